This is an optimization exercise on Yosys and OpenROAD, whose aim is small area, a short achievable clock period and few clock cycles per item, not a production implementation. Function was checked by simulation only, so behaviour that the tests miss may differ from the original. The runs stand in the order in which they began. Some may have run side by side, so a run need not build on the results above it, and the first need not be the original design. Not every run is shown, and edits may drop behaviour that the tests do not exercise.

**flow/design.v**
```verilog
`default_nettype none
package cache_pkg;
  localparam int ADDR_W         = 32;
  localparam int DATA_W         = 32;
  localparam int LINE_W         = 128;
  localparam int WORDS_PER_LINE = 4;
  localparam int NUM_SETS       = 8;
  localparam int NUM_WAYS       = 2;
  localparam int IDX_W          = 3;
  localparam int OFS_W          = 4;
  typedef enum logic [2:0] {
    READ       = 3'd0,
    WRITE      = 3'd1,
    WRITE_INIT = 3'd2,
    AMO_ADD    = 3'd3,
    AMO_AND    = 3'd4,
    AMO_OR     = 3'd5
  } req_type_e;
  typedef enum logic {
    MEM_READ  = 1'b0,
    MEM_WRITE = 1'b1
  } mem_type_e;
  typedef struct packed {
    req_type_e          req_type;
    logic [ADDR_W-1:0]  addr;
    logic [DATA_W-1:0]  data;
  } cache_req_t;
  typedef struct packed {
    req_type_e          resp_type;
    logic [DATA_W-1:0]  data;
  } cache_resp_t;
  typedef struct packed {
    mem_type_e          mem_type;
    logic [ADDR_W-1:0]  addr;
    logic [LINE_W-1:0]  data;
  } line_req_t;
  typedef struct packed {
    logic [LINE_W-1:0]  data;
  } line_resp_t;
  typedef struct packed {
    logic       req_en;
    logic       memresp_en;
    logic       is_refill;
    logic       tag_wen;
    logic       tag_ren;
    logic       data_wen;
    logic       data_ren;
    logic       read_reg_en;
    logic       resp_en;
    logic       amo_en;
    mem_type_e  mem_type;
    logic       way;
  } dpath_ctrl_t;
  typedef struct packed {
    req_type_e             req_type;
    logic [IDX_W-1:0]      idx;
    logic [NUM_WAYS-1:0]   tag_match;
  } dpath_status_t;
endpackage
`default_nettype wire
`default_nettype none
import cache_pkg::*;
module cache_state_bits
#(
  parameter int idx_shamt = 0
) (
  input  logic                 clk,
  input  logic                 reset,
  input  logic [IDX_W-1:0]     index,
  input  logic [NUM_WAYS-1:0]  tag_match,
  input  logic                 record_way,
  input  logic                 valid_wen,
  input  logic                 dirty_wen,
  input  logic                 dirty_in,
  input  logic                 lru_wen,
  output logic                 hit,
  output logic                 victim_dirty,
  output logic                 way
);
  logic [NUM_SETS-1:0] valid_bits [NUM_WAYS];
  logic [NUM_SETS-1:0] dirty_bits [NUM_WAYS];
  logic [NUM_SETS-1:0] lru_bits;
  logic [NUM_WAYS-1:0] way_hit;
  logic                lru_way;
  logic                way_q;
  always_comb begin
    for (int w = 0; w < NUM_WAYS; w++) begin
      way_hit[w] = valid_bits[w][index] && tag_match[w];
    end
  end
  assign hit          = |way_hit;
  assign lru_way      = lru_bits[index];
  assign victim_dirty = dirty_bits[lru_way][index];
  assign way          = way_q;
  always_ff @(posedge clk) begin
    if (reset) begin
      way_q <= 1'b0;
    end else if (record_way) begin
      way_q <= hit ? way_hit[1] : lru_way;
    end
  end
  always_ff @(posedge clk) begin
    if (reset) begin
      for (int w = 0; w < NUM_WAYS; w++) begin
        valid_bits[w] <= '0;
        dirty_bits[w] <= '0;
      end
      lru_bits <= '0;
    end else begin
      if (valid_wen) begin
        valid_bits[way_q][index] <= 1'b1;
      end
      if (dirty_wen) begin
        dirty_bits[way_q][index] <= dirty_in;
      end
      if (lru_wen) begin
        lru_bits[index] <= ~way_q;
      end
    end
  end
endmodule
`default_nettype wire
`default_nettype none
import cache_pkg::*;
module cache_ctrl
#(
  parameter int idx_shamt = 0
) (
  input  logic           clk,
  input  logic           reset,
  input  logic           cachereq_val,
  output logic           cachereq_rdy,
  output logic           cacheresp_val,
  input  logic           cacheresp_rdy,
  output logic           memreq_val,
  input  logic           memreq_rdy,
  input  logic           memresp_val,
  output logic           memresp_rdy,
  input  cache_pkg::dpath_status_t  status,
  output cache_pkg::dpath_ctrl_t    ctrl
);
  typedef enum logic [3:0] {
    IDLE,
    TAG_CHECK,
    READ_ACCESS,
    WRITE_ACCESS,
    INIT_ACCESS,
    AMO_READ,
    AMO_WRITE,
    REFILL_REQUEST,
    REFILL_WAIT,
    REFILL_UPDATE,
    EVICT_PREPARE,
    EVICT_REQUEST,
    EVICT_WAIT,
    WAIT
  } state_e;
  state_e state, state_next;
  logic hit;
  logic victim_dirty;
  logic way;
  logic record_way;
  logic valid_wen;
  logic dirty_wen;
  logic dirty_in;
  logic lru_wen;
  logic is_amo;
  logic is_write;
  cache_state_bits #(
    .idx_shamt (idx_shamt)
  ) state_bits_i (
    .clk          (clk),
    .reset        (reset),
    .index        (status.idx),
    .tag_match    (status.tag_match),
    .record_way   (record_way),
    .valid_wen    (valid_wen),
    .dirty_wen    (dirty_wen),
    .dirty_in     (dirty_in),
    .lru_wen      (lru_wen),
    .hit          (hit),
    .victim_dirty (victim_dirty),
    .way          (way)
  );
  assign is_amo = (status.req_type == AMO_ADD) || (status.req_type == AMO_AND) ||
                  (status.req_type == AMO_OR);
  assign is_write = (status.req_type == WRITE) || (status.req_type == WRITE_INIT);
  always_ff @(posedge clk) begin
    if (reset) begin
      state <= IDLE;
    end else begin
      state <= state_next;
    end
  end
  always_comb begin
    state_next = state;
    case (state)
      IDLE:           if (cachereq_val) state_next = TAG_CHECK;
      TAG_CHECK: begin
        if (!hit)                          state_next = victim_dirty ? EVICT_PREPARE
                                                                     : REFILL_REQUEST;
        else if (is_amo)                   state_next = AMO_READ;
        else if (is_write)                 state_next = WRITE_ACCESS;
        else                               state_next = READ_ACCESS;
      end
      READ_ACCESS,
      WRITE_ACCESS,
      INIT_ACCESS,
      AMO_WRITE:      state_next = WAIT;
      AMO_READ:       state_next = AMO_WRITE;
      REFILL_REQUEST: if (memreq_rdy) state_next = REFILL_WAIT;
      REFILL_WAIT:    if (memresp_val) state_next = REFILL_UPDATE;
      REFILL_UPDATE: begin
        if (is_amo)                        state_next = AMO_READ;
        else if (is_write)                 state_next = WRITE_ACCESS;
        else                               state_next = READ_ACCESS;
      end
      EVICT_PREPARE:  state_next = EVICT_REQUEST;
      EVICT_REQUEST:  if (memreq_rdy) state_next = EVICT_WAIT;
      EVICT_WAIT:     if (memresp_val) state_next = REFILL_REQUEST;
      WAIT:           if (cacheresp_rdy) state_next = IDLE;
      default:        state_next = IDLE;
    endcase
  end
  task automatic cs(
    input logic      req_rdy,
    input logic      resp_val,
    input logic      mreq_val,
    input logic      mresp_rdy,
    input logic      req_en,
    input logic      mresp_en,
    input logic      refill,
    input logic      tag_wen,
    input logic      tag_ren,
    input logic      data_wen,
    input logic      data_ren,
    input logic      rd_reg_en,
    input logic      resp_en,
    input logic      amo_en,
    input cache_pkg::mem_type_e mtype,
    input logic      v_wen,
    input logic      d_wen,
    input logic      d_in,
    input logic      l_wen,
    input logic      record
  );
    cachereq_rdy     = req_rdy;
    cacheresp_val    = resp_val;
    memreq_val       = mreq_val;
    memresp_rdy      = mresp_rdy;
    ctrl.req_en      = req_en;
    ctrl.memresp_en  = mresp_en;
    ctrl.is_refill   = refill;
    ctrl.tag_wen     = tag_wen;
    ctrl.tag_ren     = tag_ren;
    ctrl.data_wen    = data_wen;
    ctrl.data_ren    = data_ren;
    ctrl.read_reg_en = rd_reg_en;
    ctrl.resp_en     = resp_en;
    ctrl.amo_en      = amo_en;
    ctrl.mem_type    = mtype;
    valid_wen        = v_wen;
    dirty_wen        = d_wen;
    dirty_in         = d_in;
    lru_wen          = l_wen;
    record_way       = record;
  endtask
  always_comb begin
    cs(0, 0, 0, 0, 0, 0, 0, 0, 0, 0, 0, 0, 0, 0, MEM_READ, 0, 0, 0, 0, 0);
    ctrl.way = way;
    case (state)
      IDLE:           cs(1, 0, 0, 0, 1, 0, 0, 0, 1, 0, 1, 0, 0, 0, MEM_READ,  0, 0, 0, 0, 0);
      TAG_CHECK:      cs(0, 0, 0, 0, 0, 0, 0, 0, 0, 0, 0, 1, 0, 0, MEM_READ,  0, 0, 0, 0, 1);
      READ_ACCESS:    cs(0, 0, 0, 0, 0, 0, 0, 0, 0, 0, 0, 0, 1, 0, MEM_READ,  0, 0, 0, 1, 0);
      WRITE_ACCESS:   cs(0, 0, 0, 0, 0, 0, 0, 0, 0, 1, 0, 0, 1, 0, MEM_READ,  0, 1, 1, 1, 0);
      INIT_ACCESS:    cs(0, 0, 0, 0, 0, 0, 0, 1, 0, 1, 0, 0, 1, 0, MEM_READ,  1, 1, 0, 1, 0);
      AMO_READ:       cs(0, 0, 0, 0, 0, 0, 0, 0, 0, 0, 0, 0, 1, 0, MEM_READ,  0, 0, 0, 0, 0);
      AMO_WRITE:      cs(0, 0, 0, 0, 0, 0, 0, 0, 0, 1, 0, 0, 0, 1, MEM_READ,  0, 1, 1, 1, 0);
      REFILL_REQUEST: cs(0, 0, 1, 0, 0, 0, 0, 0, 0, 0, 0, 0, 0, 0, MEM_READ,  0, 0, 0, 0, 0);
      REFILL_WAIT:    cs(0, 0, 0, 1, 0, 1, 0, 0, 0, 0, 0, 0, 0, 0, MEM_READ,  0, 0, 0, 0, 0);
      REFILL_UPDATE:  cs(0, 0, 0, 0, 0, 0, 1, 1, 0, 1, 1, 0, 0, 0, MEM_READ,  1, 1, 0, 0, 0);
      EVICT_PREPARE:  cs(0, 0, 0, 0, 0, 0, 0, 0, 0, 0, 0, 1, 0, 0, MEM_WRITE, 0, 0, 0, 0, 0);
      EVICT_REQUEST:  cs(0, 0, 1, 0, 0, 0, 0, 0, 0, 0, 0, 0, 0, 0, MEM_READ,  0, 0, 0, 0, 0);
      EVICT_WAIT:     cs(0, 0, 0, 1, 0, 0, 0, 0, 0, 0, 0, 1, 0, 0, MEM_READ,  0, 0, 0, 0, 0);
      WAIT:           cs(0, 1, 0, 0, 0, 0, 0, 0, 0, 0, 0, 0, 0, 0, MEM_READ,  0, 0, 0, 0, 0);
      default:        cs(0, 0, 0, 0, 0, 0, 0, 0, 0, 0, 0, 0, 0, 0, MEM_READ,  0, 0, 0, 0, 0);
    endcase
  end
endmodule
`default_nettype wire
`default_nettype none
import cache_pkg::*;
module cache_dpath
#(
  parameter int idx_shamt = 0
) (
  input  logic           clk,
  input  logic           reset,
  input  cache_pkg::cache_req_t     cachereq,
  output cache_pkg::cache_resp_t    cacheresp,
  output cache_pkg::line_req_t      memreq,
  input  cache_pkg::line_resp_t     memresp,
  input  cache_pkg::dpath_ctrl_t    ctrl,
  output cache_pkg::dpath_status_t  status
);
  localparam int TAG_W  = ADDR_W - OFS_W;
  localparam int WORD_W = $clog2(WORDS_PER_LINE);
  cache_pkg::cache_req_t             req_q;
  logic [TAG_W-1:0]       tag_array  [NUM_WAYS][NUM_SETS];
  logic [LINE_W-1:0]      data_array [NUM_WAYS][NUM_SETS];
  logic [TAG_W-1:0]       tag_rd     [NUM_WAYS];
  logic [LINE_W-1:0]      data_rd    [NUM_WAYS];
  logic [LINE_W-1:0]      refill_line;
  logic [TAG_W-1:0]       req_tag;
  logic [IDX_W-1:0]       req_idx;
  logic [IDX_W-1:0]       rd_idx;
  logic [WORD_W-1:0]      word_ofs;
  logic [DATA_W-1:0]      old_word;
  logic [DATA_W-1:0]      amo_word;
  logic [DATA_W-1:0]      wr_word;
  assign req_tag  = req_q.addr[ADDR_W-1:OFS_W];
  assign req_idx  = req_q.addr[OFS_W+idx_shamt +: IDX_W];
  assign word_ofs = req_q.addr[2 +: WORD_W];
  assign rd_idx = ctrl.req_en ? cachereq.addr[OFS_W+idx_shamt +: IDX_W] : req_idx;
  always_ff @(posedge clk) begin
    if (ctrl.req_en) begin
      req_q <= cachereq;
    end
    if (ctrl.memresp_en) begin
      refill_line <= memresp.data;
    end
  end
  always_ff @(posedge clk) begin
    for (int w = 0; w < NUM_WAYS; w++) begin
      if (ctrl.tag_ren) begin
        tag_rd[w] <= tag_array[w][rd_idx];
      end
      if (ctrl.data_ren) begin
        if (ctrl.data_wen && ctrl.is_refill && (ctrl.way == w[0])) begin
          data_rd[w] <= refill_line;
        end else begin
          data_rd[w] <= data_array[w][rd_idx];
        end
      end
    end
    if (ctrl.tag_wen) begin
      tag_array[ctrl.way][req_idx] <= req_tag;
    end
    if (ctrl.data_wen) begin
      for (int i = 0; i < WORDS_PER_LINE; i++) begin
        if (ctrl.is_refill) begin
          data_array[ctrl.way][req_idx][i*DATA_W +: DATA_W] <= refill_line[i*DATA_W +: DATA_W];
        end else if (i[WORD_W-1:0] == word_ofs) begin
          data_array[ctrl.way][req_idx][i*DATA_W +: DATA_W] <= wr_word;
        end
      end
    end
  end
  assign old_word = data_rd[ctrl.way][word_ofs*DATA_W +: DATA_W];
  always_comb begin
    case (req_q.req_type)
      AMO_ADD: amo_word = old_word + req_q.data;
      AMO_AND: amo_word = old_word & req_q.data;
      AMO_OR:  amo_word = old_word | req_q.data;
      default: amo_word = req_q.data;
    endcase
  end
  assign wr_word = ctrl.amo_en ? amo_word : req_q.data;
  always_ff @(posedge clk) begin
    if (reset) begin
      cacheresp <= '0;
    end else if (ctrl.resp_en) begin
      cacheresp.resp_type <= req_q.req_type;
      if ((req_q.req_type == WRITE) || (req_q.req_type == WRITE_INIT)) begin
        cacheresp.data <= '0;
      end else begin
        cacheresp.data <= old_word;
      end
    end
  end
  always_ff @(posedge clk) begin
    if (reset) begin
      memreq <= '0;
    end else if (ctrl.read_reg_en) begin
      memreq.mem_type <= ctrl.mem_type;
      if (ctrl.mem_type == MEM_WRITE) begin
        memreq.addr <= {tag_rd[ctrl.way], {OFS_W{1'b0}}};
        memreq.data <= data_rd[ctrl.way];
      end else begin
        memreq.addr <= {req_tag, {OFS_W{1'b0}}};
        memreq.data <= '0;
      end
    end
  end
  always_comb begin
    status.req_type = req_q.req_type;
    status.idx      = req_idx;
    for (int w = 0; w < NUM_WAYS; w++) begin
      status.tag_match[w] = (tag_rd[w] == req_tag);
    end
  end
endmodule
`default_nettype wire
`default_nettype none
import cache_pkg::*;
module blocking_cache
#(
  parameter int idx_shamt = 0
) (
  input  logic         clk,
  input  logic         reset,
  input  logic         cachereq_val,
  output logic         cachereq_rdy,
  input  cache_pkg::cache_req_t   cachereq,
  output logic         cacheresp_val,
  input  logic         cacheresp_rdy,
  output cache_pkg::cache_resp_t  cacheresp,
  output logic         memreq_val,
  input  logic         memreq_rdy,
  output cache_pkg::line_req_t    memreq,
  input  logic         memresp_val,
  output logic         memresp_rdy,
  input  cache_pkg::line_resp_t   memresp
);
  cache_pkg::dpath_ctrl_t   ctrl;
  cache_pkg::dpath_status_t status;
  cache_ctrl #(
    .idx_shamt (idx_shamt)
  ) ctrl_i (
    .clk           (clk),
    .reset         (reset),
    .cachereq_val  (cachereq_val),
    .cachereq_rdy  (cachereq_rdy),
    .cacheresp_val (cacheresp_val),
    .cacheresp_rdy (cacheresp_rdy),
    .memreq_val    (memreq_val),
    .memreq_rdy    (memreq_rdy),
    .memresp_val   (memresp_val),
    .memresp_rdy   (memresp_rdy),
    .status        (status),
    .ctrl          (ctrl)
  );
  cache_dpath #(
    .idx_shamt (idx_shamt)
  ) dpath_i (
    .clk       (clk),
    .reset     (reset),
    .cachereq  (cachereq),
    .cacheresp (cacheresp),
    .memreq    (memreq),
    .memresp   (memresp),
    .ctrl      (ctrl),
    .status    (status)
  );
endmodule
`default_nettype wire
`default_nettype none
module cache_top (
  input  wire          clk,
  input  wire          reset,
  input  wire          cachereq_val,
  output wire          cachereq_rdy,
  input  wire  [2:0]   cachereq_type,
  input  wire  [31:0]  cachereq_addr,
  input  wire  [31:0]  cachereq_data,
  output wire          cacheresp_val,
  input  wire          cacheresp_rdy,
  output wire  [2:0]   cacheresp_type,
  output wire  [31:0]  cacheresp_data,
  output wire          memreq_val,
  input  wire          memreq_rdy,
  output wire          memreq_type,
  output wire  [31:0]  memreq_addr,
  output wire  [127:0] memreq_data,
  input  wire          memresp_val,
  output wire          memresp_rdy,
  input  wire  [127:0] memresp_data
);
  cache_pkg::cache_req_t  cachereq;
  cache_pkg::cache_resp_t cacheresp;
  cache_pkg::line_req_t   memreq;
  cache_pkg::line_resp_t  memresp;
  assign cachereq.req_type = cache_pkg::req_type_e'(cachereq_type);
  assign cachereq.addr     = cachereq_addr;
  assign cachereq.data     = cachereq_data;
  assign cacheresp_type = cacheresp.resp_type;
  assign cacheresp_data = cacheresp.data;
  assign memreq_type = memreq.mem_type;
  assign memreq_addr = memreq.addr;
  assign memreq_data = memreq.data;
  assign memresp.data = memresp_data;
  blocking_cache #(
    .idx_shamt (0)
  ) cache_i (
    .clk           (clk),
    .reset         (reset),
    .cachereq_val  (cachereq_val),
    .cachereq_rdy  (cachereq_rdy),
    .cachereq      (cachereq),
    .cacheresp_val (cacheresp_val),
    .cacheresp_rdy (cacheresp_rdy),
    .cacheresp     (cacheresp),
    .memreq_val    (memreq_val),
    .memreq_rdy    (memreq_rdy),
    .memreq        (memreq),
    .memresp_val   (memresp_val),
    .memresp_rdy   (memresp_rdy),
    .memresp       (memresp)
  );
endmodule
`default_nettype wire
```
**flow/run.sh**
```bash
#!/bin/bash
# synth_recipe.tcl (not shown) runs the flow's synth.tcl, then flattens the netlist and writes it again
# the make line also repeats each setting of config.mk as NAME=value (left out here)
make -C /OpenROAD-flow-scripts/flow DESIGN_CONFIG=/design/flow/config.mk WORK_HOME=/design/flow/orfs CLKGATE_MAP_FILE= SYNTH_SCRIPT=/design/flow/synth_recipe.tcl finish
```
**flow/config.mk**
```make
export PLATFORM = sky130hd
export DESIGN_NAME = cache_top
export DESIGN_NICKNAME = cache_top
export VERILOG_FILES = /design/flow/design.v
export SDC_FILE = /design/flow/constraint.sdc
export NUM_CORES = 4
export LEC_CHECK = 0
export CAP_MARGIN = 20
export CORE_MARGIN = 2
export CORE_UTILIZATION = 40
export PLACE_DENSITY = 0.55
export SLEW_MARGIN = 20
```
**flow/constraint.sdc**
```tcl
create_clock -name core_clock -period 7.5 [get_ports {clk}]
set_input_delay 1.5000 -clock core_clock [delete_from_list [all_inputs] [get_ports {clk}]]
set_output_delay 1.5000 -clock core_clock [all_outputs]
set_load 0.01 [all_outputs]
```
==> results_dict.tcl, run 1 <==
set metrics [dict create \
    layout-drive-gt1-share_pct 23.2 \
    die_w_um 571 \
    synthToLayoutAreaGrowth_pct 17.8 \
    slew-limit-headroom_pct 13.6 \
    grt_usage_pct 24.6 \
    cts.htree.levels 5 \
    synth_edf_count 3033 \
    start_util_pct 40.1 \
    seq_area_frac_synth_pct 74.1 \
    dp_hpwl_mm 249 \
    worst_path_largest_cell_delay_ps 1040 \
    tns_ps 0 \
    ios 401 \
    drc 0 \
    fin_crit_sh_pct 82.0 \
    yosys.area.top_type "edfxtp_1" \
    yosys_warnings 5 \
    grt_max_degree 147 \
    finalWeightedCongestion 0.912 \
    dieArea_sq_um 327000 \
    startpoint_type "flip-flop" \
    final_nets 7911 \
    grt_overflow 0 \
    path_clk_slew_ps 60 \
    r2r_slack_ps 1350 \
    synth_cell_types 83 \
    cts_root_buffer "clkbuf_16" \
    first_pass_iters 8 \
    core_area_sq_um 321000 \
    layout_common_cells "3,033 x edfxtp_1, 661 x mux4_2, 443 x nor2_1" \
    cp-end-kind "flip-flop" \
    synth_top_area_share_pct 70.7 \
    crit_fanout 20 \
    drv_slew 0 \
    outcome "finished clean" \
    hold_viol 0 \
    antenna_found_initial 51 \
    cts_resized 0 \
    tightest_slew_ps 1300 \
    cts_hold_buf 0 \
    finalWirelength_mm 407 \
    port_buffers 394 \
    ant_nets 0 \
    cp.required_ps 8010 \
    num-fill-cells 26900 \
    drt_iter0_markers 8590 \
    max_freq_mhz 163 \
    drv_cap 0 \
    criticalPathCategory "flip-flop to flip-flop" \
    crit_path_cell_trace "buf_12 > buf_12 > mux2_2 > mux4_2 > inv_1 > ha_1 > and4_1 > and4_1 > and3_1 > a32oi_1 > a21oi_1 > nor4_1 > nor3_1 > o31ai_4 > o21ai_1" \
    fin_worst_skew_ps 89.7 \
    regArea_sq_um 95500 \
    cts_made_buffers 344 \
    die_h_um 571 \
    synth_area_leaders "edfxtp_1 71%, mux4_2 12%, dfxtp_1 3.4%" \
    cp.arrival_ps 6660 \
    cts.sink_count 3254 \
    tritoncts "built" \
    postSynthCellCount 6975 \
    netlist_area_sq_um 129000 \
    rsz0062_at_grt "false" \
    clockBufferDepth 4 \
    vias 70500 \
    avgSynthCellArea_sq_um 18.5 \
    via_per_inst 5.75 \
    synthArstFlopShare_pct 0 \
    post-cts-setup-buffers 0 \
    hp-class "flip-flop to flip-flop" \
    grt_pass1_vias 68500 \
    grt_pass1_wl_mm 554 \
    rows 208 \
    final_common_cell "edfxtp_1" \
    finalCriticalPeriod_ps 6150 \
    multi_input_area_sq_um 32300 \
    synth_ff_type "edfxtp_1" \
    worstSkewPairLatency_ps 950 \
    setup_violations 0 \
    ys_seq_elements 3254 \
    slowest_stage "o31ai_4" \
    wl_per_cell_um 33.2 \
]
## per-layer routing
layer	wire (um)	part of all wire (%)	GRT usage [%]
met4	22600	5.5	12.1
met1	164000	40	33.7
met5	80	0.020	0
met2	188000	46	38.0
met3	33200	8.1	4.37
## layout make-up
cell class,count,share of cell area [%]
tap,4305,3.55
antenna,31,0.0511
clock buffer,444,6.07
timing repair buffer,719,4.47
inverter,88,0.223
clock inverter,192,1.40
sequential,3254,63.0
multi-input combinational,3225,21.3
## Yosys cell counts (26+ instances only)
cell type	n
buf_1	40
nor2_1	525
a21oi_1	249
mux2i_1	303
dfxtp_1	221
o21ai_0	308
inv_1	87
mux2_2	185
edfxtp_1	3033
nand2_1	335
clkbuf_1	293
buf_2	71
a211oi_1	39
o31ai_1	26
ha_1	77
nor2b_1	41
a22oi_1	133
xor2_1	62
mux4_2	661
## stage by stage
stage                     util, %  hold WS (ps)  setup slack [ps]  cells  cell area, sq um
after floorplan                 -           414               973   6978            129000
after global placement       43.7           443              1300  11600            140000
after detailed placement     43.7           450              1540  11600            140000
after CTS                    47.2           465              1540  12200            152000
after global routing         47.3           507              1290  12200            152000
final                        47.3           472              1350  12300            152000
## flip-flops by register name, summed over array words and instances, names as in the netlist, 4 cells and up
name,flops
cache_i.ctrl_i.state_bits_i.lru_bits,8
cache_i.ctrl,5
cache_i.dpath_i.tag_rd,56
cache_i.ctrl_i.state,4
cache_i.dpath_i.data_rd,256
cache_i.dpath_i.memreq,157
cache_i.dpath_i.refill_line,128
cache_i.ctrl_i.state_bits_i.valid_bits,16
cache_i.dpath_i.cacheresp,35
cache_i.dpath_i.req_q,65
cache_i.dpath_i.ctrl,4
cache_i.ctrl_i.state_bits_i.dirty_bits,16
cache_i.dpath_i.tag_array,448
cache_i.dpath_i.data_array,2048
## worst paths after layout
kind / startpoint / endpoint / cells after the start
hold reg to reg: cache_i.ctrl_i.record_way$_SDFF_PP0_ / cache_i.ctrl_i.state_bits_i.way_q$_SDFFE_PP0P_ / 1
hold / removal: cache_i.ctrl_i.record_way$_SDFF_PP0_ / cache_i.ctrl_i.state_bits_i.way_q$_SDFFE_PP0P_ / 1
setup / recovery: cache_i.ctrl_i.state_bits_i.way_q$_SDFFE_PP0P_ / cache_i.dpath_i.data_array[13][26]$_DFFE_PP_ / 15
setup reg to reg: cache_i.ctrl_i.state_bits_i.way_q$_SDFFE_PP0P_ / cache_i.dpath_i.data_array[13][26]$_DFFE_PP_ / 15
## critical path, delay by kind of cell, from the launching register on
family | cells | cell delay (ps)
adders and majority gates | 1 | 260
AOI/OAI and AO/OA | 4 | 2150
DFF | 1 | 530
and+or+nand+nor | 5 | 1130
muxes | 2 | 970
buffers and inverters | 3 | 630
## cell families after synthesis
family,after synthesis,share of synthesized area [%]
other cells,1,0.00291
xor+xnor,77,0.524
mux,1150,15.5
simple gates,1049,3.44
fa+ha+maj,78,0.763
buf+inv,499,1.55
flops,3254,74.1
compound gates,867,4.04
Testbench counts, summed over its fixed seeds: cycles 65,786, requests 12,000.
Power of run 1 is not shown: the default activity estimate is doubtful for this run.
==> run 2, diff against run 1 <==
==> flow/design.v (replaced) <==
`default_nettype none
module cache_top (
  input  wire          clk,
  input  wire          reset,
  input  wire          cachereq_val,
  output wire          cachereq_rdy,
  input  wire  [2:0]   cachereq_type,
  input  wire  [31:0]  cachereq_addr,
  input  wire  [31:0]  cachereq_data,
  output wire          cacheresp_val,
  input  wire          cacheresp_rdy,
  output wire  [2:0]   cacheresp_type,
  output wire  [31:0]  cacheresp_data,
  output wire          memreq_val,
  input  wire          memreq_rdy,
  output wire          memreq_type,
  output wire  [31:0]  memreq_addr,
  output wire  [127:0] memreq_data,
  input  wire          memresp_val,
  output wire          memresp_rdy,
  input  wire  [127:0] memresp_data
);
  localparam int N = 12;
  localparam logic [2:0] T_READ  = 3'd0;
  localparam logic [2:0] T_WRITE = 3'd1;
  localparam logic [2:0] T_INIT  = 3'd2;
  localparam logic [2:0] T_ADD   = 3'd3;
  localparam logic [2:0] T_AND   = 3'd4;
  localparam logic [2:0] T_OR    = 3'd5;
  localparam logic [1:0] M_IDLE    = 2'd0;
  localparam logic [1:0] M_RD_WAIT = 2'd1;
  localparam logic [1:0] M_WB_REQ  = 2'd2;
  localparam logic [1:0] M_WB_WAIT = 2'd3;
  logic [27:0]  tag_q   [N];
  logic [127:0] data_q  [N];
  logic [3:0]   age_q   [N];
  logic [N-1:0] valid_q;
  logic [N-1:0] dirty_q;
  logic         r_val;
  logic [2:0]   r_type;
  logic [27:0]  r_line;
  logic [1:0]   r_word;
  logic [31:0]  r_wdata;
  logic         r_hit;
  logic [N-1:0] r_sel;    
  logic [1:0]   m_state;
  logic         wb_need;
  logic [27:0]  wb_line;
  logic [127:0] wb_data;
  logic         s_val;      
  logic [2:0]   s_type;
  logic [27:0]  s_line;
  logic [1:0]   s_word;
  logic [31:0]  s_wdata;
  logic         w_val;      
  logic [N-1:0] w_sel;
  logic [1:0]   w_word;
  logic [2:0]   w_type;
  logic [31:0]  w_old;
  logic [31:0]  w_wdata;
  logic         q0_val, q1_val;
  logic         q1_val_d;
  logic         rdy_q;      
  logic         mv_q;
  logic         mt_q;
  logic [27:0]  ma_q;
  logic         mr_q;
  logic         r_val_d;
  logic         r_hit_d;
  logic [27:0]  r_line_d;
  logic         s_val_d;
  logic [1:0]   m_state_d;
  logic [2:0]   q0_type, q1_type;
  logic [31:0]  q0_data, q1_data;
  logic r_store;      
  logic r_amo;
  logic q_space;
  logic hit_done;     
  logic refill_now;   
  logic miss_done;    
  logic r_done;
  logic hit_wr;       
  logic r_free;
  logic load_r;
  logic to_skid;
  logic rd_fire;
  logic resp_pop;
  assign r_store    = (r_type == T_WRITE) || (r_type == T_INIT);
  assign r_amo      = (r_type == T_ADD) || (r_type == T_AND) || (r_type == T_OR);
  assign q_space    = !q1_val;
  assign hit_done   = r_val && r_hit && q_space;
  assign refill_now = (m_state == M_RD_WAIT) && memresp_val && q_space;
  assign miss_done  = refill_now && !r_amo;
  assign r_done     = hit_done || miss_done;
  assign hit_wr     = hit_done && (r_type != T_READ);
  assign cachereq_rdy = rdy_q;
  assign r_free       = !r_val || r_done;
  assign load_r       = r_free && (s_val || cachereq_val);
  assign to_skid      = cachereq_val && !s_val && !r_free;
  assign memreq_val  = mv_q;
  assign memreq_type = mt_q;
  assign memreq_addr = {ma_q, 4'b0000};
  assign memreq_data = wb_data;
  assign memresp_rdy = mr_q;
  assign rd_fire     = (m_state == M_IDLE) && r_val && !r_hit && memreq_rdy;
  assign cacheresp_val  = q0_val;
  assign cacheresp_type = q0_type;
  assign cacheresp_data = q0_data;
  assign resp_pop       = q0_val && cacheresp_rdy;
  logic [2:0]   in_type;
  logic [27:0]  in_line;
  logic [1:0]   in_word;
  logic [31:0]  in_wdata;
  logic [N-1:0] in_hv;
  assign in_type  = s_val ? s_type  : cachereq_type;
  assign in_line  = s_val ? s_line  : cachereq_addr[31:4];
  assign in_word  = s_val ? s_word  : cachereq_addr[3:2];
  assign in_wdata = s_val ? s_wdata : cachereq_data;
  always_comb begin
    for (int e = 0; e < N; e++) begin
      if (refill_now && r_sel[e]) in_hv[e] = (in_line == r_line);
      else                         in_hv[e] = valid_q[e] && (tag_q[e] == in_line);
    end
  end
  logic [127:0] line_rd;
  logic [31:0]  old_word;
  logic [31:0]  new_word;
  logic [N-1:0] vict_d;
  logic         touch_any;
  logic [3:0]   touch_age;
  logic [3:0]   age_d [N];
  logic [27:0]  sel_line;
  logic         sel_dirty;
  always_comb begin
    line_rd   = '0;
    sel_line  = '0;
    sel_dirty = 1'b0;
    for (int e = 0; e < N; e++) begin
      if (r_sel[e]) begin
        line_rd   = line_rd | data_q[e];
        sel_line  = sel_line | tag_q[e];
        sel_dirty = sel_dirty | (valid_q[e] && dirty_q[e]);
      end
    end
  end
  always_comb begin
    case (w_type)
      T_ADD:   new_word = w_old + w_wdata;
      T_AND:   new_word = w_old & w_wdata;
      T_OR:    new_word = w_old | w_wdata;
      default: new_word = w_wdata;
    endcase
  end
  assign old_word = (w_val && (|(w_sel & r_sel)) && (w_word == r_word)) ? new_word
                                                                       : line_rd[r_word*32 +: 32];
  always_ff @(posedge clk) begin
    if (reset) begin
      w_val <= 1'b0;
    end else begin
      w_val <= hit_wr;
    end
  end
  always_ff @(posedge clk) begin
    if (hit_wr) begin
      w_sel   <= r_sel;
      w_word  <= r_word;
      w_type  <= r_type;
      w_old   <= old_word;
      w_wdata <= r_wdata;
    end
  end
  assign touch_any = hit_done || refill_now;
  always_comb begin
    touch_age = '0;
    for (int e = 0; e < N; e++) begin
      if (r_sel[e]) touch_age = touch_age | age_q[e];
    end
    for (int e = 0; e < N; e++) begin
      age_d[e] = age_q[e];
      if (touch_any) begin
        if (r_sel[e])                     age_d[e] = 4'(N - 1);
        else if (age_q[e] > touch_age)    age_d[e] = age_q[e] - 4'd1;
      end
      vict_d[e] = (age_d[e] == 4'd0);
    end
  end
  always_comb begin
    if (reset)        r_val_d = 1'b0;
    else if (load_r)  r_val_d = 1'b1;
    else if (r_done)  r_val_d = 1'b0;
    else              r_val_d = r_val;
    if (reset)        s_val_d = 1'b0;
    else if (to_skid) s_val_d = 1'b1;
    else if (r_free)  s_val_d = 1'b0;
    else              s_val_d = s_val;
    if (load_r)          r_hit_d = |in_hv;
    else if (refill_now) r_hit_d = 1'b1;
    else                 r_hit_d = r_hit;
    r_line_d = load_r ? in_line : r_line;
  end
  always_ff @(posedge clk) begin
    r_val <= r_val_d;
    s_val <= s_val_d;
    rdy_q <= !s_val_d;
  end
  always_ff @(posedge clk) begin
    if (to_skid) begin
      s_type  <= cachereq_type;
      s_line  <= cachereq_addr[31:4];
      s_word  <= cachereq_addr[3:2];
      s_wdata <= cachereq_data;
    end
  end
  always_ff @(posedge clk) begin
    if (load_r) begin
      r_type  <= in_type;
      r_line  <= in_line;
      r_word  <= in_word;
      r_wdata <= in_wdata;
      r_sel   <= (|in_hv) ? in_hv : vict_d;
    end
    r_hit <= r_hit_d;
  end
  always_comb begin
    m_state_d = m_state;
    case (m_state)
      M_IDLE:    if (rd_fire) m_state_d = M_RD_WAIT;
      M_RD_WAIT: if (refill_now) m_state_d = wb_need ? M_WB_REQ : M_IDLE;
      M_WB_REQ:  if (memreq_rdy) m_state_d = M_WB_WAIT;
      M_WB_WAIT: if (memresp_val) m_state_d = M_IDLE;
      default:   m_state_d = M_IDLE;
    endcase
    if (reset) m_state_d = M_IDLE;
  end
  always_ff @(posedge clk) begin
    m_state <= m_state_d;
    if (reset) begin
      wb_need <= 1'b0;
    end else if (rd_fire) begin
      wb_need <= sel_dirty;
    end
    mv_q <= ((m_state_d == M_IDLE) && r_val_d && !r_hit_d) || (m_state_d == M_WB_REQ);
    mt_q <= (m_state_d == M_WB_REQ);
    ma_q <= (m_state_d == M_WB_REQ) ? wb_line : r_line_d;
    mr_q <= ((m_state_d == M_RD_WAIT) && !q1_val_d) || (m_state_d == M_WB_WAIT);
  end
  always_ff @(posedge clk) begin
    if (rd_fire) begin
      wb_line <= sel_line;
      wb_data <= line_rd;
    end
  end
  logic [31:0] wd [4];
  always_comb begin
    for (int w = 0; w < 4; w++) begin
      if (refill_now) wd[w] = (r_store && (r_word == w)) ? r_wdata : memresp_data[w*32 +: 32];
      else            wd[w] = new_word;
    end
  end
  for (genvar e = 0; e < N; e++) begin : g_line
    logic wr_fill;
    assign wr_fill = refill_now && r_sel[e];
    for (genvar w = 0; w < 4; w++) begin : g_word
      always_ff @(posedge clk) begin
        if ((refill_now && r_sel[e]) || (w_val && w_sel[e] && (w_word == w))) begin
          data_q[e][w*32 +: 32] <= wd[w];
        end
      end
    end
    always_ff @(posedge clk) begin
      if (wr_fill) begin
        tag_q[e] <= r_line;
      end
    end
    always_ff @(posedge clk) begin
      if (reset) begin
        valid_q[e] <= 1'b0;
      end else if (wr_fill) begin
        valid_q[e] <= 1'b1;
      end
    end
    always_ff @(posedge clk) begin
      if (wr_fill) begin
        dirty_q[e] <= r_store;
      end else if (hit_wr && r_sel[e]) begin
        dirty_q[e] <= 1'b1;
      end
    end
    always_ff @(posedge clk) begin
      if (reset) begin
        age_q[e] <= 4'(e);
      end else begin
        age_q[e] <= age_d[e];
      end
    end
  end
  logic [2:0]  push_type;
  logic [31:0] push_data;
  assign push_type = r_type;
  always_comb begin
    if (r_store)       push_data = 32'd0;
    else if (hit_done) push_data = old_word;
    else               push_data = memresp_data[r_word*32 +: 32];
  end
  always_comb begin
    q1_val_d = q1_val;
    if (!q0_val || resp_pop) begin
      if (q1_val) q1_val_d = r_done;
    end else if (r_done) begin
      q1_val_d = 1'b1;
    end
    if (reset) q1_val_d = 1'b0;
  end
  always_ff @(posedge clk) begin
    q1_val <= q1_val_d;
    if (reset) begin
      q0_val <= 1'b0;
    end else if (!q0_val || resp_pop) begin
      q0_val <= q1_val || r_done;
    end
  end
  always_ff @(posedge clk) begin
    if (!q0_val || resp_pop) begin
      if (q1_val) begin
        q0_type <= q1_type;
        q0_data <= q1_data;
      end else begin
        q0_type <= push_type;
        q0_data <= push_data;
      end
    end
    if (r_done && ((q0_val && !resp_pop) || q1_val)) begin
      q1_type <= push_type;
      q1_data <= push_data;
    end
  end
endmodule
`default_nettype wire
--- a/flow/config.mk
+++ b/flow/config.mk
@@ -6,7 +6,9 @@
 export NUM_CORES = 4
 export LEC_CHECK = 0
+export ABC_CLOCK_PERIOD_IN_PS = 3500
 export CAP_MARGIN = 20
 export CORE_MARGIN = 2
-export CORE_UTILIZATION = 40
-export PLACE_DENSITY = 0.55
+export CORE_UTILIZATION = 50
+export PLACE_DENSITY = 0.6
+export SETUP_SLACK_MARGIN = 4.0
 export SLEW_MARGIN = 20
==> run 2 against run 1 <==
  * Critical path depth is 2 lower
  * First-iteration DRC count up 22%
  * Die area decreased by 37%
  * Register-to-register slack improved by 2500 ps
  * Largest cell class unchanged
==> results_dict.tcl, run 2 <==
set metrics [dict create \
    grt_pass1_wl_mm 532 \
    tns_ps 0 \
    fin_crit_sh_pct 48.8 \
    path_clk_slew_ps 60 \
    netlist_area_sq_um 101000 \
    drv_cap 0 \
    rows 164 \
    dieArea_sq_um 205000 \
    final_common_cell "edfxtp_1" \
    first_pass_iters 6 \
    grt_max_degree 120 \
    synthArstFlopShare_pct 0 \
    rsz0062_at_grt "true" \
    tightest_slew_ps 1200 \
    avgSynthCellArea_sq_um 15.3 \
    startpoint_type "flip-flop" \
    yosys.area.top_type "edfxtp_1" \
    cp.required_ps 8140 \
    vias 70500 \
    postSynthCellCount 6562 \
    cts_made_buffers 276 \
    top_regs "data_q x1536, tag_q x336, wb_data x128" \
    layout-drive-gt1-share_pct 23.2 \
    slew-limit-headroom_pct 19.6 \
    grt_pass1_vias 66100 \
    seq_area_frac_synth_pct 71.3 \
    hp-class "flip-flop to flip-flop" \
    drv_slew 0 \
    synth_common_cells "2,305 x edfxtp_1, 470 x nand2_1, 459 x a22o_1" \
    cts.htree.levels 5 \
    grt_overflow 0 \
    cts_hold_buf 0 \
    synth_top_area_share_pct 68.8 \
    antenna_found_initial 16 \
    crit_fanout 7 \
    worstSkewPairLatency_ps 950 \
    drt_iter0_markers 10500 \
    core_area_sq_um 200000 \
    worst_path_largest_cell_delay_ps 780 \
    ant_nets 0 \
    cp-end-kind "flip-flop" \
    synth_ff_type "edfxtp_1" \
    hold_viol 0 \
    port_buffers 394 \
    ios 401 \
    largest_reg_flops 1536 \
    cts_root_buffer "clkbuf_16" \
    drc 0 \
    crit_family "multiplexers" \
    tritoncts "built" \
    synth_edf_count 2305 \
    fin_worst_skew_ps 78.2 \
    via_per_inst 6.81 \
    top_register "data_q" \
    cts.sink_count 2434 \
    wl_per_cell_um 38.7 \
    clockBufferDepth 4 \
    outcome "finished clean" \
    grt_usage_pct 37.6 \
    yosys_warnings 6 \
    max_freq_mhz 273 \
    start_util_pct 50.4 \
    synth_area_leaders "edfxtp_1 69%, a22o_1 4.0%, a221oi_1 4.0%" \
    finalCriticalPeriod_ps 3660 \
    cp.arrival_ps 4300 \
    synth_cell_types 85 \
    dp_hpwl_mm 238 \
    synth.most_common_cell "edfxtp_1" \
    synthToLayoutAreaGrowth_pct 25.4 \
    ys_seq_elements 2434 \
    criticalPathCategory "flip-flop to flip-flop" \
    setup_violations 0 \
    worst-path-buf-inv 4 \
    die_w_um 453 \
    cpMostUsedCell "buf_6" \
    finalWirelength_mm 400 \
    final_nets 7828 \
    crit_path_cell_trace "buf_4 > buf_6 > buf_16 > buf_6 > a22o_1 > a221oi_2 > nand3_2 > mux4_2 > mux2_4 > a211oi_4 > nor2_2 > a21oi_2 > o21ai_1" \
    num-fill-cells 14500 \
    finalWeightedCongestion 0.986 \
    die_h_um 453 \
    layout_common_cells "2,305 x edfxtp_1, 498 x buf_4, 457 x a22o_1" \
    slowest_stage "mux4_2" \
]
[run 2: worst paths after layout]
path,from,endpoint,slack [ps],cells past startpoint
max,r_sel[3]$_DFFE_PP_,q0_data[22]$_DFFE_PN_,3840,13
min,wb_line[0]$_DFFE_PP_,ma_q[0]$_DFF_P_,480,1
max reg2reg,r_sel[3]$_DFFE_PP_,q0_data[22]$_DFFE_PN_,3840,13
min reg2reg,wb_line[0]$_DFFE_PP_,ma_q[0]$_DFF_P_,480,1
[run 2: per-layer routing]
layer	routed length, um	up-vias	GRT usage (%)
met4	37700	10	27.7
met1	137000	35800	46.9
li1	-	28200	-
met5	69	-	0
met2	182000	5216	58.3
met3	44000	1284	7.82
[run 2: cell type report]
| cell class | instances | area (sq um) | share of cell area [%] |
|---|---|---|---|
| tap | 2656 | 3320 | 2.63 |
| clock buffer | 352 | 7400 | 5.86 |
| antenna | 3 | 7.51 | 0.00595 |
| sequential | 2434 | 71800 | 56.9 |
| multi-input combinational | 3564 | 30800 | 24.4 |
| inverter | 144 | 561 | 0.444 |
| timing repair buffer | 1082 | 11400 | 9.03 |
| clock inverter | 113 | 951 | 0.753 |
[run 2: repair_timing]
| action | 4_1_cts | 5_1_grt |
|---|---|---|
| setup endpoints to repair | 2000 | 1105 |
| pin swaps | 69 | 105 |
| resized for setup | 364 | 314 |
| gates cloned | 25 | 18 |
| setup buffers | 218 | 199 |
[run 2: per-stage QoR]
| stage | cells | util (%) | hold slack (ps) | area (sq um) | setup slack (ps) |
|---|---|---|---|---|---|
| floorplan | 6565 | - | 421 | 101000 | 3180 |
| global placement | 9418 | 54.6 | 452 | 109000 | 1670 |
| detailed placement | 9420 | 54.7 | 465 | 109000 | 2010 |
| CTS | 10100 | 61.3 | 480 | 123000 | 3820 |
| global route | 10300 | 63.2 | 491 | 126000 | 3790 |
| finish | 10300 | 63.2 | 475 | 126000 | 3840 |
[run 2: worst register-to-register path, delay by kind of cell, from the launching register on]
family,cells,cell delay (ps)
muxes,2,1160
AOI/OAI and AO/OA,5,880
buffers and inverters,4,600
DFF,1,470
and+or+nand+nor,2,320
[run 2: cell families after synthesis]
| group | Yosys count | synth area share, % |
|---|---|---|
| simple gates | 1187 | 5.48 |
| other cells | 1 | 0.00373 |
| compound gates | 1632 | 12.5 |
| mux | 206 | 3.14 |
| fa+ha+maj | 125 | 1.56 |
| flops | 2434 | 71.3 |
| xor+xnor | 406 | 3.53 |
| buf+inv | 571 | 2.43 |
Testbench counts for the RTL of run 2, summed over its fixed seeds: cycles 16,774, requests 12,000.
Power of run 2 is not shown: the default activity estimate is doubtful for this run.
==> run 3, diff against run 2 <==
--- a/flow/design.v
+++ b/flow/design.v
@@ -21,5 +21,5 @@
   input  wire  [127:0] memresp_data
 );
-  localparam int N = 12;
+  localparam int N = 10;
   localparam logic [2:0] T_READ  = 3'd0;
   localparam logic [2:0] T_WRITE = 3'd1;
@@ -34,5 +34,5 @@
   logic [27:0]  tag_q   [N];
   logic [127:0] data_q  [N];
-  logic [3:0]   age_q   [N];
+  logic [2:0]   rr_q    [N];    
   logic [N-1:0] valid_q;
   logic [N-1:0] dirty_q;
@@ -40,5 +40,5 @@
   logic [2:0]   r_type;
   logic [27:0]  r_line;
-  logic [1:0]   r_word;
+  logic [3:0]   r_wsel;     
   logic [31:0]  r_wdata;
   logic         r_hit;
@@ -55,8 +55,12 @@
   logic         w_val;      
   logic [N-1:0] w_sel;
-  logic [1:0]   w_word;
+  logic [3:0]   w_wsel;
   logic [2:0]   w_type;
   logic [31:0]  w_old;
   logic [31:0]  w_wdata;
+  logic         x_val;      
+  logic [N-1:0] x_sel;
+  logic [3:0]   x_wsel;
+  logic [31:0]  x_new;
   logic         q0_val, q1_val;
   logic         q1_val_d;
@@ -71,4 +75,6 @@
   logic         s_val_d;
   logic [1:0]   m_state_d;
+  logic [N-1:0] miss_sel_d;
+  logic         pend_d;
   logic [2:0]   q0_type, q1_type;
   logic [31:0]  q0_data, q1_data;
@@ -81,4 +87,5 @@
   logic r_done;
   logic hit_wr;       
+  logic w_load;
   logic r_free;
   logic load_r;
@@ -89,9 +96,10 @@
   assign r_amo      = (r_type == T_ADD) || (r_type == T_AND) || (r_type == T_OR);
   assign q_space    = !q1_val;
-  assign hit_done   = r_val && r_hit && q_space;
-  assign refill_now = (m_state == M_RD_WAIT) && memresp_val && q_space;
-  assign miss_done  = refill_now && !r_amo;
+  assign hit_done   = r_val && r_hit && q_space && !w_add_stall;
+  assign refill_now = (m_state == M_RD_WAIT) && memresp_val && mr_q;
+  assign miss_done  = refill_now;
   assign r_done     = hit_done || miss_done;
   assign hit_wr     = hit_done && (r_type != T_READ);
+  assign w_load     = hit_wr || (refill_now && r_amo);
   assign cachereq_rdy = rdy_q;
   assign r_free       = !r_val || r_done;
@@ -103,5 +111,5 @@
   assign memreq_data = wb_data;
   assign memresp_rdy = mr_q;
-  assign rd_fire     = (m_state == M_IDLE) && r_val && !r_hit && memreq_rdy;
+  assign rd_fire     = (m_state == M_IDLE) && mv_q && memreq_rdy;
   assign cacheresp_val  = q0_val;
   assign cacheresp_type = q0_type;
@@ -126,8 +134,6 @@
   logic [31:0]  old_word;
   logic [31:0]  new_word;
-  logic [N-1:0] vict_d;
-  logic         touch_any;
-  logic [3:0]   touch_age;
-  logic [3:0]   age_d [N];
+  logic [N-1:0] vict;
+  logic         has7;
   logic [27:0]  sel_line;
   logic         sel_dirty;
@@ -152,35 +158,80 @@
     endcase
   end
-  assign old_word = (w_val && (|(w_sel & r_sel)) && (w_word == r_word)) ? new_word
-                                                                       : line_rd[r_word*32 +: 32];
+  logic [31:0] line_word;
+  logic [31:0] mem_word;
+  logic [31:0] w_logic;
+  logic        byp_w;
+  logic        byp_x;
+  logic        w_add_stall;
+  always_comb begin
+    line_word = '0;
+    mem_word  = '0;
+    for (int w = 0; w < 4; w++) begin
+      if (r_wsel[w]) begin
+        line_word = line_word | line_rd[w*32 +: 32];
+        mem_word  = mem_word | memresp_data[w*32 +: 32];
+      end
+    end
+  end
+  always_comb begin
+    case (w_type)
+      T_AND:   w_logic = w_old & w_wdata;
+      T_OR:    w_logic = w_old | w_wdata;
+      default: w_logic = w_wdata;
+    endcase
+  end
+  assign byp_w       = w_val && (|(w_sel & r_sel)) && (|(w_wsel & r_wsel));
+  assign byp_x       = x_val && (|(x_sel & r_sel)) && (|(x_wsel & r_wsel));
+  assign w_add_stall = byp_w && (w_type == T_ADD);
+  assign old_word    = byp_w ? w_logic : (byp_x ? x_new : line_word);
+  always_ff @(posedge clk) begin
+    if (reset) begin
+      x_val <= 1'b0;
+    end else begin
+      x_val <= w_val;
+    end
+  end
+  always_ff @(posedge clk) begin
+    if (w_val) begin
+      x_sel  <= w_sel;
+      x_wsel <= w_wsel;
+      x_new  <= new_word;
+    end
+  end
   always_ff @(posedge clk) begin
     if (reset) begin
       w_val <= 1'b0;
     end else begin
-      w_val <= hit_wr;
+      w_val <= w_load;
     end
   end
   always_ff @(posedge clk) begin
-    if (hit_wr) begin
+    if (w_load) begin
       w_sel   <= r_sel;
-      w_word  <= r_word;
+      w_wsel  <= r_wsel;
       w_type  <= r_type;
-      w_old   <= old_word;
+      w_old   <= hit_done ? old_word : mem_word;
       w_wdata <= r_wdata;
     end
   end
-  assign touch_any = hit_done || refill_now;
   always_comb begin
-    touch_age = '0;
+    logic [N-1:0] c2, c1, c0;
+    logic         m2, m1, m0;
+    logic         seen;
+    has7 = 1'b0;
+    for (int e = 0; e < N; e++) has7 = has7 | (rr_q[e] == 3'd7);
+    m2 = 1'b0;
+    for (int e = 0; e < N; e++) m2 = m2 | (!r_sel[e] && rr_q[e][2]);
+    for (int e = 0; e < N; e++) c2[e] = !r_sel[e] && (rr_q[e][2] || !m2);
+    m1 = 1'b0;
+    for (int e = 0; e < N; e++) m1 = m1 | (c2[e] && rr_q[e][1]);
+    for (int e = 0; e < N; e++) c1[e] = c2[e] && (rr_q[e][1] || !m1);
+    m0 = 1'b0;
+    for (int e = 0; e < N; e++) m0 = m0 | (c1[e] && rr_q[e][0]);
+    for (int e = 0; e < N; e++) c0[e] = c1[e] && (rr_q[e][0] || !m0);
+    seen = 1'b0;
     for (int e = 0; e < N; e++) begin
-      if (r_sel[e]) touch_age = touch_age | age_q[e];
-    end
-    for (int e = 0; e < N; e++) begin
-      age_d[e] = age_q[e];
-      if (touch_any) begin
-        if (r_sel[e])                     age_d[e] = 4'(N - 1);
-        else if (age_q[e] > touch_age)    age_d[e] = age_q[e] - 4'd1;
-      end
-      vict_d[e] = (age_d[e] == 4'd0);
+      vict[e] = c0[e] && !seen;
+      seen    = seen | c0[e];
     end
   end
@@ -194,7 +245,7 @@
     else if (r_free)  s_val_d = 1'b0;
     else              s_val_d = s_val;
-    if (load_r)          r_hit_d = |in_hv;
-    else if (refill_now) r_hit_d = 1'b1;
-    else                 r_hit_d = r_hit;
+    r_hit_d = load_r ? (|in_hv) : r_hit;
+    miss_sel_d = load_r ? vict : r_sel;
+    pend_d     = (w_load && (|(r_sel & miss_sel_d))) || (w_val && (|(w_sel & miss_sel_d)));
     r_line_d = load_r ? in_line : r_line;
   end
@@ -216,7 +267,10 @@
       r_type  <= in_type;
       r_line  <= in_line;
-      r_word  <= in_word;
+      r_wsel  <= 4'b0001 << in_word;
       r_wdata <= in_wdata;
-      r_sel   <= (|in_hv) ? in_hv : vict_d;
+      r_sel   <= (|in_hv) ? in_hv : vict;
+    end
+    if (reset) begin
+      r_sel <= '0;
     end
     r_hit <= r_hit_d;
@@ -240,8 +294,9 @@
       wb_need <= sel_dirty;
     end
-    mv_q <= ((m_state_d == M_IDLE) && r_val_d && !r_hit_d) || (m_state_d == M_WB_REQ);
+    mv_q <= ((m_state_d == M_IDLE) && r_val_d && !r_hit_d && !pend_d) ||
+            (m_state_d == M_WB_REQ);
     mt_q <= (m_state_d == M_WB_REQ);
     ma_q <= (m_state_d == M_WB_REQ) ? wb_line : r_line_d;
-    mr_q <= ((m_state_d == M_RD_WAIT) && !q1_val_d) || (m_state_d == M_WB_WAIT);
+    mr_q <= ((m_state_d == M_RD_WAIT) && !q1_val_d && !w_val) || (m_state_d == M_WB_WAIT);
   end
   always_ff @(posedge clk) begin
@@ -254,6 +309,6 @@
   always_comb begin
     for (int w = 0; w < 4; w++) begin
-      if (refill_now) wd[w] = (r_store && (r_word == w)) ? r_wdata : memresp_data[w*32 +: 32];
-      else            wd[w] = new_word;
+      if (refill_now) wd[w] = (r_store && r_wsel[w]) ? r_wdata : memresp_data[w*32 +: 32];
+      else            wd[w] = x_new;
     end
   end
@@ -263,5 +318,5 @@
     for (genvar w = 0; w < 4; w++) begin : g_word
       always_ff @(posedge clk) begin
-        if ((refill_now && r_sel[e]) || (w_val && w_sel[e] && (w_word == w))) begin
+        if ((refill_now && r_sel[e]) || (x_val && x_sel[e] && x_wsel[w])) begin
           data_q[e][w*32 +: 32] <= wd[w];
         end
@@ -282,5 +337,5 @@
     always_ff @(posedge clk) begin
       if (wr_fill) begin
-        dirty_q[e] <= r_store;
+        dirty_q[e] <= (r_type != T_READ);
       end else if (hit_wr && r_sel[e]) begin
         dirty_q[e] <= 1'b1;
@@ -289,7 +344,11 @@
     always_ff @(posedge clk) begin
       if (reset) begin
-        age_q[e] <= 4'(e);
-      end else begin
-        age_q[e] <= age_d[e];
+        rr_q[e] <= 3'd7;
+      end else if (refill_now && r_sel[e]) begin
+        rr_q[e] <= 3'd6;
+      end else if (hit_done && r_sel[e]) begin
+        rr_q[e] <= 3'd0;
+      end else if (refill_now && !has7) begin
+        rr_q[e] <= rr_q[e] + 3'd1;
       end
     end
@@ -301,5 +360,5 @@
     if (r_store)       push_data = 32'd0;
     else if (hit_done) push_data = old_word;
-    else               push_data = memresp_data[r_word*32 +: 32];
+    else               push_data = mem_word;
   end
   always_comb begin
--- a/flow/config.mk
+++ b/flow/config.mk
@@ -6,9 +6,9 @@
 export NUM_CORES = 4
 export LEC_CHECK = 0
-export ABC_CLOCK_PERIOD_IN_PS = 3500
+export ABC_CLOCK_PERIOD_IN_PS = 3200
 export CAP_MARGIN = 20
 export CORE_MARGIN = 2
 export CORE_UTILIZATION = 50
 export PLACE_DENSITY = 0.6
-export SETUP_SLACK_MARGIN = 4.0
+export SETUP_SLACK_MARGIN = 4.2
 export SLEW_MARGIN = 20
==> run 3 against run 2 <==
  * Clock skew about the same
  * Utilization is 1.5 points higher
  * Worst setup slack better by 51 ps
  * Synthesized area down 13%
  * Register-to-register slack improved by 50 ps
  * Global-route usage shrank 0.38 points
  * Fmax is 1.4% higher
  * Routed wire length down 12%
  * Design area is 11% lower
  * Sequential cell count is 287 lower
  * Count of clock-buffer cells in the layout down 80
  * Worst hold slack worse by 19 ps
==> results_dict.tcl, run 3 <==
set metrics [dict create \
    outcome "finished clean" \
    yosys_warnings 5 \
    layout-drive-gt1-share_pct 25.3 \
    largest_reg_flops 1280 \
    dieArea_sq_um 179000 \
    top_register "data_q" \
    setup_violations 0 \
    synth_cell_types 89 \
    multi_input_area_sq_um 27300 \
    vias 63400 \
    grt_max_degree 83 \
    synth_top_area_share_pct 69.4 \
    rsz0062_at_grt "true" \
    tns_ps 0 \
    start_util_pct 50.4 \
    ant_nets 0 \
    cp.required_ps 8090 \
    startpoint_type "flip-flop" \
    cp-end-kind "flip-flop" \
    cts.htree.levels 4 \
    synth_common_cells "2,027 x edfxtp_1, 609 x a22oi_1, 396 x nand2_1" \
    cts_made_buffers 214 \
    wl_met3_mm 49.4 \
    core_area_sq_um 174000 \
    cts.sink_count 2147 \
    ios 401 \
    avgSynthCellArea_sq_um 14.9 \
    grt_overflow 0 \
    drv_cap 0 \
    synth_ff_type "edfxtp_1" \
    clockBufferDepth 3 \
    first_pass_iters 7 \
    startpoint "w_old[0]$_DFFE_PP_" \
    die_h_um 423 \
    synthToLayoutAreaGrowth_pct 28.2 \
    cp.arrival_ps 4190 \
    hold_start "w_wsel[3]$_DFFE_PP_" \
    drv_slew 0 \
    synth_edf_count 2027 \
    finalWirelength_mm 351 \
    seq_area_frac_synth_pct 72.1 \
    worstSkewPairLatency_ps 910 \
    drc 0 \
    synthArstFlopShare_pct 0 \
    ys_seq_elements 2147 \
    r2r-start "w_old[0]$_DFFE_PP_" \
    synth_area_leaders "edfxtp_1 69%, a22oi_1 5.2%, xnor2_1 2.9%" \
    cts_root_buffer "clkbuf_16" \
    drt-met1-wl_mm 127 \
    crit_fanout 2 \
    fin_worst_skew_ps 78.1 \
    finalCriticalPeriod_ps 3610 \
    regArea_sq_um 63300 \
    wl_per_cell_um 37.6 \
    num-fill-cells 12500 \
    hp-class "flip-flop to flip-flop" \
    max_freq_mhz 277 \
    finalWeightedCongestion 1.02 \
    netlist_area_sq_um 87700 \
    port_buffers 394 \
    fin_crit_sh_pct 48.1 \
    path_clk_slew_ps 60 \
    grt_usage_pct 37.2 \
    layout_common_cells "2,027 x edfxtp_1, 562 x a22oi_1, 518 x buf_4" \
    die_w_um 423 \
    final_common_cell "edfxtp_1" \
    grt_pass1_wl_mm 463 \
    via_per_inst 6.79 \
    rows 153 \
    synth.most_common_cell "edfxtp_1" \
    top_layer_used "met5" \
    met2WireLength_mm 149 \
    drt_iter0_markers 10700 \
    final_nets 7108 \
    hold_viol 0 \
    grt_pass1_vias 57600 \
    slew-limit-headroom_pct 24.8 \
    criticalPathCategory "flip-flop to flip-flop" \
    postSynthCellCount 5871 \
    yosys.area.top_type "edfxtp_1" \
    tightest_slew_ps 1120 \
    antenna_found_initial 8 \
    top_regs "data_q x1280, tag_q x280, wb_data x128" \
    dp_hpwl_mm 211 \
    tritoncts "built" \
]
[run 3: cell types whose count changed after synthesis, sizes merged, moves of 70 or more]
cell,previous run,this run
clkbuf,235,312
nand3,181,64
a22oi,67,609
nand2,470,396
edfxtp,2305,2027
xnor2,360,290
a221oi,456,162
a22o,459,162
nand4,55,189
buf,192,82
[run 3: worst paths after layout]
kind | to | slack, ps | cells after the start
max | x_new[30]$_DFFE_PP_ | 3890 | 13
min | x_wsel[3]$_DFFE_PP_ | 460 | 0
min reg2reg | x_wsel[3]$_DFFE_PP_ | 460 | 0
max reg2reg | x_new[30]$_DFFE_PP_ | 3890 | 13
[run 3: cells by family after synthesis]
group / after synthesis / share of synthesized area (%)
AO/OA/AOI/OAI: 1546 / 13.1
XOR/XNOR: 344 / 3.43
adder cells (fa/ha/maj): 85 / 1.22
buffers and inverters: 501 / 2.24
flip-flops: 2147 / 72.1
multiplexers: 148 / 1.83
other: 1 / 0.00427
AND/OR/NAND/NOR: 1099 / 6.03
[run 3: what timing repair did]
| action | in CTS | in global routing |
|---|---|---|
| pin swaps | 188 | 196 |
| endpoints found under the setup margin | 3213 | 961 |
| setup buffers | 297 | 207 |
| resized for setup | 560 | 463 |
| hold buffers | 0 | 0 |
| cloned | 27 | 25 |
| endpoints found under the hold margin | 0 | 0 |
[run 3: area by class of cell]
cell class / instances / share of cell area [%]
Sequential cell: 2147 / 56.3
Multi-Input combinational cell: 3235 / 24.3
Timing Repair Buffer: 1117 / 10.2
Clock buffer: 272 / 5.04
Tap cell: 2325 / 2.59
Clock inverter: 133 / 1.18
Inverter: 107 / 0.372
Antenna cell: 4 / 0.00890
[run 3: through the flow]
step                      hold slack, ps  util (%)  std cells  setup slack [ps]  instance area, sq um
final                                456      64.6       9340              3890                112000
after global routing                 457      64.6       9336              3800                112000
after CTS                            452      62.0       9103              3830                108000
after detailed placement             437      54.7       8374              1830                 95100
after global placement               434      54.6       8374              1950                 95100
after floorplan                      403         -       5874              1630                 87800
[run 3: worst max-delay path, stage by stage (launching register included)]
cell      delay (ps)
edfxtp_1         430
ha_4             200
fa_2             350
a211oi_2         250
o21ai_1          120
a31o_2           270
a21o_1           180
a41o_1           290
o211ai_1         260
a31oi_2          160
a221o_1          360
a21oi_2          140
xor2_1           170
o22ai_1          110
[run 3: metal layers]
layer,GRT usage [%],vias up
met4,21.9,4
met1,50.8,32000
met2,53.0,4992
li1,-,25400
met5,0,-
met3,10.7,950
Testbench counts for the RTL of run 3, summed over its fixed seeds: cycles 15,729, requests 12,000.
Power of run 3 is not shown: the default activity estimate is doubtful for this run.
==> run 4, diff against run 3 <==
--- a/flow/design.v
+++ b/flow/design.v
@@ -41,4 +41,5 @@
   logic [27:0]  r_line;
   logic [3:0]   r_wsel;     
+  logic [3:0]   r_rsel;     
   logic [31:0]  r_wdata;
   logic         r_hit;
@@ -158,20 +159,10 @@
     endcase
   end
-  logic [31:0] line_word;
-  logic [31:0] mem_word;
   logic [31:0] w_logic;
   logic        byp_w;
   logic        byp_x;
   logic        w_add_stall;
-  always_comb begin
-    line_word = '0;
-    mem_word  = '0;
-    for (int w = 0; w < 4; w++) begin
-      if (r_wsel[w]) begin
-        line_word = line_word | line_rd[w*32 +: 32];
-        mem_word  = mem_word | memresp_data[w*32 +: 32];
-      end
-    end
-  end
+  logic [3:0]  sl_line;
+  logic [3:0]  sl_mem;
   always_comb begin
     case (w_type)
@@ -181,8 +172,16 @@
     endcase
   end
-  assign byp_w       = w_val && (|(w_sel & r_sel)) && (|(w_wsel & r_wsel));
-  assign byp_x       = x_val && (|(x_sel & r_sel)) && (|(x_wsel & r_wsel));
+  assign byp_w       = w_val && (|(w_sel & r_sel)) && (|(w_wsel & r_rsel));
+  assign byp_x       = x_val && (|(x_sel & r_sel)) && (|(x_wsel & r_rsel));
   assign w_add_stall = byp_w && (w_type == T_ADD);
-  assign old_word    = byp_w ? w_logic : (byp_x ? x_new : line_word);
+  assign sl_line     = r_rsel & {4{r_hit && !byp_w && !byp_x}};
+  assign sl_mem      = r_rsel & {4{!r_hit}};
+  always_comb begin
+    old_word = (byp_w ? w_logic : '0) | ((byp_x && !byp_w) ? x_new : '0);
+    for (int w = 0; w < 4; w++) begin
+      old_word = old_word | (sl_line[w] ? line_rd[w*32 +: 32] : '0)
+                          | (sl_mem[w] ? memresp_data[w*32 +: 32] : '0);
+    end
+  end
   always_ff @(posedge clk) begin
     if (reset) begin
@@ -211,5 +210,5 @@
       w_wsel  <= r_wsel;
       w_type  <= r_type;
-      w_old   <= hit_done ? old_word : mem_word;
+      w_old   <= old_word;
       w_wdata <= r_wdata;
     end
@@ -268,4 +267,5 @@
       r_line  <= in_line;
       r_wsel  <= 4'b0001 << in_word;
+      r_rsel  <= ((in_type == T_WRITE) || (in_type == T_INIT)) ? 4'b0000 : (4'b0001 << in_word);
       r_wdata <= in_wdata;
       r_sel   <= (|in_hv) ? in_hv : vict;
@@ -358,7 +358,5 @@
   assign push_type = r_type;
   always_comb begin
-    if (r_store)       push_data = 32'd0;
-    else if (hit_done) push_data = old_word;
-    else               push_data = mem_word;
+    push_data = old_word;
   end
   always_comb begin
==> flow/flow/run.sh (new file) <==
#!/bin/bash
# The standard layout, with the port buffers that buffer_ports inserts made
# plain buffers (buf_4) instead of the default delay cells, so that the
# fixed input and output delays are not lengthened by slow port buffers.
set -euo pipefail
export BUFFER_PORTS_ARGS="-buffer_cell sky130_fd_sc_hd__buf_4"
bash standard.sh > flow_make.log 2>&1
==> flow/standard.sh (new file) <==
#!/bin/bash
# synth_recipe.tcl (not shown) runs the flow's synth.tcl, then flattens the netlist and writes it again
# the make line also repeats each setting of config.mk as NAME=value (left out here)
make -C /OpenROAD-flow-scripts/flow DESIGN_CONFIG=/design/flow/config.mk WORK_HOME=/design/flow/orfs CLKGATE_MAP_FILE= SYNTH_SCRIPT=/design/flow/synth_recipe.tcl "${@:-finish}"
--- a/flow/config.mk
+++ b/flow/config.mk
@@ -10,4 +10,6 @@
 export CORE_MARGIN = 2
 export CORE_UTILIZATION = 50
+export CTS_CLUSTER_DIAMETER = 70
+export CTS_CLUSTER_SIZE = 20
 export PLACE_DENSITY = 0.6
 export SETUP_SLACK_MARGIN = 4.2
removed: flow/run.sh
==> run 4 against run 3 <==
  * Still clean on timing, DRC and antenna
  * Critical path depth grew 1
  * Global-route usage shrank 0.89 points
  * Fmax grew 1.9%
  * Non-clock buffer count shrank 228
  * Register-to-register slack gained 70 ps
  * Clock skew shrank 40 ps
  * Worst hold slack lost 3.7 ps
  * Synthesized cell count shrank 1.0%
  * Via count shrank 4.7%
  * Sequential share of layout area grew 4.6 points
  * Utilization shrank 4.7 points
  * Die area shrank 0.46%
==> results_dict.tcl, run 4 <==
set metrics [dict create \
    synth_area_leaders "edfxtp_1 70%, a22oi_1 4.4%, dfxtp_1 2.8%" \
    dp_hpwl_mm 205 \
    avgSynthCellArea_sq_um 15.0 \
    synthToLayoutAreaGrowth_pct 19.2 \
    regArea_sq_um 63400 \
    die_w_um 422 \
    netlist_area_sq_um 87300 \
    rows 153 \
    cts_hold_buf 0 \
    tightest_slew_ps 1170 \
    first_pass_iters 8 \
    synthArstFlopShare_pct 0 \
    top_regs "data_q x1280, tag_q x280, wb_data x128" \
    die_h_um 422 \
    finalWeightedCongestion 1.06 \
    ys_seq_elements 2151 \
    layout_common_cells "2,031 x edfxtp_1, 760 x buf_4, 505 x a22oi_1" \
    startpoint_type "flip-flop" \
    crit_fanout 6 \
    layout-drive-gt1-share_pct 24.3 \
    synth.most_common_cell "edfxtp_1" \
    worstSkewPairLatency_ps 830 \
    path_clk_slew_ps 90 \
    synth_cell_types 77 \
    dp.cells 8320 \
    synth_edf_count 2031 \
    grt_pass1_vias 55500 \
    yosys.area.top_type "edfxtp_1" \
    fin_util_pct 59.9 \
    criticalPathCategory "flip-flop to flip-flop" \
    drc 0 \
    setup_violations 0 \
    cp.arrival_ps 4260 \
    start_util_pct 50.3 \
    vias 60400 \
    cts.htree.levels 4 \
    slew-limit-headroom_pct 22.2 \
    via_per_inst 6.79 \
    grt_usage_pct 36.3 \
    seq_area_frac_synth_pct 72.6 \
    largest_reg_flops 1280 \
    antenna_found_initial 19 \
    finalWirelength_mm 335 \
    drv_slew 0 \
    fin_worst_skew_ps 38.2 \
    cts_root_buffer "clkbuf_16" \
    hp-class "flip-flop to flip-flop" \
    cp.required_ps 8220 \
    fin_crit_sh_pct 47.2 \
    cts.sink_count 2151 \
    max_freq_mhz 283 \
    grt_max_degree 110 \
    final_nets 6763 \
    tritoncts "built" \
    clockBufferDepth 3 \
    final_common_cell "edfxtp_1" \
    instances_no_fill 8890 \
    wl_per_cell_um 37.7 \
    synth_top_area_share_pct 69.8 \
    synth_common_cells "2,031 x edfxtp_1, 510 x a22oi_1, 411 x nand2_1" \
    cp-end-kind "flip-flop" \
    top_register "data_q" \
    rsz0062_at_grt "true" \
    grt_pass1_wl_mm 449 \
    ios 401 \
    core_area_sq_um 174000 \
    ant_nets 0 \
    finalCriticalPeriod_ps 3540 \
    multi_input_area_sq_um 24900 \
    drt_iter0_markers 9766 \
    num-fill-cells 13200 \
    grt_overflow 0 \
    yosys_warnings 5 \
    dieArea_sq_um 178000 \
    tns_ps 0 \
    drv_cap 0 \
    synth_ff_type "edfxtp_1" \
    postSynthCellCount 5812 \
    cts_made_buffers 142 \
    hold_viol 0 \
    outcome "finished clean" \
    port_buffers 394 \
]
-- run 4: critical path: stages (launching register included) --
cell and delay, ps:
dfxtp_4 370, buf_12 170, buf_16 170, mux2i_2 240
buf_6 170, buf_4 120, xor2_1 400, nand4_1 350
nor4_4 440, or3_4 210, nor4_4 40, buf_4 150
o2111ai_2 220, o21bai_1 110, a31o_1 230
-- run 4: logic make-up after synthesis --
logic type	count (synthesis)	share of synthesized area (%)
flops	2151	72.6
compound gates	1488	12.6
simple gates	1114	6.14
buf+inv	481	2.15
xor+xnor	342	3.43
mux	150	1.86
fa+ha+maj	85	1.23
other cells	1	0.00429
-- run 4: worst paths after layout --
path                  startpoint             endpoint  slack (ps)  cells after the start
min          w_wsel[3]$_DFFE_PP_  x_wsel[3]$_DFFE_PP_         450                      0
min reg2reg  w_wsel[3]$_DFFE_PP_  x_wsel[3]$_DFFE_PP_         450                      0
max                s_val$_DFF_P_         mv_q$_DFF_P_        3960                     14
max reg2reg        s_val$_DFF_P_         mv_q$_DFF_P_        3960                     14
-- run 4: stage by stage --
step | worst slack, ps | hold slack, ps | area, sq um
global route | 3910 | 474 | 104000
floorplan | 1630 | 406 | 87400
detailed placement | 2090 | 437 | 93600
global placement | 2140 | 438 | 93500
CTS | 3950 | 457 | 102000
finish | 3960 | 452 | 104000
-- run 4: repair_timing --
action | in CTS | in global routing
setup buffers | 203 | 108
setup endpoints to repair | 1593 | 781
pin swaps | 77 | 81
gates resized for setup | 297 | 171
cloned | 16 | 10
-- run 4: metal layers --
metal	up-vias	global-route usage, %	share of wire [%]
met4	10	24.6	8.3
met1	30700	47.2	36
met2	4281	54.3	44
li1	24500	-	-
met3	887	8.79	12
met5	-	0	0.019
-- run 4: cell type report --
cell class	instances	area share [%]
Tap cell	2325	2.80
Antenna cell	7	0.0168
Timing Repair Buffer	889	7.61
Multi-Input combinational cell	3192	23.9
Clock buffer	181	3.77
Inverter	101	0.376
Clock inverter	44	0.581
Sequential cell	2151	61.0
Testbench counts for the RTL of run 4, summed over its fixed seeds: cycles 15,722, requests 12,000.
Power of run 4 is not shown: the default activity estimate is doubtful for this run.
==> run 5, diff against run 4 <==
--- a/flow/design.v
+++ b/flow/design.v
@@ -21,5 +21,5 @@
   input  wire  [127:0] memresp_data
 );
-  localparam int N = 10;
+  localparam int N = 9;
   localparam logic [2:0] T_READ  = 3'd0;
   localparam logic [2:0] T_WRITE = 3'd1;
==> flow/run.sh (new file) <==
#!/bin/bash
# synth_recipe.tcl (not shown) runs the flow's synth.tcl, then flattens the netlist and writes it again
# the make line also repeats each setting of config.mk as NAME=value (left out here)
make -C /OpenROAD-flow-scripts/flow DESIGN_CONFIG=/design/flow/config.mk WORK_HOME=/design/flow/orfs CLKGATE_MAP_FILE= SYNTH_SCRIPT=/design/flow/synth_recipe.tcl finish
removed: flow/flow/run.sh
removed: flow/standard.sh
==> run 5 against run 4 <==
  * Still clean on timing, DRC and antenna
  * Register-to-register slack worse by 240 ps
  * Fmax down 6.2%
  * Synthesized cell count down 7.2%
  * Utilization up 0.95 points
  * Sequential share of layout area down 1.1 points
  * Critical path depth down 4
  * Via count down 7.7%
  * Critical endpoint unchanged
  * Largest cell class unchanged
  * Highest routed layer unchanged
==> results_dict.tcl, run 5 <==
set metrics [dict create \
    synth_area_leaders "edfxtp_1 69%, xnor2_1 3.2%, dfxtp_1 2.8%" \
    grt_usage_pct 37.2 \
    wl_met3_mm 34.6 \
    synth_cell_types 88 \
    slowest_stage "o21ai_0" \
    hold_viol 0 \
    drv_slew 0 \
    layout-drive-gt1-share_pct 19.8 \
    final_common_cell "edfxtp_1" \
    avgSynthCellArea_sq_um 15.0 \
    dp.cells 7771 \
    cts_hold_buf 0 \
    ios 401 \
    crit_path_cell_trace "nor2b_2 > buf_4 > nand2_2 > o21a_4 > o21ai_0 > nand3_1 > inv_1 > o21ai_0 > o41ai_1 > a2bb2oi_2" \
    max_freq_mhz 265 \
    tightest_slew_ps 1230 \
    synth.most_common_cell "edfxtp_1" \
    r2r_slack_ps 3730 \
    wl_per_cell_um 38.0 \
    r2r-start "w_type[1]$_DFFE_PP_" \
    top_register "data_q" \
    grt_overflow 0 \
    hp-class "flip-flop to flip-flop" \
    core_area_sq_um 161000 \
    cts.sink_count 1987 \
    ant_nets 0 \
    vias 55700 \
    via_per_inst 6.74 \
    top_layer_used "met5" \
    fin_crit_sh_pct 50.3 \
    postSynthCellCount 5393 \
    drt-met1-wl_mm 107 \
    criticalPathCategory "flip-flop to flip-flop" \
    ys_seq_elements 1987 \
    dp_hpwl_mm 199 \
    startpoint_type "flip-flop" \
    grt_pass1_wl_mm 422 \
    netlist_area_sq_um 81000 \
    seq_area_frac_synth_pct 72.2 \
    tritoncts "built" \
    slew-limit-headroom_pct 17.8 \
    grt_max_degree 161 \
    grt_pass1_vias 52200 \
    finalWirelength_mm 314 \
    drt_iter0_markers 8472 \
    layout_common_cells "1,872 x edfxtp_1, 348 x clkdlybuf4s50_1, 344 x nand2_1" \
    met2WireLength_mm 143 \
    cts.htree.levels 4 \
    crit_fanout 24 \
    cp-end-kind "flip-flop" \
    synthArstFlopShare_pct 0 \
    cts_made_buffers 136 \
    yosys_warnings 5 \
    worst_path_largest_cell_delay_ps 940 \
    outcome "finished clean" \
    synthToLayoutAreaGrowth_pct 20.8 \
    top_regs "data_q x1152, tag_q x252, wb_data x128" \
    rsz0062_at_grt "true" \
    die_h_um 407 \
    die_w_um 407 \
    worstSkewPairLatency_ps 810 \
    cp.required_ps 8220 \
    synth_common_cells "1,872 x edfxtp_1, 398 x nand2_1, 299 x xnor2_1" \
    rows 147 \
    synth_ff_type "edfxtp_1" \
    hold_start "w_wsel[0]$_DFFE_PP_" \
    largest_reg_flops 1152 \
    final_nets 6283 \
    antenna_found_initial 59 \
    startpoint "w_type[1]$_DFFE_PP_" \
    fin_worst_skew_ps 39.4 \
    finalCriticalPeriod_ps 3770 \
    synth_edf_count 1872 \
    instances_no_fill 8262 \
    fin_util_pct 60.9 \
    drv_cap 0 \
    clockBufferDepth 3 \
    yosys.area.top_type "edfxtp_1" \
    finalWeightedCongestion 0.983 \
    port_buffers 394 \
    start_util_pct 50.4 \
    cts_root_buffer "clkbuf_16" \
    dieArea_sq_um 165000 \
    drc 0 \
    first_pass_iters 7 \
    synth_top_area_share_pct 69.4 \
    tns_ps 0 \
    cpMostUsedCell "o21ai_0" \
    cp.arrival_ps 4500 \
    holdPathStages 0 \
    setup_violations 0 \
    path_clk_slew_ps 80 \
    ff2ff_path_depth 10 \
]
[run 5: changes by cell type in the layout (fill, tap and decap cells not counted), moves of 74 or more]
cell             previous run  this run
a222oi_1                    0       158
a22oi_1                   505       206
buf_4                     760       311
clkdlybuf4s50_1             0       348
edfxtp_1                 2031      1872
nand3_1                    74       191
nand4_1                   203        32
xor2_1                     94        20
[run 5: routing by layer]
layer  GRT usage (%)  vias to the layer above
met5               0                        -
met4            28.4                       56
met3            9.99                      956
met2            57.7                     3812
met1            44.5                    28100
li1                -                    22800
[run 5: what timing repair did]
item	4_1_cts	5_1_grt
setup buffers	158	79
pin swaps	64	72
gates cloned	9	4
setup endpoints to repair	2235	747
endpoints found under the hold margin	0	0
gates resized for setup	432	144
[run 5: area by class of cell]
| class | instances | area (sq um) |
|---|---|---|
| Fill cell | 12200 | 62900 |
| Sequential cell | 1987 | 58600 |
| Multi-Input combinational cell | 2948 | 23700 |
| Timing Repair Buffer | 812 | 8050 |
| Clock buffer | 155 | 3520 |
| Tap cell | 2160 | 2700 |
| Clock inverter | 62 | 762 |
| Inverter | 111 | 477 |
| Antenna cell | 24 | 60.1 |
| Timing Repair inverter | 3 | 26.3 |
[run 5: critical path, delay by kind of cell, from the launching register on]
family                 cells  cell delay [ps]
AO/OA/AOI/OAI              5             1970
AND/OR/NAND/NOR            3              720
buffers and inverters      2              550
flip-flops                 1              420
[run 5: cells by family after synthesis]
family / count (synthesis) / share of synthesized area [%]
muxes: 145 / 1.94
and+or+nand+nor: 1054 / 6.01
xor gates and xnor gates: 320 / 3.46
AOI/OAI and AO/OA: 1342 / 12.7
buffers and inverters: 461 / 2.31
other: 1 / 0.00463
DFF: 1987 / 72.2
adders and majority gates: 83 / 1.29
[run 5: final timing paths]
path,endpoint
worst max-delay path,mv_q$_DFF_P_
worst min-delay path,x_wsel[0]$_DFFE_PP_
worst max register to register,mv_q$_DFF_P_
worst min register to register,x_wsel[0]$_DFFE_PP_
[run 5: metrics by stage]
step / area [sq um] / setup slack [ps] / hold WS, ps
floorplan: 81300 / 1740 / 425
global placement: 88100 / 1560 / 449
detailed placement: 88100 / 1720 / 442
CTS: 96400 / 3780 / 460
global route: 97800 / 3790 / 459
finish: 97900 / 3730 / 466
Testbench counts for the RTL of run 5, summed over its fixed seeds: cycles 16,345, requests 12,000.
Power of run 5 is not shown: the default activity estimate is doubtful for this run.
==> run 6, diff against run 5 <==
==> flow/flow/run.sh (new file) <==
#!/bin/bash
# The standard layout, with the port buffers that buffer_ports inserts made
# plain buffers (buf_4) instead of the default delay cells, so that the
# fixed input and output delays are not lengthened by slow port buffers.
set -euo pipefail
export BUFFER_PORTS_ARGS="-buffer_cell sky130_fd_sc_hd__buf_4"
bash standard.sh > flow_make.log 2>&1
==> flow/standard.sh (new file) <==
#!/bin/bash
# synth_recipe.tcl (not shown) runs the flow's synth.tcl, then flattens the netlist and writes it again
# the make line also repeats each setting of config.mk as NAME=value (left out here)
make -C /OpenROAD-flow-scripts/flow DESIGN_CONFIG=/design/flow/config.mk WORK_HOME=/design/flow/orfs CLKGATE_MAP_FILE= SYNTH_SCRIPT=/design/flow/synth_recipe.tcl "${@:-finish}"
removed: flow/run.sh
==> run 6 against run 5 <==
  * Still clean on timing, DRC and antenna
  * Non-clock buffer count down 35
  * Routed wire length down 0.58%
  * Count of clock-buffer cells in the layout down 5
==> results_dict.tcl, run 6 <==
set metrics [dict create \
    outcome "finished clean" \
    fin_worst_skew_ps 47.3 \
    hp-class "flip-flop to flip-flop" \
    cts.htree.levels 4 \
    ios 401 \
    antenna_found_initial 58 \
    tritoncts "built" \
    grt_max_degree 161 \
    max_freq_mhz 274 \
    fin_crit_sh_pct 48.7 \
    synth_ff_type "edfxtp_1" \
    rows 147 \
    setup_violations 0 \
    fin_util_pct 59.8 \
    grt_pass1_wl_mm 417 \
    synthArstFlopShare_pct 0 \
    multi_input_area_sq_um 23100 \
    synth.most_common_cell "edfxtp_1" \
    tns_ps 0 \
    grt_usage_pct 36.9 \
    final_nets 6249 \
    first_pass_iters 10 \
    clockBufferDepth 3 \
    cts_root_buffer "clkbuf_16" \
    largest_reg_flops 1152 \
    cts_hold_buf 0 \
    top_register "data_q" \
    core_area_sq_um 161000 \
    regArea_sq_um 58600 \
    postSynthCellCount 5393 \
    num-fill-cells 12400 \
    avgSynthCellArea_sq_um 15.0 \
    hold_viol 0 \
    vias 55300 \
    yosys.area.top_type "edfxtp_1" \
    path_clk_slew_ps 80 \
    startpoint_type "flip-flop" \
    wl_per_cell_um 38.0 \
    via_per_inst 6.73 \
    cts.sink_count 1987 \
    synth_area_leaders "edfxtp_1 69%, xnor2_1 3.2%, dfxtp_1 2.8%" \
    finalCriticalPeriod_ps 3650 \
    crit_fanout 3 \
    finalWeightedCongestion 0.992 \
    synth_common_cells "1,872 x edfxtp_1, 398 x nand2_1, 299 x xnor2_1" \
    cp-end-kind "flip-flop" \
    die_h_um 407 \
    layout_common_cells "1,872 x edfxtp_1, 669 x buf_4, 347 x nand2_1" \
    port_buffers 394 \
    yosys_warnings 5 \
    ant_nets 0 \
    cp.required_ps 8030 \
    finalWirelength_mm 312 \
    top_regs "data_q x1152, tag_q x252, wb_data x128" \
    drv_slew 0 \
    tightest_slew_ps 1160 \
    rsz0062_at_grt "true" \
    grt_pass1_vias 51100 \
    start_util_pct 50.4 \
    seq_area_frac_synth_pct 72.2 \
    cp.arrival_ps 4190 \
    worstSkewPairLatency_ps 830 \
    drc 0 \
    dp_hpwl_mm 199 \
    synth_cell_types 88 \
    ys_seq_elements 1987 \
    slew-limit-headroom_pct 22.1 \
    die_w_um 407 \
    final_common_cell "edfxtp_1" \
    grt_overflow 0 \
    synthToLayoutAreaGrowth_pct 18.6 \
    dieArea_sq_um 165000 \
    netlist_area_sq_um 81000 \
    layout-drive-gt1-share_pct 24.4 \
    drv_cap 0 \
    cts_made_buffers 135 \
    drt_iter0_markers 7948 \
    synth_edf_count 1872 \
    synth_top_area_share_pct 69.4 \
    criticalPathCategory "flip-flop to flip-flop" \
]
-- run 6: cell counts after synthesis --
No cell type changed its count.
-- run 6: timing repair --
action                     CTS  global route
setup endpoints to repair  987           352
resized for setup          243           168
hold endpoints to repair     0             0
gates cloned                11             8
pin swaps                   41            65
setup buffers              113            84
-- run 6: layer usage --
metal	part of all wire, %	vias up	track usage [%]
met3	11	918	9.70
met5	0.13	-	0
met4	8.9	60	25.7
met1	34	27900	44.4
li1	-	22700	-
met2	46	3727	58.2
-- run 6: through the flow --
step	area, sq um	instances	hold slack, ps	setup slack (ps)
floorplan	81300	5396	425	1740
global placement	87200	7771	452	1740
detailed placement	87200	7771	456	1720
CTS	94100	8108	477	3730
global route	96000	8201	497	3760
finish	96100	8223	478	3850
-- run 6: layout make-up --
cell class	count	area share, %
clock inverters	63	0.788
repair buffers	777	7.22
flip-flops and latches	1987	61.0
clock buffers	150	3.64
repair inverters	3	0.0260
diodes	22	0.0573
well taps	2160	2.81
multi-input cells	2950	24.0
inverters	111	0.496
-- run 6: critical path, stage by stage (launching register included) --
cell and delay [ps]:
edfxtp_1 430, inv_2 100, ha_4 200, a211o_1 310
a2111oi_4 350, o311ai_1 120, buf_4 160, o2111ai_2 160
o211ai_1 220, o41a_1 430, a211o_1 330, a21oi_4 310
xor2_2 170, o21ai_2 100
-- run 6: final timing paths --
| kind | startpoint | to | slack [ps] | depth (start not counted) |
|---|---|---|---|---|
| min | wb_line[10]$_DFFE_PP_ | ma_q[10]$_DFF_P_ | 480 | 1 |
| min reg2reg | wb_line[10]$_DFFE_PP_ | ma_q[10]$_DFF_P_ | 480 | 1 |
| max | w_old[1]$_DFFE_PP_ | x_new[31]$_DFFE_PP_ | 3850 | 13 |
| max reg2reg | w_old[1]$_DFFE_PP_ | x_new[31]$_DFFE_PP_ | 3850 | 13 |
-- run 6: kinds of logic after synthesis --
kind of cell / synth area share, %
flops: 72.2
compound gates: 12.7
buf+inv: 2.31
simple gates: 6.01
fa+ha+maj: 1.29
xor+xnor: 3.46
other cells: 0.00463
mux: 1.94
Power of run 6 is not shown: the default activity estimate is doubtful for this run.
==> run 7, diff against run 6 <==
--- a/flow/design.v
+++ b/flow/design.v
@@ -21,5 +21,5 @@
   input  wire  [127:0] memresp_data
 );
-  localparam int N = 9;
+  localparam int N = 10;
   localparam logic [2:0] T_READ  = 3'd0;
   localparam logic [2:0] T_WRITE = 3'd1;
@@ -64,20 +64,17 @@
   logic [3:0]   x_wsel;
   logic [31:0]  x_new;
-  logic         q0_val, q1_val;
-  logic         q1_val_d;
+  logic         q0_val;
   logic         rdy_q;      
   logic         mv_q;
   logic         mt_q;
-  logic [27:0]  ma_q;
   logic         mr_q;
   logic         r_val_d;
   logic         r_hit_d;
-  logic [27:0]  r_line_d;
   logic         s_val_d;
   logic [1:0]   m_state_d;
   logic [N-1:0] miss_sel_d;
   logic         pend_d;
-  logic [2:0]   q0_type, q1_type;
-  logic [31:0]  q0_data, q1_data;
+  logic [2:0]   q0_type;
+  logic [31:0]  q0_data;
   logic r_store;      
   logic r_amo;
@@ -96,11 +93,11 @@
   assign r_store    = (r_type == T_WRITE) || (r_type == T_INIT);
   assign r_amo      = (r_type == T_ADD) || (r_type == T_AND) || (r_type == T_OR);
-  assign q_space    = !q1_val;
+  assign q_space    = !q0_val || cacheresp_rdy;
   assign hit_done   = r_val && r_hit && q_space && !w_add_stall;
   assign refill_now = (m_state == M_RD_WAIT) && memresp_val && mr_q;
-  assign miss_done  = refill_now;
+  assign miss_done  = refill_now && q_space;
   assign r_done     = hit_done || miss_done;
   assign hit_wr     = hit_done && (r_type != T_READ);
-  assign w_load     = hit_wr || (refill_now && r_amo);
+  assign w_load     = hit_wr || (miss_done && r_amo);
   assign cachereq_rdy = rdy_q;
   assign r_free       = !r_val || r_done;
@@ -109,5 +106,5 @@
   assign memreq_val  = mv_q;
   assign memreq_type = mt_q;
-  assign memreq_addr = {ma_q, 4'b0000};
+  assign memreq_addr = {mt_q ? wb_line : r_line, 4'b0000};
   assign memreq_data = wb_data;
   assign memresp_rdy = mr_q;
@@ -244,8 +241,9 @@
     else if (r_free)  s_val_d = 1'b0;
     else              s_val_d = s_val;
-    r_hit_d = load_r ? (|in_hv) : r_hit;
+    if (load_r)          r_hit_d = |in_hv;
+    else if (refill_now) r_hit_d = 1'b1;
+    else                 r_hit_d = r_hit;
     miss_sel_d = load_r ? vict : r_sel;
     pend_d     = (w_load && (|(r_sel & miss_sel_d))) || (w_val && (|(w_sel & miss_sel_d)));
-    r_line_d = load_r ? in_line : r_line;
   end
   always_ff @(posedge clk) begin
@@ -297,6 +295,5 @@
             (m_state_d == M_WB_REQ);
     mt_q <= (m_state_d == M_WB_REQ);
-    ma_q <= (m_state_d == M_WB_REQ) ? wb_line : r_line_d;
-    mr_q <= ((m_state_d == M_RD_WAIT) && !q1_val_d && !w_val) || (m_state_d == M_WB_WAIT);
+    mr_q <= ((m_state_d == M_RD_WAIT) && !w_val) || (m_state_d == M_WB_WAIT);
   end
   always_ff @(posedge clk) begin
@@ -360,34 +357,17 @@
     push_data = old_word;
   end
-  always_comb begin
-    q1_val_d = q1_val;
-    if (!q0_val || resp_pop) begin
-      if (q1_val) q1_val_d = r_done;
-    end else if (r_done) begin
-      q1_val_d = 1'b1;
-    end
-    if (reset) q1_val_d = 1'b0;
-  end
   always_ff @(posedge clk) begin
-    q1_val <= q1_val_d;
     if (reset) begin
       q0_val <= 1'b0;
-    end else if (!q0_val || resp_pop) begin
-      q0_val <= q1_val || r_done;
+    end else if (r_done) begin
+      q0_val <= 1'b1;
+    end else if (resp_pop) begin
+      q0_val <= 1'b0;
     end
   end
   always_ff @(posedge clk) begin
-    if (!q0_val || resp_pop) begin
-      if (q1_val) begin
-        q0_type <= q1_type;
-        q0_data <= q1_data;
-      end else begin
-        q0_type <= push_type;
-        q0_data <= push_data;
-      end
-    end
-    if (r_done && ((q0_val && !resp_pop) || q1_val)) begin
-      q1_type <= push_type;
-      q1_data <= push_data;
+    if (r_done) begin
+      q0_type <= push_type;
+      q0_data <= push_data;
     end
   end
==> run 7 against run 6 <==
  * Via count increased by 8.6%
  * Still clean
  * Synthesized area increased by 6.1%
  * Fmax shrank 9.3%
  * Count of clock-buffer cells in the layout down 2
  * Register-to-register slack got worse by 370 ps
  * Largest cell class unchanged
  * Non-clock buffer count grew 49
  * Synthesized cell count grew 6.5%
  * Routed wire length increased by 14%
==> results_dict.tcl, run 7 <==
set metrics [dict create \
    wl_per_cell_um 41.2 \
    vias 60100 \
    grt_overflow 0 \
    ant_nets 0 \
    synth_ff_type "edfxtp_1" \
    worst_path_largest_cell_delay_ps 510 \
    cp.required_ps 8050 \
    grt_pass1_wl_mm 472 \
    cpMostUsedCell "a21o_1" \
    clockBufferDepth 3 \
    yosys_warnings 5 \
    startpoint "w_old[0]$_DFFE_PP_" \
    grt_usage_pct 39.9 \
    cts_made_buffers 141 \
    setup_violations 0 \
    cts.sink_count 2087 \
    rsz0062_at_grt "true" \
    max_freq_mhz 248 \
    finalCriticalPeriod_ps 4030 \
    outcome "finished clean" \
    drt_iter0_markers 9198 \
    rows 152 \
    slowest_stage "a2111oi_4" \
    top_register "data_q" \
    r2r-start "w_old[0]$_DFFE_PP_" \
    layout_common_cells "2,024 x edfxtp_1, 689 x buf_4, 516 x a22oi_1" \
    path_clk_slew_ps 80 \
    num-fill-cells 13100 \
    final_nets 6643 \
    start_util_pct 50.2 \
    core_area_sq_um 171000 \
    startpoint_type "flip-flop" \
    port_buffers 394 \
    fin_crit_sh_pct 53.7 \
    die_h_um 419 \
    tritoncts "built" \
    cp-end-kind "flip-flop" \
    drc 0 \
    grt_pass1_vias 55700 \
    cts.htree.levels 4 \
    finalWirelength_mm 357 \
    synthToLayoutAreaGrowth_pct 19.3 \
    drv_cap 0 \
    top_regs "data_q x1280, tag_q x280, wb_data x128" \
    synth_area_leaders "edfxtp_1 71%, a22oi_1 4.6%, xnor2_1 3.4%" \
    tightest_slew_ps 1090 \
    synth.most_common_cell "edfxtp_1" \
    crit_family "compound AO/OA/AOI/OAI gates" \
    criticalPathCategory "flip-flop to flip-flop" \
    antenna_found_initial 19 \
    worstSkewPairLatency_ps 860 \
    ys_seq_elements 2087 \
    ios 401 \
    dieArea_sq_um 175000 \
    synth_edf_count 2024 \
    hp-class "flip-flop to flip-flop" \
    slew-limit-headroom_pct 27.2 \
    first_pass_iters 6 \
    dp_hpwl_mm 231 \
    crit_fanout 3 \
    synth_top_area_share_pct 70.7 \
    seq_area_frac_synth_pct 72.2 \
    hold_viol 0 \
    drv_slew 0 \
    netlist_area_sq_um 85900 \
    finalWeightedCongestion 1.06 \
    grt_max_degree 64 \
    multi_input_area_sq_um 25200 \
    via_per_inst 6.93 \
    cp.arrival_ps 4580 \
    regArea_sq_um 62100 \
    crit_path_cell_trace "ha_4 > fa_2 > a21o_1 > a21o_1 > a21o_1 > a41o_1 > a21o_1 > a211o_1 > a2111oi_4 > or3_4 > a31oi_4 > a31o_4 > a211oi_2 > o41ai_2" \
    hold_start "w_val$_SDFF_PP0_" \
    tns_ps 0 \
    postSynthCellCount 5742 \
    layout-drive-gt1-share_pct 23.9 \
    final_common_cell "edfxtp_1" \
    die_w_um 419 \
    fin_worst_skew_ps 33.3 \
    synth_common_cells "2,024 x edfxtp_1, 530 x a22oi_1, 417 x nand2_1" \
    synthArstFlopShare_pct 0 \
    avgSynthCellArea_sq_um 15.0 \
    worst-path-buf-inv 0 \
    cts_root_buffer "clkbuf_16" \
    largest_reg_flops 1280 \
    yosys.area.top_type "edfxtp_1" \
    synth_cell_types 91 \
]
-- run 7: cell types whose count changed after synthesis, moves of 67 or more --
cell | before | now
nand3_1 | 246 | 104
a21oi_1 | 148 | 81
a22oi_1 | 245 | 530
edfxtp_1 | 1872 | 2024
nor4_1 | 62 | 131
a222oi_1 | 158 | 1
nand4_1 | 32 | 206
-- run 7: cells by family after synthesis --
| family | Yosys count | synth area share, % |
|---|---|---|
| AO/OA/AOI/OAI | 1439 | 12.6 |
| XOR/XNOR | 348 | 3.55 |
| adder cells (fa/ha/maj) | 85 | 1.25 |
| buffers and inverters | 493 | 2.25 |
| flip-flops | 2087 | 72.2 |
| multiplexers | 112 | 1.40 |
| other | 1 | 0.00436 |
| AND/OR/NAND/NOR | 1177 | 6.71 |
-- run 7: final cells by class --
cell class | instances | area share (%)
timing repair inverter | 1 | 0.00488
antenna | 11 | 0.0269
sequential | 2087 | 60.6
clock inverter | 64 | 0.709
tap | 2233 | 2.73
clock buffer | 148 | 3.53
inverter | 132 | 0.544
multi-input combinational | 3168 | 24.6
timing repair buffer | 826 | 7.28
-- run 7: worst register-to-register path, stage by stage, from the launching register on --
cell	delay, ps
edfxtp_1	460
ha_4	210
fa_2	330
a21o_1	200
a21o_1	190
a21o_1	180
a41o_1	210
a21o_1	190
a211o_1	320
a2111oi_4	510
or3_4	250
a31oi_4	100
a31o_4	250
a211oi_2	240
o41ai_2	100
-- run 7: path summary, 6_finish.rpt --
kind                         endpoint  slack (ps)  cells past startpoint
setup / recovery  x_new[28]$_DFFE_PP_        3470                     14
hold reg to reg      x_val$_SDFF_PP0_         460                      2
hold / removal       x_val$_SDFF_PP0_         460                      2
setup reg to reg  x_new[28]$_DFFE_PP_        3470                     14
-- run 7: metrics by stage --
step	hold WS, ps	cell area, sq um	cells	utilization (%)	setup slack, ps
3_5_place_dp	439	92800	8174	54.2	1980
2_1_floorplan	403	86900	5745	-	1550
3_3_place_gp	442	92800	8172	54.2	1990
4_1_cts	461	101000	8565	58.8	3620
6_report	463	102000	8670	59.9	3470
5_1_grt	475	102000	8663	59.9	3460
-- run 7: layer usage --
layer	track usage, %	vias to the layer above	wire length [um]
met5	0	-	49
met4	29.7	8	33600
met3	7.39	969	35100
met2	62.5	4151	163000
met1	49.7	30700	125000
li1	-	24300	-
-- run 7: repair_timing --
item	CTS	global route
endpoints found under the setup margin	1600	567
hold buffers	0	0
resized for setup	279	174
pin swaps	75	54
cloned	14	8
setup buffers	165	86
Testbench counts for the RTL of run 7, summed over its fixed seeds: cycles 15,722, requests 12,000.
Power of run 7 is not shown: the default activity estimate is doubtful for this run.
==> run 8, diff against run 7 <==
--- a/flow/config.mk
+++ b/flow/config.mk
@@ -6,5 +6,5 @@
 export NUM_CORES = 4
 export LEC_CHECK = 0
-export ABC_CLOCK_PERIOD_IN_PS = 3200
+export ABC_CLOCK_PERIOD_IN_PS = 3000
 export CAP_MARGIN = 20
 export CORE_MARGIN = 2
@@ -13,4 +13,4 @@
 export CTS_CLUSTER_SIZE = 20
 export PLACE_DENSITY = 0.6
-export SETUP_SLACK_MARGIN = 4.2
+export SETUP_SLACK_MARGIN = 4.5
 export SLEW_MARGIN = 20
==> run 8 against run 7 <==
  * Worst setup slack improved by 78 ps
  * Via count increased by 2.4%
  * Non-clock buffer count increased by 146
  * Worst hold slack got worse by 36 ps
  * First-iteration DRC count increased by 8.4%
  * Fmax increased by 2.0%
  * Sequential cell count unchanged
  * Routed wire length increased by 3.2%
  * Cell count increased by 1.8%
  * Highest routed layer unchanged
==> results_dict.tcl, run 8 <==
set metrics [dict create \
    outcome "finished clean" \
    synth_edf_count 2024 \
    final_area_sq_um 105000 \
    clockBufferDepth 3 \
    netlist_area_sq_um 85900 \
    synth_top_area_share_pct 70.7 \
    grt_overflow 0 \
    synthArstFlopShare_pct 0 \
    layout_common_cells "2,024 x edfxtp_1, 768 x buf_4, 514 x a22oi_1" \
    drc 0 \
    dieArea_sq_um 175000 \
    finalWirelength_mm 368 \
    placed_cell_area_sq_um 93200 \
    die_w_um 419 \
    ant_nets 0 \
    synth.most_common_cell "edfxtp_1" \
    path_clk_slew_ps 80 \
    vias 61500 \
    hp-class "flip-flop to flip-flop" \
    grt_util_met2_pct 62.7 \
    top_register "data_q" \
    wl_per_cell_um 41.7 \
    fin_util_pct 61.6 \
    via_per_inst 6.97 \
    ios 401 \
    largest_reg_flops 1280 \
    synth_common_cells "2,024 x edfxtp_1, 530 x a22oi_1, 417 x nand2_1" \
    drv_cap 0 \
    synth_ff_type "edfxtp_1" \
    port_buffers 394 \
    dp_hpwl_mm 229 \
    finalWeightedCongestion 1.03 \
    rsz0062_at_grt "true" \
    grt_usage_pct 41.3 \
    finalCriticalPeriod_ps 3950 \
    yosys.area.top_type "edfxtp_1" \
    grt_pass1_vias 57400 \
    die_h_um 419 \
    cts_root_buffer "clkbuf_16" \
    slew-limit-headroom_pct 36.6 \
    final_common_cell "edfxtp_1" \
    final_nets 6790 \
    worstSkewPairLatency_ps 850 \
    criticalPathCategory "flip-flop to flip-flop" \
    seq_area_frac_synth_pct 72.2 \
    drv_slew 0 \
    first_pass_iters 8 \
    avgSynthCellArea_sq_um 15.0 \
    startpoint_type "flip-flop" \
    cp.arrival_ps 4510 \
    synth_cell_types 91 \
    antenna_found_initial 25 \
    start_util_pct 50.2 \
    cp.required_ps 8070 \
    crit_fanout 2 \
    synth_area_leaders "edfxtp_1 71%, a22oi_1 4.6%, xnor2_1 3.4%" \
    cts_made_buffers 140 \
    met3_usage_pct 9.37 \
    hold_viol 0 \
    setup_violations 0 \
    synthToLayoutAreaGrowth_pct 22.7 \
    grtUsageMet1_pct 49.7 \
    postSynthCellCount 5742 \
    tightest_slew_ps 943 \
    layout-drive-gt1-share_pct 27.7 \
    tritoncts "built" \
    cts.htree.levels 4 \
    instances_no_fill 8829 \
    fin_crit_sh_pct 52.6 \
    grt_pass1_wl_mm 486 \
    fin_worst_skew_ps 41.1 \
    core_area_sq_um 171000 \
    yosys_warnings 5 \
    cp-end-kind "flip-flop" \
    grt_max_degree 109 \
    max_freq_mhz 253 \
    tns_ps 0 \
    dp.cells 8161 \
    drt_iter0_markers 9974 \
    rows 152 \
    top_usage_layer "met2" \
    cts.sink_count 2087 \
    top_regs "data_q x1280, tag_q x280, wb_data x128" \
    ys_seq_elements 2087 \
]
## run 8: cell counts after synthesis
Identical to the previous run, type by type.
## run 8: final timing paths
kind / cells after the start / endpoint / from / slack (ps)
worst max register to register: 14 / x_new[28]$_DFFE_PP_ / w_old[0]$_DFFE_PP_ / 3550
worst max-delay path: 14 / x_new[28]$_DFFE_PP_ / w_old[0]$_DFFE_PP_ / 3550
worst min register to register: 0 / x_wsel[1]$_DFFE_PP_ / w_wsel[1]$_DFFE_PP_ / 430
worst min-delay path: 0 / x_wsel[1]$_DFFE_PP_ / w_wsel[1]$_DFFE_PP_ / 430
## run 8: metrics by stage
step	hold slack [ps]	setup slack, ps
after global placement	431	2070
final	427	3550
after detailed placement	449	2010
after global routing	443	3500
after CTS	426	3660
after floorplan	403	1550
## run 8: timing repair
item / 4_1_cts / 5_1_grt
resized for setup: 474 / 153
pin swaps: 146 / 67
hold endpoints to repair: 0 / 0
setup buffers: 338 / 68
hold buffers: 0 / 0
cloned: 22 / 6
endpoints found under the setup margin: 2414 / 1189
## run 8: cell type report
cell class	instances	area (sq um)
Fill cell	12800	65700
Sequential cell	2087	62100
Multi-Input combinational cell	3168	26300
Timing Repair Buffer	972	9260
Clock buffer	163	3750
Tap cell	2233	2790
Clock inverter	56	658
Inverter	132	561
Antenna cell	15	37.5
Timing Repair inverter	3	18.8
## run 8: per-layer routing
layer | up-vias | routed length, um | part of all wire (%)
met5 | - | 29 | 0.0079
met4 | 4 | 39600 | 11
met3 | 1144 | 38900 | 11
met2 | 4507 | 165000 | 45
met1 | 31300 | 125000 | 34
li1 | 24600 | - | -
## run 8: logic make-up after synthesis
| kind of cell | share of synthesized area [%] |
|---|---|
| mux | 1.40 |
| xor+xnor | 3.55 |
| simple gates | 6.71 |
| flops | 72.2 |
| other cells | 0.00436 |
| fa+ha+maj | 1.25 |
| compound gates | 12.6 |
| buf+inv | 2.25 |
## run 8: worst max-delay path, stage by stage, from the launching register on
cell	delay, ps
edfxtp_1	450
ha_4	210
fa_2	390
a21o_1	160
a21o_1	210
a21o_1	180
a41o_1	210
a21o_1	190
a211o_1	360
a2111oi_4	370
or3_4	220
a31oi_4	100
a31o_2	270
a211oi_2	260
o41ai_2	100
Power of run 8 is not shown: the default activity estimate is doubtful for this run.
==> run 9, diff against run 8 <==
--- a/flow/design.v
+++ b/flow/design.v
@@ -21,5 +21,5 @@
   input  wire  [127:0] memresp_data
 );
-  localparam int N = 10;
+  localparam int N = 9;
   localparam logic [2:0] T_READ  = 3'd0;
   localparam logic [2:0] T_WRITE = 3'd1;
--- a/flow/config.mk
+++ b/flow/config.mk
@@ -6,5 +6,5 @@
 export NUM_CORES = 4
 export LEC_CHECK = 0
-export ABC_CLOCK_PERIOD_IN_PS = 3000
+export ABC_CLOCK_PERIOD_IN_PS = 3200
 export CAP_MARGIN = 20
 export CORE_MARGIN = 2
@@ -13,4 +13,4 @@
 export CTS_CLUSTER_SIZE = 20
 export PLACE_DENSITY = 0.6
-export SETUP_SLACK_MARGIN = 4.5
+export SETUP_SLACK_MARGIN = 4.2
 export SLEW_MARGIN = 20
==> run 9 against run 8 <==
  * Still clean on timing, DRC and antenna
  * Worst setup slack better by 340 ps
  * Critical path depth stayed put
  * Die area is 8.2% lower
  * Non-clock buffer count is 205 lower
  * Clock skew is 8.9 ps lower
  * Register-to-register slack better by 340 ps
  * Utilization is 1.6 points lower
  * Design area is 11% lower
  * Count of clock-buffer cells in the layout is 15 lower
  * Fmax is 9.5% higher
  * Largest cell class unchanged
==> results_dict.tcl, run 9 <==
set metrics [dict create \
    ff2ff_path_depth 14 \
    num-fill-cells 12000 \
    rows 145 \
    grt_pass1_wl_mm 403 \
    start_util_pct 50.4 \
    fin_worst_skew_ps 32.1 \
    outcome "finished clean" \
    seq_area_frac_synth_pct 72.6 \
    finalWirelength_mm 299 \
    synthArstFlopShare_pct 0 \
    ys_seq_elements 1923 \
    r2r-start "s_val$_DFF_P_" \
    tritoncts "built" \
    path_clk_slew_ps 90 \
    core_area_sq_um 156000 \
    vias 54400 \
    yosys_warnings 5 \
    port_buffers 394 \
    crit_fanout 6 \
    synth_edf_count 1865 \
    rsz0062_at_grt "true" \
    yosys.area.top_type "edfxtp_1" \
    cts.sink_count 1923 \
    synthToLayoutAreaGrowth_pct 19.1 \
    finalWeightedCongestion 0.977 \
    synth_area_leaders "edfxtp_1 71%, a221oi_1 2.3%, a22oi_1 2.2%" \
    layout_common_cells "1,865 x edfxtp_1, 635 x buf_4, 334 x nand2_1" \
    reg2reg_to "r_sel[6]$_SDFFE_PP0P_" \
    max_freq_mhz 277 \
    grt_overflow 0 \
    antenna_found_initial 18 \
    finalCriticalPeriod_ps 3610 \
    dp_hpwl_mm 186 \
    drv_cap 0 \
    hp-class "flip-flop to flip-flop" \
    tightest_slew_ps 1120 \
    hold_viol 0 \
    cts_made_buffers 134 \
    cts_root_buffer "clkbuf_16" \
    dieArea_sq_um 161000 \
    worstSkewPairLatency_ps 820 \
    netlist_area_sq_um 78800 \
    first_pass_iters 9 \
    synth_top_area_share_pct 71.1 \
    largest_reg_flops 1152 \
    top_regs "data_q x1152, tag_q x252, wb_data x128" \
    drv_slew 0 \
    startpoint "s_val$_DFF_P_" \
    drc 0 \
    regArea_sq_um 57200 \
    r2r_slack_ps 3890 \
    final_nets 6059 \
    drt_iter0_markers 9133 \
    clockBufferDepth 3 \
    synth.most_common_cell "edfxtp_1" \
    ant_nets 0 \
    slew-limit-headroom_pct 25.3 \
    cp.required_ps 8180 \
    cts.htree.levels 4 \
    top_register "data_q" \
    crit_end "r_sel[6]$_SDFFE_PP0P_" \
    criticalPathCategory "flip-flop to flip-flop" \
    layout-drive-gt1-share_pct 23.8 \
    multi_input_area_sq_um 22300 \
    startpoint_type "flip-flop" \
    synth_cell_types 81 \
    tns_ps 0 \
    grt_max_degree 164 \
    postSynthCellCount 5211 \
    ios 401 \
    fin_crit_sh_pct 48.1 \
    avgSynthCellArea_sq_um 15.1 \
    wl_per_cell_um 37.9 \
    synth_common_cells "1,865 x edfxtp_1, 379 x nand2_1, 254 x clkbuf_1" \
    die_h_um 401 \
    cp-end-kind "flip-flop" \
    via_per_inst 6.88 \
    final_common_cell "edfxtp_1" \
    cp.arrival_ps 4280 \
    grt_usage_pct 35.9 \
    grt_pass1_vias 49900 \
    setup_violations 0 \
    die_w_um 401 \
    synth_ff_type "edfxtp_1" \
    cts_hold_buf 0 \
]
[run 9: changes by cell type in the layout (fill, tap and decap cells not counted), moves of 84 or more]
cell and delta:
a22oi_1 -303, a222oi_1 +157, buf_4 -133, nand3_1 +142
nor4_1 -84, edfxtp_1 -159, nand4_1 -164, xnor2_1 -92
xor2_1 +109
[run 9: logic make-up after synthesis]
family	count (synthesis)	synth area share, %
XOR/XNOR	318	3.54
adder cells (fa/ha/maj)	83	1.33
AO/OA/AOI/OAI	1296	12.7
flip-flops	1923	72.6
AND/OR/NAND/NOR	1013	5.97
other	1	0.00476
multiplexers	110	1.50
buffers and inverters	467	2.37
[run 9: cell type report]
| cell class | count | share of cell area (%) |
|---|---|---|
| Timing Repair Buffer | 767 | 7.40 |
| Tap cell | 2058 | 2.74 |
| Antenna cell | 5 | 0.0133 |
| Clock buffer | 148 | 3.80 |
| Clock inverter | 54 | 0.777 |
| Multi-Input combinational cell | 2824 | 23.7 |
| Timing Repair inverter | 3 | 0.0280 |
| Inverter | 122 | 0.541 |
| Sequential cell | 1923 | 61.0 |
[run 9: critical path, stage by stage (launching register included)]
cell	delay, ps
dfxtp_4	490
clkbuf_16	240
mux2i_1	230
buf_6	180
buf_4	120
xnor2_1	50
nor4_1	470
nand4_1	310
nor4_4	420
a2111oi_4	60
nand4_1	200
nor2_2	70
and4b_2	260
a221oi_2	240
a211oi_1	110
[run 9: how the worst min path moves through the flow]
stage / depth (start not counted) / slack, ps / to / start
2_1_floorplan: 0 / 400 / w_sel[7]$_DFFE_PP_ / r_sel[7]$_SDFFE_PP0P_
3_3_place_gp: 0 / 440 / x_wsel[0]$_DFFE_PP_ / w_wsel[0]$_DFFE_PP_
3_5_place_dp: 0 / 440 / x_wsel[0]$_DFFE_PP_ / w_wsel[0]$_DFFE_PP_
4_1_cts: 0 / 460 / x_wsel[0]$_DFFE_PP_ / w_wsel[0]$_DFFE_PP_
5_1_grt: 0 / 490 / x_wsel[0]$_DFFE_PP_ / w_wsel[0]$_DFFE_PP_
6_report: 0 / 450 / x_wsel[0]$_DFFE_PP_ / w_wsel[0]$_DFFE_PP_
[run 9: what timing repair did]
item                                    in CTS  in global routing
gates cloned                                12                  8
endpoints found under the setup margin     747                702
setup buffers                              103                 86
gates resized for setup                    310                188
hold endpoints to repair                     0                  0
pin swaps                                   46                 61
[run 9: per-layer routing]
| layer | up-vias | track usage, % | part of all wire (%) |
|---|---|---|---|
| li1 | 22000 | - | - |
| met1 | 27600 | 49.6 | 37 |
| met2 | 4110 | 53.3 | 44 |
| met3 | 680 | 8.69 | 13 |
| met4 | 8 | 18.2 | 6.0 |
| met5 | - | 0 | 0.019 |
[run 9: metrics by stage]
stage	util (%)	hold slack [ps]	area [sq um]	std cells	worst slack (ps)
5_1_grt	60.0	489	93800	7899	3890
3_5_place_dp	54.2	438	84700	7487	2140
4_1_cts	58.8	455	91900	7804	3910
2_1_floorplan	-	403	79000	5214	1740
3_3_place_gp	54.1	444	84700	7487	2190
6_report	60.0	454	93900	7904	3890
Testbench counts for the RTL of run 9, summed over its fixed seeds: cycles 16,345, requests 12,000.
Power of run 9 is not shown: the default activity estimate is doubtful for this run.

separate check: timing with driven ports:
Ports are ideal in the flow. The routed layouts listed here were re-timed in OpenROAD. Step 1 sets driving cells, clkbuf_16 on the clock port and buf_2 on the other inputs (assumed; they add their load-dependent delay and slew). Step 2, shift: input delay + t, output delay - t, t = (earliest + latest rising clock arrival at the registers) / 2. This alone moves slack from input paths to output paths. a / b / c = no drivers / after step 1 / after step 2; a / b = the first two.
run | t (ns) | slack for setup (ns) | worst data-port slew with drivers (ns)
run 1 | 1.025 | 1.350 / 1.350 / 1.350 | 0.15
run 2 | 1.002 | 3.843 / 3.843 / 2.921 | 0.10
run 3 | 0.964 | 3.894 / 3.894 / 3.041 | 0.08
run 4 | 0.899 | 3.961 / 3.961 / 3.148 | 0.07
run 5 | 0.882 | 3.726 / 3.726 / 3.027 | 0.35
run 6 | 0.887 | 3.847 / 3.847 / 3.069 | 0.30
run 7 | 0.928 | 3.474 / 3.474 / 2.885 | 0.33
run 8 | 0.920 | 3.552 / 3.552 / 2.875 | 0.11
run 9 | 0.889 | 3.894 / 3.851 / 3.079 | 0.06
After both steps every run listed still meets setup and hold. The setup slack of run 2, which loses most, moves by 0.000 ns with the drivers and by -0.922 ns with both steps.
